This is an optimization exercise on Yosys and OpenROAD, whose aim is a short achievable clock period and few clock cycles, not a production implementation.
Function was checked by simulation only, so behaviour that the tests miss may differ from the original.
Runs are listed by start time; runs that overlapped did not see each other's results, and the first one shown may already differ from the original design.
The series may have gaps, and a smaller design here may also do less where the tests do not look.

==> design/flow/design.v <==
`timescale 1ns/1ps
module fetch_unit (
	input  logic        clk,
	input  logic        nrst,
	input  logic        take,         
	output logic        ibus_req_valid,
	input  logic        ibus_req_ready,
	output logic [31:0] ibus_addr,
	output logic        ibus_we,
	output logic [31:0] ibus_wdata,
	input  logic        ibus_rsp_valid,
	input  logic [31:0] ibus_rdata,
	output logic        fetch_valid,
	output logic [31:0] fetch_instr
);
	localparam logic        F_IDLE   = 1'b0;
	localparam logic        F_WAIT   = 1'b1;
	localparam logic [31:0] RESET_PC = 32'h0000_0000;
	logic        state;
	logic [31:0] pc;
	logic        buf_valid;
	logic [31:0] buf_instr;  
	assign ibus_req_valid = nrst && (state == F_IDLE) && (!buf_valid || take);  
	assign ibus_addr      = pc;
	assign ibus_we        = 1'b0;  
	assign ibus_wdata     = '0;
	assign fetch_valid = buf_valid;
	assign fetch_instr = buf_instr;
	always_ff @(posedge clk) begin
		if (!nrst) begin
			state     <= F_IDLE;
			pc        <= RESET_PC;
			buf_valid <= 1'b0;
		end else begin
			case (state)
				F_IDLE: if (ibus_req_valid && ibus_req_ready) begin
					state <= F_WAIT;
					pc    <= pc + 32'd4;  
				end
				F_WAIT: if (ibus_rsp_valid) state <= F_IDLE;
				default: state <= F_IDLE;
			endcase
			if (ibus_rsp_valid) buf_valid <= 1'b1;  
			else if (take)      buf_valid <= 1'b0;
		end
	end
	always_ff @(posedge clk) begin
		if (ibus_rsp_valid) buf_instr <= ibus_rdata;
	end
endmodule
`timescale 1ns/1ps
module decoder (
	input  logic [31:0] instr,
	output logic [4:0]  rs1,
	output logic [4:0]  rs2,
	output logic [4:0]  rd,
	output logic [31:0] imm,
	output logic [2:0]  alu_op,
	output logic        use_imm,   
	output logic        rf_we,
	output logic        is_load,
	output logic        is_store
);
	localparam logic [2:0] ALU_ADD    = 3'd0;
	localparam logic [2:0] ALU_SUB    = 3'd1;
	localparam logic [2:0] ALU_AND    = 3'd2;
	localparam logic [2:0] ALU_OR     = 3'd3;
	localparam logic [2:0] ALU_XOR    = 3'd4;
	localparam logic [2:0] ALU_SLT    = 3'd5;
	localparam logic [2:0] ALU_PASS_B = 3'd6;  
	localparam logic [6:0] OP_REG   = 7'b0110011;
	localparam logic [6:0] OP_IMM   = 7'b0010011;
	localparam logic [6:0] OP_LUI   = 7'b0110111;
	localparam logic [6:0] OP_LOAD  = 7'b0000011;
	localparam logic [6:0] OP_STORE = 7'b0100011;
	logic [6:0] opcode;
	logic [2:0] funct3;
	logic [6:0] funct7;
	logic       valid;           
	logic       use_rs1, use_rs2, use_rd;
	logic       ld, st;
	assign opcode = instr[6:0];
	assign funct3 = instr[14:12];
	assign funct7 = instr[31:25];
	always_comb begin
		valid   = 1'b0;
		use_rs1 = 1'b0;
		use_rs2 = 1'b0;
		use_rd  = 1'b0;
		ld      = 1'b0;
		st      = 1'b0;
		use_imm = 1'b0;
		alu_op  = ALU_ADD;
		imm     = '0;
		case (opcode)
			OP_REG: begin
				{valid, use_rs1, use_rs2, use_rd} = 4'b1111;
				case ({funct7, funct3})
					{7'h00, 3'b000}: alu_op = ALU_ADD;
					{7'h20, 3'b000}: alu_op = ALU_SUB;
					{7'h00, 3'b111}: alu_op = ALU_AND;
					{7'h00, 3'b110}: alu_op = ALU_OR;
					{7'h00, 3'b100}: alu_op = ALU_XOR;
					{7'h00, 3'b010}: alu_op = ALU_SLT;
					default:         valid  = 1'b0;
				endcase
			end
			OP_IMM: begin
				{valid, use_rs1, use_rd, use_imm} = 4'b1111;
				imm = {{20{instr[31]}}, instr[31:20]};  
				case (funct3)
					3'b000:  alu_op = ALU_ADD;
					3'b111:  alu_op = ALU_AND;
					3'b110:  alu_op = ALU_OR;
					3'b100:  alu_op = ALU_XOR;
					default: valid  = 1'b0;  
				endcase
			end
			OP_LUI: begin
				{valid, use_rd, use_imm} = 3'b111;
				imm    = {instr[31:12], 12'h000};  
				alu_op = ALU_PASS_B;
			end
			OP_LOAD: begin
				{use_rs1, use_rd, use_imm, ld} = 4'b1111;
				valid = (funct3 == 3'b010);  
				imm   = {{20{instr[31]}}, instr[31:20]};
			end
			OP_STORE: begin
				{use_rs1, use_rs2, use_imm, st} = 4'b1111;
				valid = (funct3 == 3'b010);  
				imm   = {{20{instr[31]}}, instr[31:25], instr[11:7]};  
			end
			default: valid = 1'b0;
		endcase
	end
	assign rs1      = (valid && use_rs1) ? instr[19:15] : '0;
	assign rs2      = (valid && use_rs2) ? instr[24:20] : '0;
	assign rd       = (valid && use_rd)  ? instr[11:7]  : '0;
	assign rf_we    = valid && use_rd && (instr[11:7] != '0);
	assign is_load  = valid && ld;
	assign is_store = valid && st;
endmodule
`timescale 1ns/1ps
module reg_file (
	input  logic        clk,
	input  logic        nrst,
	input  logic [4:0]  rd_addr1,
	input  logic [4:0]  rd_addr2,
	input  logic [4:0]  wr_addr,
	input  logic        wr_en,
	input  logic [31:0] wr_data,
	output logic [31:0] rd_data1,
	output logic [31:0] rd_data2
);
	logic [31:0] regs [0:31];
	always_ff @(posedge clk) begin
		if (!nrst) begin
			for (int i = 0; i < 32; i++) regs[i] <= '0;
		end else if (wr_en && wr_addr != '0) begin
			regs[wr_addr] <= wr_data;  
		end
	end
	assign rd_data1 = (rd_addr1 == '0) ? '0 :
		(wr_en && wr_addr == rd_addr1) ? wr_data : regs[rd_addr1];
	assign rd_data2 = (rd_addr2 == '0) ? '0 :
		(wr_en && wr_addr == rd_addr2) ? wr_data : regs[rd_addr2];
endmodule
`timescale 1ns/1ps
module forward_unit (
	input  logic [4:0] ex_rs1, ex_rs2,
	input  logic [4:0] mem_rd, wb_rd,
	input  logic [4:0] dec_rs1, dec_rs2,
	input  logic [4:0] ex_rd,
	input  logic       mem_we, wb_we,
	input  logic       ex_is_load,
	output logic [1:0] fwd_a, fwd_b,
	output logic       load_stall
);
	localparam logic [1:0] FWD_NONE = 2'd0;  
	localparam logic [1:0] FWD_MEM  = 2'd1;
	localparam logic [1:0] FWD_WB   = 2'd2;
	function automatic logic [1:0] pick(input logic [4:0] rs, input logic [4:0] mrd,
			input logic mwe, input logic [4:0] wrd, input logic wwe);
		if (rs == '0)               pick = FWD_NONE;
		else if (mwe && mrd == rs)  pick = FWD_MEM;
		else if (wwe && wrd == rs)  pick = FWD_WB;
		else                        pick = FWD_NONE;
	endfunction
	assign fwd_a = pick(ex_rs1, mem_rd, mem_we, wb_rd, wb_we);
	assign fwd_b = pick(ex_rs2, mem_rd, mem_we, wb_rd, wb_we);
	assign load_stall = ex_is_load && (ex_rd != '0) &&
		((ex_rd == dec_rs1) || (ex_rd == dec_rs2));  
endmodule
`timescale 1ns/1ps
module alu (
	input  logic [31:0] a,
	input  logic [31:0] b,
	input  logic [2:0]  op,
	output logic [31:0] result
);
	localparam logic [2:0] ALU_ADD    = 3'd0;
	localparam logic [2:0] ALU_SUB    = 3'd1;
	localparam logic [2:0] ALU_AND    = 3'd2;
	localparam logic [2:0] ALU_OR     = 3'd3;
	localparam logic [2:0] ALU_XOR    = 3'd4;
	localparam logic [2:0] ALU_SLT    = 3'd5;
	localparam logic [2:0] ALU_PASS_B = 3'd6;
	always_comb begin
		case (op)
			ALU_ADD:    result = a + b;
			ALU_SUB:    result = a - b;
			ALU_AND:    result = a & b;
			ALU_OR:     result = a | b;
			ALU_XOR:    result = a ^ b;
			ALU_SLT:    result = {31'b0, $signed(a) < $signed(b)};  
			ALU_PASS_B: result = b;   
			default:    result = '0;
		endcase
	end
endmodule
`timescale 1ns/1ps
module mem_arbiter (
	input  logic        clk,
	input  logic        nrst,
	input  logic        ibus_req_valid,
	output logic        ibus_req_ready,
	input  logic [31:0] ibus_addr,
	input  logic        ibus_we,
	input  logic [31:0] ibus_wdata,
	output logic        ibus_rsp_valid,
	output logic [31:0] ibus_rdata,
	input  logic        dbus_req_valid,
	output logic        dbus_req_ready,
	input  logic [31:0] dbus_addr,
	input  logic        dbus_we,
	input  logic [31:0] dbus_wdata,
	output logic        dbus_rsp_valid,
	output logic [31:0] dbus_rdata,
	output logic        mem_valid,
	output logic        mem_we,
	input  logic        mem_ready,
	input  logic        mem_rvalid,
	output logic [31:0] mem_addr,
	output logic [31:0] mem_wdata,
	input  logic [31:0] mem_rdata
);
	localparam logic [1:0] A_IDLE   = 2'd0;
	localparam logic [1:0] A_BUSY_I = 2'd1;
	localparam logic [1:0] A_BUSY_D = 2'd2;
	logic [1:0] state;
	logic       lock_i;   
	logic       gnt_d;
	assign gnt_d     = dbus_req_valid && !lock_i;
	assign mem_valid = (state == A_IDLE) && (dbus_req_valid || ibus_req_valid);
	assign mem_addr  = gnt_d ? dbus_addr  : ibus_addr;
	assign mem_we    = gnt_d ? dbus_we    : ibus_we;
	assign mem_wdata = gnt_d ? dbus_wdata : ibus_wdata;
	assign dbus_req_ready = (state == A_IDLE) && gnt_d && mem_ready;
	assign ibus_req_ready = (state == A_IDLE) && !gnt_d && mem_ready;
	assign dbus_rsp_valid = mem_rvalid && (state == A_BUSY_D);
	assign ibus_rsp_valid = mem_rvalid && (state == A_BUSY_I);
	assign dbus_rdata     = mem_rdata;
	assign ibus_rdata     = mem_rdata;
	always_ff @(posedge clk) begin
		if (!nrst) begin
			state  <= A_IDLE;
			lock_i <= 1'b0;
		end else begin
			lock_i <= mem_valid && !mem_ready && !gnt_d;
			case (state)
				A_IDLE:   if (mem_valid && mem_ready) state <= gnt_d ? A_BUSY_D : A_BUSY_I;
				A_BUSY_I,
				A_BUSY_D: if (mem_rvalid) state <= A_IDLE;
				default:  state <= A_IDLE;
			endcase
		end
	end
endmodule
`timescale 1ns/1ps
module riscv_core (
	input  logic        clk,
	input  logic        nrst,         
	output logic        mem_valid,
	input  logic        mem_ready,
	output logic [31:0] mem_addr,
	output logic        mem_we,
	output logic [31:0] mem_wdata,
	input  logic        mem_rvalid,
	input  logic [31:0] mem_rdata
);
	localparam logic [1:0]  FWD_MEM   = 2'd1;
	localparam logic [1:0]  FWD_WB    = 2'd2;
	localparam logic [31:0] NOP_INSTR = 32'h0000_0013;  
	logic        ibus_req_valid, ibus_req_ready, ibus_we, ibus_rsp_valid;
	logic [31:0] ibus_addr, ibus_wdata, ibus_rdata;
	logic        dbus_req_valid, dbus_req_ready, dbus_we, dbus_rsp_valid;
	logic [31:0] dbus_addr, dbus_wdata, dbus_rdata;
	logic        pipe_en, take, load_stall;
	logic        fetch_valid;
	logic [31:0] fetch_instr, dec_instr;
	logic [4:0]  d_rs1, d_rs2, d_rd;
	logic [31:0] d_imm, rf_rd1, rf_rd2;
	logic [2:0]  d_alu_op, ex_alu_op;
	logic        d_use_imm, d_rf_we, d_is_load, d_is_store;
	logic [4:0]  ex_rs1, ex_rs2, ex_rd, mem_rd, wb_rd;
	logic [31:0] ex_op1, ex_op2, ex_imm;
	logic        ex_use_imm, ex_rf_we, ex_is_load, ex_is_store;
	logic [1:0]  fwd_a, fwd_b;
	logic [31:0] opa, opb, alu_res;
	logic [31:0] mem_alu, mem_sdata, wb_data;
	logic        mem_rf_we, mem_is_load, mem_is_store, wb_rf_we;
	logic        mem_access, d_sent;
	fetch_unit u_fetch (.clk(clk), .nrst(nrst), .take(take),
		.ibus_req_valid(ibus_req_valid), .ibus_req_ready(ibus_req_ready),
		.ibus_addr(ibus_addr), .ibus_we(ibus_we), .ibus_wdata(ibus_wdata),
		.ibus_rsp_valid(ibus_rsp_valid), .ibus_rdata(ibus_rdata),
		.fetch_valid(fetch_valid), .fetch_instr(fetch_instr));
	always_ff @(posedge clk) begin
		if (!nrst)     dec_instr <= NOP_INSTR;
		else if (take) dec_instr <= fetch_valid ? fetch_instr : NOP_INSTR;  
	end
	decoder u_dec (.instr(dec_instr), .rs1(d_rs1), .rs2(d_rs2), .rd(d_rd), .imm(d_imm),
		.alu_op(d_alu_op), .use_imm(d_use_imm), .rf_we(d_rf_we),
		.is_load(d_is_load), .is_store(d_is_store));
	reg_file u_rf (.clk(clk), .nrst(nrst), .rd_addr1(d_rs1), .rd_addr2(d_rs2),
		.wr_addr(wb_rd), .wr_en(wb_rf_we), .wr_data(wb_data),
		.rd_data1(rf_rd1), .rd_data2(rf_rd2));
	always_ff @(posedge clk) begin
		if (!nrst) begin
			{ex_rf_we, ex_is_load, ex_is_store} <= '0;
			{ex_rd, ex_rs1, ex_rs2} <= '0;
		end else if (pipe_en) begin
			if (load_stall) begin  
				{ex_rf_we, ex_is_load, ex_is_store} <= '0;
				{ex_rd, ex_rs1, ex_rs2} <= '0;
			end else begin
				{ex_rf_we, ex_is_load, ex_is_store} <= {d_rf_we, d_is_load, d_is_store};
				{ex_rd, ex_rs1, ex_rs2} <= {d_rd, d_rs1, d_rs2};
			end
		end
	end
	always_ff @(posedge clk) begin
		if (pipe_en) begin
			ex_op1     <= rf_rd1;
			ex_op2     <= rf_rd2;
			ex_imm     <= d_imm;
			ex_alu_op  <= d_alu_op;
			ex_use_imm <= d_use_imm;
		end
	end
	forward_unit u_fwd (.ex_rs1(ex_rs1), .ex_rs2(ex_rs2), .mem_rd(mem_rd), .wb_rd(wb_rd),
		.dec_rs1(d_rs1), .dec_rs2(d_rs2), .ex_rd(ex_rd), .mem_we(mem_rf_we),
		.wb_we(wb_rf_we), .ex_is_load(ex_is_load), .fwd_a(fwd_a), .fwd_b(fwd_b),
		.load_stall(load_stall));
	always_comb begin
		case (fwd_a)
			FWD_MEM: opa = mem_alu;
			FWD_WB:  opa = wb_data;
			default: opa = ex_op1;
		endcase
		case (fwd_b)
			FWD_MEM: opb = mem_alu;
			FWD_WB:  opb = wb_data;
			default: opb = ex_op2;  
		endcase
	end
	alu u_alu (.a(opa), .b(ex_use_imm ? ex_imm : opb), .op(ex_alu_op), .result(alu_res));
	always_ff @(posedge clk) begin
		if (!nrst) begin
			{mem_rf_we, mem_is_load, mem_is_store} <= '0;
			mem_rd <= '0;
		end else if (pipe_en) begin
			{mem_rf_we, mem_is_load, mem_is_store} <= {ex_rf_we, ex_is_load, ex_is_store};
			mem_rd <= ex_rd;
		end
	end
	always_ff @(posedge clk) begin
		if (pipe_en) begin
			mem_alu   <= alu_res;  
			mem_sdata <= opb;
		end
	end
	assign mem_access     = mem_is_load || mem_is_store;
	assign dbus_req_valid = mem_access && !d_sent;
	assign dbus_addr      = mem_alu;
	assign dbus_we        = mem_is_store;
	assign dbus_wdata     = mem_sdata;
	assign pipe_en = !mem_access || dbus_rsp_valid;  
	assign take    = pipe_en && !load_stall;
	always_ff @(posedge clk) begin
		if (!nrst)                                  d_sent <= 1'b0;
		else if (dbus_rsp_valid)                    d_sent <= 1'b0;
		else if (dbus_req_valid && dbus_req_ready) d_sent <= 1'b1;
	end
	always_ff @(posedge clk) begin
		if (!nrst) begin
			wb_rf_we <= 1'b0;
			wb_rd    <= '0;
		end else if (pipe_en) begin
			wb_rf_we <= mem_rf_we;
			wb_rd    <= mem_rd;
		end
	end
	always_ff @(posedge clk) begin
		if (pipe_en) wb_data <= mem_is_load ? dbus_rdata : mem_alu;
	end
	mem_arbiter u_arb (.clk(clk), .nrst(nrst),
		.ibus_req_valid(ibus_req_valid), .ibus_req_ready(ibus_req_ready),
		.ibus_addr(ibus_addr), .ibus_we(ibus_we), .ibus_wdata(ibus_wdata),
		.ibus_rsp_valid(ibus_rsp_valid), .ibus_rdata(ibus_rdata),
		.dbus_req_valid(dbus_req_valid), .dbus_req_ready(dbus_req_ready),
		.dbus_addr(dbus_addr), .dbus_we(dbus_we), .dbus_wdata(dbus_wdata),
		.dbus_rsp_valid(dbus_rsp_valid), .dbus_rdata(dbus_rdata),
		.mem_valid(mem_valid), .mem_we(mem_we), .mem_ready(mem_ready),
		.mem_rvalid(mem_rvalid), .mem_addr(mem_addr), .mem_wdata(mem_wdata),
		.mem_rdata(mem_rdata));
endmodule
==> design/flow/run.sh <==
#!/bin/bash
# synth_recipe.tcl (not shown) runs the flow's synth.tcl, then flattens the netlist and writes it again
# the make line also repeats each setting of config.mk as NAME=value (left out here)
make -C /OpenROAD-flow-scripts/flow DESIGN_CONFIG=/design/flow/config.mk WORK_HOME=/design/flow/orfs CLKGATE_MAP_FILE= SYNTH_SCRIPT=/design/flow/synth_recipe.tcl finish
==> design/flow/config.mk <==
export PLATFORM = sky130hd
export DESIGN_NAME = riscv_core
export DESIGN_NICKNAME = riscv_core
export VERILOG_FILES = /design/flow/design.v
export SDC_FILE = /design/flow/constraint.sdc
export NUM_CORES = 4
export LEC_CHECK = 0
export CAP_MARGIN = 20
export CORE_MARGIN = 2
export CORE_UTILIZATION = 40
export SLEW_MARGIN = 20
==> design/flow/constraint.sdc <==
create_clock -name core_clock -period 7.5 [get_ports {clk}]
set_input_delay 1.5000 -clock core_clock [delete_from_list [all_inputs] [get_ports {clk}]]
set_output_delay 1.5000 -clock core_clock [all_outputs]
set_load 0.01 [all_outputs]
==> results of run 1 <==
## final timing paths
check / startpoint / to / slack (ps)
worst max-delay path: mem_rd[1]$_SDFFE_PN0P_ / mem_alu[0]$_DFFE_PP_ / 960
worst min-delay path: ex_rf_we$_SDFFE_PN0P_ / ex_rf_we$_SDFFE_PN0P_ / 470
worst max register to register: mem_rd[1]$_SDFFE_PN0P_ / mem_alu[0]$_DFFE_PP_ / 960
worst min register to register: ex_rf_we$_SDFFE_PN0P_ / ex_rf_we$_SDFFE_PN0P_ / 470
## state kept, by name, summed over array words and instances, names as in the netlist, 2 cells and up
signal             flops
ex_op2                32
u_arb.state            2
ex_rs1                 5
dec_instr             32
ex_op1                32
ex_rd                  5
u_rf.regs           1024
mem_sdata             32
wb_rd                  5
mem_alu               32
u_fetch.pc            30
mem_rd                 5
wb_data               32
ex_rs2                 5
ex_alu_op              3
ex_imm                32
u_fetch.buf_instr     32
## metal layers
layer | part of all wire [%] | wire length [um] | vias up
li1 | - | - | 27000
met1 | 37 | 124000 | 31700
met3 | 13 | 43900 | 1024
met4 | 7.7 | 26300 | 6
met5 | 0.011 | 38 | -
met2 | 43 | 145000 | 4920
## worst max-delay path: cells and delay by family (launching register included)
kind | cells | cell delay, ps
AOI/OAI and AO/OA | 12 | 3370
xor gates and xnor gates | 1 | 170
adders and majority gates | 2 | 1100
DFF | 1 | 440
and+or+nand+nor | 6 | 1120
## Yosys cell counts (9+ instances only)
library cell  instances
a211o_1              22
and2_1             1074
o211ai_1             24
nor2_1              358
nand3_1             308
a311oi_1             64
nor3_1               61
mux2i_1             408
a2bb2oi_1            21
mux2_2               96
o221ai_1            146
nand2b_1             21
o21a_1               16
and3_1               50
ha_1                108
a31oi_1             149
nor4_1               10
buf_1                61
o31ai_1               9
inv_1               146
nor2b_1              46
a21o_1               36
a221oi_1             72
o22ai_1              17
or3_1                14
dfxtp_1             100
nand4_1              38
a22o_1               21
a32o_1               26
xor2_1               36
edfxtp_1           1252
a22oi_1              99
a21oi_1             342
mux4_2               52
o21bai_1             16
buf_2                54
o22a_1                9
a211oi_1            181
clkbuf_1            585
o21ai_0             241
nand2_1             919
xnor2_1              43
## cells by family after synthesis
kind of cell             Yosys count  share of synthesized area [%]
multiplexers                     556                           8.23
adder cells (fa/ha/maj)          110                           1.81
AND/OR/NAND/NOR                 2944                           19.3
flip-flops                      1352                           51.4
AO/OA/AOI/OAI                   1585                           14.1
other                              1                        0.00487
buffers and inverters            854                           4.27
XOR/XNOR                          79                          0.898
## metrics by stage
stage / util, % / cells / instance area [sq um]
after floorplan: - / 7512 / 77100
after CTS: 45.0 / 9959 / 86300
after global placement: 42.3 / 9676 / 81300
after detailed placement: 42.3 / 9676 / 81300
final: 45.0 / 9973 / 86400
after global routing: 45.0 / 9961 / 86400
## final cells by class
type                    count  share of cell area (%)
diodes                     13                  0.0376
inverters                 149                   0.662
clock buffers             194                    4.79
clock inverters            89                    1.07
multi-input cells        5306                    40.4
flip-flops and latches   1352                    45.8
repair buffers            344                    3.52
well taps                2526                    3.66
==> run summary, run 1 <==
multi-input logic area=0.0349 sq mm; starting density of the core=40.1%; drt drc=0; pre-CTS WS=1090 ps; drt total wl=340 mm; final worst setup slack=961 ps; Setup Viol. Count Final=0; Worst Tran Pin Value=1310 ps; Core ar.=0.192 sq mm; number of port buffers=101; HP Class=register to register; Setup TNS=0 ps; ys flop type=edfxtp_1; most frequent cells in the layout=edfxtp_1, and2_1, nand2_1, mux2i_1, a21oi_1; CP most frequent cell=o21ai_0; Max Root-Sink Buffers=3; Initial DRC Count=10,500; Slew Limit Fails=0; Final nets=7,456; root buf cell=clkbuf_16; Fmax=153 MHz; Die X=443 um; first-pass iteration count of the detailed router=10; first-pass GRT wire length=470 mm; via count=64,700; critical-path cell list=xor2_1 -> nor4_1 -> and3_1 -> or4_1 -> ha_2 -> nor2_1 -> a21oi_1 -> nor2_1 -> a21oi_1 -> fa_1 -> nand2b_1 -> a221oi_1 -> o211ai_1 -> o311ai_0 -> o21ba_2 -> o21ai_0 -> o21ai_0 -> a21oi_1 -> o21ai_0 -> a22oi_1 -> o21ai_0; Yosys reg bits=1,352; Setup Skew=37.3 ps; register area share after synthesis=51.4%; Area Growth Syn to Fin=12.2%; met1 GRT Util=42.6%; crit path kind=register to register; Worst setup SP type=register; hold depth=2; Reg clk slew, reported paths=60 ps; top-level port count=102; routed len/inst=34.0 um; Final ANT Viol Nets=0; CTS tree=done; grt ovf=0; DIE HEIGHT=443 um; CP peak stage delay=780 ps; largest net degree at the start of global routing=137; HPWL after detailed placement=213 mm; grt met3 use=9.62%; run status=no timing/DRC/antenna violations; Post-synth EDFFs=1,252; Layout fillers=17,800; fin crit share=87.2%; Max-cap violations=0; Mapped Area=0.0770 sq mm; Yosys Warn Count=7; Reg area=0.0396 sq mm; share of layout cells above drive strength 1=10.0%; antenna violations before repair=26; num rows=161; crit path DAT=7070 ps; RSZ-0062 raised after global routing=false; library cells used by synthesis=92; M2 GR Usage=49.8%; Crit. End Element=register; worst-case reg-to-reg path depth=21; routability cong.=0.982; min Tclk post-route=6540 ps; Num CTS Buffers=157; Synth top area share=48.8%; top post-synthesis cells by area=edfxtp_1, and2_1, mux2i_1; # hold bufs at CTS=0; Avg Inst Size Synth=10.3 sq um; commonest non-fill, non-tap cell in the layout=edfxtp_1; via/cell ratio=6.48; final hold vios=0; post-cts sizing count=0; GR Util All Layers=33.6%; number of global-route vias before repair=60,400; busiest layer in global routing=met2; Post-CTS Setup Bufs=0; CP max-delay cell=ha_2; WP data required=8030 ps; Clock H-tree levels=4; ys async rst share=0%; max_slew headroom=12.3%; CTS Sinks=1,352; worst skew pair latency=860 ps; Crit Path Max Fanout=37; die area=0.196 sq mm; Synth area leader=edfxtp_1; Hold Slack=467 ps; Synth Instances=7,481
Testbench counts, summed over its fixed seeds: cycles 27,492.
Power of run 1 is not shown: the default activity estimate is doubtful for this run.
==> run 2, diff against run 1 <==
==> design/flow/design.v (replaced) <==
`timescale 1ns/1ps
module fetch_unit #(
	parameter int Q  = 2,     
	parameter int HW = 120
) (
	input  logic          clk,
	input  logic          nrst,
	input  logic          iss_f,      
	input  logic          acc_f,      
	input  logic          resp_f,     
	input  logic [31:0]   rdata,
	input  logic          pop,        
	output logic          f_ok,       
	output logic [31:0]   f_pc,
	output logic          h_v,
	output logic [HW-1:0] h,          
	output logic          q1_v,
	output logic [HW-1:0] dec_q1      
);
	logic [31:0]  q [1:Q];
	logic [Q:1]   qv;
	logic [Q:0]   alloc;   
	logic         load_h;  
	assign f_ok   = !alloc[Q];
	assign q1_v   = qv[1];
	assign load_h = qv[1] && (pop || !h_v);
	decoder u_dq (.instr(q[1]), .rs1(dec_q1[4:0]), .rs2(dec_q1[9:5]), .rd(dec_q1[14:10]),
		.rs1_oh(dec_q1[45:15]), .rs2_oh(dec_q1[76:46]), .imm(dec_q1[108:77]),
		.use_imm(dec_q1[109]), .rf_we(dec_q1[110]), .is_load(dec_q1[111]),
		.is_store(dec_q1[112]), .valid(dec_q1[113]), .alu_sel(dec_q1[118:114]),
		.inv(dec_q1[119]));
	always_ff @(posedge clk) begin
		if (!nrst) begin
			f_pc  <= '0;
			alloc <= '0;
			h_v   <= 1'b0;
			qv    <= '0;
		end else begin
			if (acc_f) f_pc <= f_pc + 32'd4;
			if (iss_f && !pop)      alloc <= {alloc[Q-1:0], 1'b1};
			else if (pop && !iss_f) alloc <= {1'b0, alloc[Q:1]};
			if (pop || !h_v) h_v <= qv[1];
			for (int i = 1; i <= Q; i++) begin
				if (load_h) qv[i] <= (i < Q) ? (qv[i+1] || (resp_f && qv[i])) : (resp_f && qv[i]);
				else        qv[i] <= qv[i] || (resp_f && (i == 1 || qv[i-1]));
			end
		end
	end
	always_ff @(posedge clk) begin
		if (load_h) h <= dec_q1;
		for (int i = 1; i <= Q; i++) begin
			if (load_h) begin
				if (i < Q && qv[i+1])     q[i] <= q[i+1];
				else if (resp_f && qv[i]) q[i] <= rdata;
			end else if (resp_f && !qv[i] && (i == 1 || qv[i-1])) begin
				q[i] <= rdata;
			end
		end
	end
endmodule
`timescale 1ns/1ps
module decoder (
	input  logic [31:0] instr,
	output logic [4:0]  rs1,       
	output logic [4:0]  rs2,
	output logic [4:0]  rd,
	output logic [31:1] rs1_oh,    
	output logic [31:1] rs2_oh,
	output logic [31:0] imm,
	output logic        use_imm,   
	output logic        rf_we,     
	output logic        is_load,
	output logic        is_store,
	output logic        valid,     
	output logic [4:0]  alu_sel,   
	output logic        inv        
);
	localparam logic [6:0] OP_REG   = 7'b0110011;
	localparam logic [6:0] OP_IMM   = 7'b0010011;
	localparam logic [6:0] OP_LUI   = 7'b0110111;
	localparam logic [6:0] OP_LOAD  = 7'b0000011;
	localparam logic [6:0] OP_STORE = 7'b0100011;
	logic [6:0] opcode;
	logic [2:0] funct3;
	logic [6:0] funct7;
	logic       ok, u1, u2, ud, ld, st;
	assign opcode = instr[6:0];
	assign funct3 = instr[14:12];
	assign funct7 = instr[31:25];
	always_comb begin
		ok      = 1'b0;
		u1      = 1'b0;
		u2      = 1'b0;
		ud      = 1'b0;
		ld      = 1'b0;
		st      = 1'b0;
		use_imm = 1'b0;
		alu_sel = 5'b00001;
		inv     = 1'b0;
		imm     = {{20{instr[31]}}, instr[31:20]};  
		case (opcode)
			OP_REG: begin
				{u1, u2, ud} = 3'b111;
				case ({funct7, funct3})
					{7'h00, 3'b000}: ok = 1'b1;
					{7'h20, 3'b000}: begin ok = 1'b1; inv = 1'b1; end
					{7'h00, 3'b111}: begin ok = 1'b1; alu_sel = 5'b00010; end
					{7'h00, 3'b110}: begin ok = 1'b1; alu_sel = 5'b00100; end
					{7'h00, 3'b100}: begin ok = 1'b1; alu_sel = 5'b01000; end
					{7'h00, 3'b010}: begin ok = 1'b1; alu_sel = 5'b10000; inv = 1'b1; end
					default: ;
				endcase
			end
			OP_IMM: begin
				{u1, ud, use_imm} = 3'b111;
				case (funct3)
					3'b000: ok = 1'b1;
					3'b111: begin ok = 1'b1; alu_sel = 5'b00010; end
					3'b110: begin ok = 1'b1; alu_sel = 5'b00100; end
					3'b100: begin ok = 1'b1; alu_sel = 5'b01000; end
					default: ;  
				endcase
			end
			OP_LUI: begin
				{ok, ud, use_imm} = 3'b111;
				imm = {instr[31:12], 12'h000};  
			end
			OP_LOAD: begin
				{u1, ud, use_imm, ld} = 4'b1111;
				ok = (funct3 == 3'b010);  
			end
			OP_STORE: begin
				{u1, u2, use_imm, st} = 4'b1111;
				ok  = (funct3 == 3'b010);  
				imm = {{20{instr[31]}}, instr[31:25], instr[11:7]};  
			end
			default: ;
		endcase
	end
	assign rs1      = (ok && u1) ? instr[19:15] : '0;
	assign rs2      = (ok && u2) ? instr[24:20] : '0;
	assign rd       = instr[11:7];
	assign rf_we    = ok && ud && (rd != '0);
	assign is_load  = ok && ld && (rd != '0);
	assign is_store = ok && st;
	assign valid    = ok && (st || (ud && rd != '0));
	for (genvar i = 1; i < 32; i++) begin : g_oh
		assign rs1_oh[i] = ok && u1 && (instr[19:15] == 5'(i));
		assign rs2_oh[i] = ok && u2 && (instr[24:20] == 5'(i));
	end
endmodule
`timescale 1ns/1ps
module reg_file (
	input  logic        clk,
	input  logic        nrst,
	input  logic [31:1] rd_sel1,   
	input  logic [31:1] rd_sel2,
	output logic [31:1] written,
	output logic [31:0] rd_data1,
	output logic [31:0] rd_data2,
	input  logic [31:1] wa_sel,    
	input  logic [31:0] wa_data,
	input  logic [31:1] wb_sel,
	input  logic [31:0] wb_data
);
	logic [31:0] regs [1:31];
	logic [31:1] wrt;    
	for (genvar i = 1; i < 32; i++) begin : g_reg
		logic [31:0] r;
		logic        ha, hb;
		assign ha = wa_sel[i];
		assign hb = wb_sel[i];
		always_ff @(posedge clk) begin
			if (hb)      r <= wb_data;
			else if (ha) r <= wa_data;
		end
		always_ff @(posedge clk) begin
			if (!nrst)         wrt[i] <= 1'b0;
			else if (ha || hb) wrt[i] <= 1'b1;
		end
		assign regs[i] = r;
	end
	assign written = wrt;
	always_comb begin
		rd_data1 = '0;
		rd_data2 = '0;
		for (int i = 1; i < 32; i++) begin
			rd_data1 = rd_data1 | ({32{rd_sel1[i]}} & regs[i]);
			rd_data2 = rd_data2 | ({32{rd_sel2[i]}} & regs[i]);
		end
	end
endmodule
`timescale 1ns/1ps
module forward_unit (
	input  logic        clk,
	input  logic        nrst,
	input  logic [4:0]  rs1, rs2, rd,
	input  logic        wr, is_load,
	input  logic [4:0]  q_rs1, q_rs2, q_rd,
	input  logic        q_wr, q_ld,
	input  logic        q1_v, load_h, pop, resp_ld,
	input  logic        ldp,
	input  logic [4:0]  ld_rd,
	input  logic        e_v, e_wr,
	input  logic [4:0]  e_rd,
	input  logic [31:1] oh1, oh2, q_oh1, q_oh2,
	input  logic [31:1] written,      
	input  logic [31:1] wr_now,       
	input  logic [31:1] wr_next,      
	input  logic [31:1] ld_oh,        
	output logic [31:1] sel1, sel2,   
	input  logic [31:0] w_res,
	input  logic [31:0] ld_data,
	input  logic [31:0] rf1, rf2,
	output logic [31:0] op1, op2,
	output logic        hz_e,     
	output logic        hz_ld     
);
	function automatic logic ld_dep(input logic [4:0] r, input logic [4:0] a, input logic [4:0] b,
			input logic [4:0] d, input logic w, input logic l);
		ld_dep = l || (r == a) || (r == b) || (w && d == r);
	endfunction
	logic       bw1, bw2, bl1, bl2, nbw1, nbw2, nbl1, nbl2;
	logic [31:1] n_wr;
	always_ff @(posedge clk) begin
		if (!nrst) begin
			hz_e  <= 1'b0;
			hz_ld <= 1'b0;
		end else begin
			hz_e <= pop && wr && !is_load && q1_v && ((rd == q_rs1) || (rd == q_rs2));
			if (pop && is_load)  hz_ld <= q1_v && ld_dep(rd, q_rs1, q_rs2, q_rd, q_wr, q_ld);
			else if (resp_ld)    hz_ld <= 1'b0;
			else if (load_h)     hz_ld <= ldp && ld_dep(ld_rd, q_rs1, q_rs2, q_rd, q_wr, q_ld);
		end
		bw1 <= nbw1;
		bw2 <= nbw2;
		bl1 <= nbl1;
		bl2 <= nbl2;
	end
	assign nbw1 = e_v && e_wr && (load_h ? (e_rd == q_rs1) : (e_rd == rs1));
	assign nbw2 = e_v && e_wr && (load_h ? (e_rd == q_rs2) : (e_rd == rs2));
	assign nbl1 = resp_ld && (load_h ? (ld_rd == q_rs1) : (ld_rd == rs1));
	assign nbl2 = resp_ld && (load_h ? (ld_rd == q_rs2) : (ld_rd == rs2));
	assign n_wr = written | wr_now;
	always_ff @(posedge clk) begin
		if (!nrst) begin
			sel1 <= '0;
			sel2 <= '0;
		end else begin
			sel1 <= (load_h ? q_oh1 : oh1) & n_wr & ~wr_next & ~(ld_oh & {31{resp_ld}});
			sel2 <= (load_h ? q_oh2 : oh2) & n_wr & ~wr_next & ~(ld_oh & {31{resp_ld}});
		end
	end
	assign op1 = ({32{bw1}} & w_res) | ({32{bl1}} & ld_data) | rf1;
	assign op2 = ({32{bw2}} & w_res) | ({32{bl2}} & ld_data) | rf2;
endmodule
`timescale 1ns/1ps
module alu (
	input  logic [31:0] p,
	input  logic [31:0] g,
	input  logic        cin,
	input  logic [4:0]  sel,      
	output logic [31:0] sum,
	output logic [31:0] result
);
	logic        slt;
	logic [31:0] gg [0:5];
	logic [31:0] pp [0:5];
	assign gg[0] = g;
	assign pp[0] = p;
	for (genvar l = 0; l < 5; l++) begin : g_lvl
		localparam int D = 1 << l;
		for (genvar i = 0; i < 32; i++) begin : g_bit
			if (i >= D) begin : g_cmb
				assign gg[l+1][i] = gg[l][i] | (pp[l][i] & gg[l][i-D]);
				assign pp[l+1][i] = pp[l][i] & pp[l][i-D];
			end else begin : g_pass
				assign gg[l+1][i] = gg[l][i];
				assign pp[l+1][i] = pp[l][i];
			end
		end
	end
	assign sum = p ^ {gg[5][30:0], cin};
	assign slt = p[31] ? sum[31] : g[31];
	assign result = ({32{sel[0]}} & sum) |
	                ({32{sel[1]}} & g) |
	                ({32{sel[2]}} & (p | g)) |
	                ({32{sel[3]}} & p) |
	                {31'd0, sel[4] & slt};
endmodule
`timescale 1ns/1ps
module mem_arbiter (
	input  logic        clk,
	input  logic        nrst,
	input  logic        dq_v,
	input  logic [31:0] dq_addr,
	input  logic        dq_we,
	input  logic [31:0] dq_data,
	input  logic        e_req,
	input  logic [31:0] e_addr,
	input  logic        e_we,
	input  logic [31:0] e_data,
	input  logic        f_ok,
	input  logic [31:0] f_pc,
	output logic        free,      
	output logic        iss_d,
	output logic        iss_e,
	output logic        iss_f,
	output logic        acc_f,     
	output logic        acc_d,     
	output logic        resp_f,
	output logic        resp_ld,
	output logic        mem_valid,
	input  logic        mem_ready,
	output logic [31:0] mem_addr,
	output logic        mem_we,
	output logic [31:0] mem_wdata,
	input  logic        mem_rvalid
);
	localparam logic [1:0] K_F = 2'd0;
	localparam logic [1:0] K_L = 2'd1;
	localparam logic [1:0] K_S = 2'd2;
	logic       busy;   
	logic [1:0] kind;
	logic       any, hold;
	logic [31:0] n_addr, n_data, o_addr, o_data, h_addr;
	logic        n_we, o_we, e_sel;
	logic [1:0]  n_kind, o_kind;
	assign free    = !mem_valid && (!busy || mem_rvalid);
	assign hold    = mem_valid && !mem_ready;
	assign any     = dq_v || e_req || f_ok;
	assign iss_d   = free && dq_v;
	assign iss_e   = free && !dq_v && e_req;
	assign iss_f   = free && !dq_v && !e_req && f_ok;
	assign acc_f   = mem_valid && mem_ready && (kind == K_F);
	assign acc_d   = mem_valid && mem_ready && (kind != K_F);
	assign resp_f  = busy && mem_rvalid && (kind == K_F);
	assign resp_ld = busy && mem_rvalid && (kind == K_L);
	assign e_sel  = !dq_v && e_req;
	assign o_addr = dq_v ? dq_addr : f_pc;
	assign o_data = dq_v ? dq_data : e_data;
	assign o_we   = dq_v && dq_we;
	assign o_kind = dq_v ? (dq_we ? K_S : K_L) : K_F;
	assign n_addr = e_sel ? e_addr : o_addr;
	assign n_data = e_sel ? e_data : o_data;
	assign n_we   = e_sel ? e_we : o_we;
	assign n_kind = e_sel ? (e_we ? K_S : K_L) : o_kind;
	assign h_addr = (kind == K_F) ? f_pc : dq_addr;
	always_ff @(posedge clk) begin
		if (!nrst) begin
			mem_valid <= 1'b0;
			busy      <= 1'b0;
		end else begin
			if (mem_valid && mem_ready) begin
				mem_valid <= 1'b0;
				busy      <= 1'b1;
			end else if (free) begin
				mem_valid <= any;
				busy      <= 1'b0;
			end
		end
		if (free && any) kind <= n_kind;
		mem_addr  <= hold ? h_addr : n_addr;
		mem_we    <= hold ? (kind != K_F) && dq_we : n_we;
		mem_wdata <= hold ? dq_data : n_data;
	end
endmodule
`timescale 1ns/1ps
module riscv_core (
	input  logic        clk,
	input  logic        nrst,         
	output logic        mem_valid,
	input  logic        mem_ready,
	output logic [31:0] mem_addr,
	output logic        mem_we,
	output logic [31:0] mem_wdata,
	input  logic        mem_rvalid,
	input  logic [31:0] mem_rdata
);
	logic        free, resp_f, resp_ld;
	logic        iss_d, iss_e, iss_f, acc_f, acc_d;
	logic        q_v;
	logic [119:0] h;
	logic        pop;
	logic [31:1] d_oh1, d_oh2;
	logic [4:0]  d_rs1, d_rs2, d_rd;
	logic [31:0] d_imm;
	logic        d_wr, d_ld, d_st, d_valid, d_use_imm;
	logic [4:0]  d_alu;   
	logic        d_inv;   
	logic [31:0] rf_rd1, rf_rd2, op1, op2;
	logic        e_v, e_wr, e_ld, e_st, e_adv, e_mem;
	logic [4:0]  e_rd;
	logic [31:0] e_p, e_g, e_sd, alu_res, e_sum, opb;
	logic [4:0]  e_alu;
	logic        e_cin;
	logic        w_v;
	logic [4:0]  w_rd;
	logic [31:0] w_res;
	logic        ldp;        
	logic [4:0]  ld_rd;
	logic        ld_wv;      
	logic [31:0] ld_data;
	logic        dq_v, dq_we;
	logic [31:0] dq_addr, dq_data;
	fetch_unit u_fetch (.clk(clk), .nrst(nrst), .iss_f(iss_f), .acc_f(acc_f), .resp_f(resp_f),
		.rdata(mem_rdata), .pop(pop), .f_ok(f_ok), .f_pc(f_pc),
		.h_v(q_v), .h(h), .q1_v(q1_v), .dec_q1(dec_q1));
	logic [119:0] dec_q1;
	logic         q1_v, hz_e, hz_ld, load_h;
	assign load_h = q1_v && (pop || !q_v);
	logic        f_ok;
	logic [31:0] f_pc;
	assign d_rs1     = h[4:0];
	assign d_rs2     = h[9:5];
	assign d_rd      = h[14:10];
	assign d_oh1     = h[45:15];
	assign d_oh2     = h[76:46];
	assign d_imm     = h[108:77];
	assign d_use_imm = h[109];
	assign d_wr      = h[110];
	assign d_ld      = h[111];
	assign d_st      = h[112];
	assign d_valid   = h[113];
	assign d_alu     = h[118:114];
	assign d_inv     = h[119];
	reg_file u_rf (.clk(clk), .nrst(nrst), .rd_sel1(sel1), .rd_sel2(sel2), .written(written),
		.rd_data1(rf_rd1), .rd_data2(rf_rd2),
		.wa_sel(w_oh), .wa_data(w_res),
		.wb_sel(ld_oh & {31{ld_wv}}), .wb_data(ld_data));
	logic [31:1] d_rd_oh, e_oh, w_oh, ld_oh, sel1, sel2, written;
	for (genvar i = 1; i < 32; i++) begin : g_rdoh
		assign d_rd_oh[i] = (d_rd == 5'(i));
	end
	forward_unit u_fwd (.clk(clk), .nrst(nrst),
		.rs1(d_rs1), .rs2(d_rs2), .rd(d_rd), .wr(d_wr), .is_load(d_ld),
		.q_rs1(dec_q1[4:0]), .q_rs2(dec_q1[9:5]), .q_rd(dec_q1[14:10]),
		.q_wr(dec_q1[110]), .q_ld(dec_q1[111]),
		.q1_v(q1_v), .load_h(load_h), .pop(pop), .resp_ld(resp_ld),
		.ldp(ldp), .ld_rd(ld_rd), .e_v(e_v), .e_wr(e_wr), .e_rd(e_rd),
		.oh1(d_oh1), .oh2(d_oh2), .q_oh1(dec_q1[45:15]), .q_oh2(dec_q1[76:46]),
		.written(written), .wr_now(w_oh | (ld_oh & {31{ld_wv}})),
		.wr_next(e_oh & {31{e_v && e_wr}}), .ld_oh(ld_oh), .sel1(sel1), .sel2(sel2),
		.w_res(w_res), .ld_data(ld_data),
		.rf1(rf_rd1), .rf2(rf_rd2), .op1(op1), .op2(op2), .hz_e(hz_e), .hz_ld(hz_ld));
	assign opb = (d_use_imm ? d_imm : op2) ^ {32{d_inv}};
	assign e_mem = e_ld || e_st;
	assign e_adv = !(e_v && e_mem && dq_v);
	assign pop   = q_v && !hz_e && !hz_ld && e_adv;
	always_ff @(posedge clk) begin
		if (!nrst) begin
			e_v <= 1'b0;
			{e_wr, e_ld, e_st} <= '0;
		end else if (e_adv) begin
			e_v <= pop && d_valid;
			{e_wr, e_ld, e_st} <= (pop && d_valid) ? {d_wr && !d_ld, d_ld, d_st} : 3'b000;
		end
	end
	always_ff @(posedge clk) begin
		if (e_adv) begin
			e_rd  <= d_rd;
			e_p   <= op1 ^ opb;
			e_g   <= (op1 & opb) | {31'd0, (op1[0] ^ opb[0]) & d_inv};
			e_cin <= d_inv;
			e_sd  <= op2;
			e_oh  <= d_rd_oh;
			e_alu <= d_alu;
		end
	end
	alu u_alu (.p(e_p), .g(e_g), .cin(e_cin), .sel(e_alu), .sum(e_sum), .result(alu_res));
	always_ff @(posedge clk) begin
		if (!nrst) begin
			w_v  <= 1'b0;
			w_oh <= '0;
		end else begin
			w_v  <= e_v && e_wr;
			w_oh <= e_oh & {31{e_v && e_wr}};
		end
		w_rd  <= e_rd;
		w_res <= alu_res;
	end
	always_ff @(posedge clk) begin
		if (!nrst) begin
			ldp   <= 1'b0;
			ld_wv <= 1'b0;
		end else begin
			if (pop && d_valid && d_ld && e_adv) ldp <= 1'b1;
			else if (resp_ld)                    ldp <= 1'b0;
			ld_wv <= resp_ld;
		end
		if (pop && d_ld) begin
			ld_rd <= d_rd;
			ld_oh <= d_rd_oh;
		end
		if (resp_ld)     ld_data <= mem_rdata;
	end
	always_ff @(posedge clk) begin
		if (!nrst) dq_v <= 1'b0;
		else if (e_v && e_mem && !dq_v) dq_v <= 1'b1;
		else if (acc_d) dq_v <= 1'b0;
		if (e_v && e_mem && !dq_v) begin
			dq_addr <= e_sum;
			dq_we   <= e_st;
			dq_data <= e_sd;
		end
	end
	mem_arbiter u_arb (.clk(clk), .nrst(nrst),
		.dq_v(dq_v), .dq_addr(dq_addr), .dq_we(dq_we), .dq_data(dq_data),
		.e_req(e_v && e_mem), .e_addr(e_sum), .e_we(e_st), .e_data(e_sd),
		.f_ok(f_ok), .f_pc(f_pc),
		.free(free), .iss_d(iss_d), .iss_e(iss_e), .iss_f(iss_f),
		.acc_f(acc_f), .acc_d(acc_d),
		.resp_f(resp_f), .resp_ld(resp_ld),
		.mem_valid(mem_valid), .mem_ready(mem_ready), .mem_addr(mem_addr),
		.mem_we(mem_we), .mem_wdata(mem_wdata), .mem_rvalid(mem_rvalid));
endmodule
--- a/design/flow/config.mk
+++ b/design/flow/config.mk
@@ -6,6 +6,10 @@
 export NUM_CORES = 4
 export LEC_CHECK = 0
+export ABC_CLOCK_PERIOD_IN_PS = 2500
 export CAP_MARGIN = 20
 export CORE_MARGIN = 2
-export CORE_UTILIZATION = 40
+export CORE_UTILIZATION = 55
+export CTS_CLUSTER_DIAMETER = 80
+export CTS_CLUSTER_SIZE = 30
+export SETUP_SLACK_MARGIN = 4.75
 export SLEW_MARGIN = 20
==> run 2 against run 1 <==
Final cell count decreased by 16%. Critical path type unchanged. Worst setup slack improved by 3600 ps. Non-clock buffer count increased by 141. Die area decreased by 22%. Still clean. Wire length increased by 20%. Sequential cell count increased by 369. Highest routed layer unchanged. Critical path depth decreased by 14. Count of clock-buffer cells in the layout decreased by 90. Synthesized cell count decreased by 16%. Worst hold slack got worse by 28 ps. Global-route usage increased by 18 points.
==> run summary, run 2 <==
Reg clk slew, reported paths=110 ps (+50 ps); CTS tree=done; Final ANT Viol Nets=0 (unchanged); # hold bufs at CTS=0 (unchanged); routed len/inst=48.8 um (+43%); RSZ-0062 raised after global routing=true; Worst Tran Pin Value=1390 ps (+77.2 ps); Area Growth Syn to Fin=12.2% (about the same); Max Root-Sink Buffers=3 (unchanged); top post-synthesis cells by area=edfxtp_1, mux2_2, dfxtp_1; CP Capture Point=e_p[3]$_DFFE_PN_; Area after DPL=0.0858 sq mm (+5.6%); grt met3 use=27.1% (+18 points); top-level port count=102 (unchanged); post-route cell area=0.0928 sq mm (+7.4%); Fmax=341 MHz (+120%); most numerous cell in the Yosys netlist=edfxtp_1; Core ar.=0.150 sq mm (-22%); WP data required=8050 ps (+20 ps); drt total wl=407 mm (+20%); GR Util All Layers=51.7% (+18 points); Setup Viol. Count Final=0 (unchanged); pre-CTS WS=3080 ps (+1990 ps); Initial DRC Count=16,500 (+57%); run status=no timing/DRC/antenna violations; met1 GRT Util=64.2% (+22 points); Die X=392 um (-12%); Final nets=6,275 (-16%); Clock H-tree levels=3 (-1); Avg Inst Size Synth=13.2 sq um (+28%); die area=0.154 sq mm (-22%); Max-cap violations=0 (unchanged); HPWL after detailed placement=217 mm (+1.9%); via count=69,000 (+6.7%); number of port buffers=101 (unchanged); max FFs per register=992 (-3.1%); Synth Instances=6,254 (-16%); starting density of the core=55.3% (+15 points); CTS Sinks=1,721 (+27%); antenna violations before repair=33 (+27%); Synth top cells by count=edfxtp_1, mux2_2, a22oi_1; DIE HEIGHT=392 um (-12%); busiest layer in global routing=met2; via/cell ratio=8.26 (+27%); Setup Skew=59.3 ps (+22.0 ps); drt drc=0 (unchanged); fin crit share=39.1% (-48 points); Slew Limit Fails=0 (unchanged); register area share after synthesis=59.2% (+7.8 points); final hold vios=0 (unchanged); Post-synth EDFFs=1,449 (+16%); ys async rst share=0% (unchanged); M2 GR Usage=67.0% (+17 points); worst skew pair latency=800 ps (-60 ps); Synth top area share=52.6% (+3.8 points); largest register by flop count=u_rf.g.r; most frequent cells in the layout=edfxtp_1, mux2_2, a22oi_1, nand2_1, a22o_1; Crit Path Max Fanout=24 (-35%); Yosys reg bits=1,721 (+27%); Num CTS Buffers=90 (-43%); crit path from=u_fwd.sel1[12]$_SDFF_PN0_; min Tclk post-route=2930 ps (-3610 ps); share of layout cells above drive strength 1=33.6% (+24 points); crit path DAT=3480 ps (-3590 ps); Worst setup SP type=register; crit path kind=register to register; Yosys Warn Count=18 (+11); grt ovf=0 (unchanged); HP Class=register to register; root buf cell=clkbuf_16; Inst Count DP=7,961 (-18%); final instance count without filler cells=8,352 (-16%); Mapped Area=0.0827 sq mm (+7.4%); max_slew headroom=7.61% (-4.7 points); number of global-route vias before repair=61,200 (+1.3%); largest net degree at the start of global routing=85 (-38%); commonest non-fill, non-tap cell in the layout=edfxtp_1; library cells used by synthesis=91 (-1.1%); final worst setup slack=4570 ps (+3610 ps); Crit. End Element=register; r2r setup slk=4570 ps (+3610 ps); first-pass iteration count of the detailed router=14 (+4); ys flop type=edfxtp_1; num rows=142 (-12%); Synth area leader=edfxtp_1; first-pass GRT wire length=534 mm (+14%); RR Startpoint=u_fwd.sel1[12]$_SDFF_PN0_; Setup TNS=0 ps (unchanged); Top Registers=u_rf.g.r x992, u_fetch.h x120, u_fetch.q x64; worst-case reg-to-reg path depth=7 (-67%); routability cong.=0.986 (+0.39%); reg2reg end=e_p[3]$_DFFE_PN_
==> run 2: repair_timing <==
| item | in CTS | in global routing |
|---|---|---|
| gates resized for setup | 593 | 206 |
| cloned | 8 | 3 |
| pin swaps | 19 | 53 |
| endpoints found under the setup margin | 1280 | 337 |
| setup buffers | 76 | 78 |
==> run 2: kinds of logic after synthesis <==
| logic type | Yosys count | share of synthesized area (%) |
|---|---|---|
| AOI/OAI and AO/OA | 1501 | 14.2 |
| xor gates and xnor gates | 124 | 1.31 |
| adders and majority gates | 34 | 0.514 |
| buffers and inverters | 665 | 3.16 |
| DFF | 1721 | 59.2 |
| muxes | 1100 | 14.9 |
| and+or+nand+nor | 1109 | 6.69 |
==> run 2: worst min-delay path by stage <==
stage | start | to | slack, ps | cells after the start
2_1_floorplan | u_fetch.h[114]$_DFFE_PP_ | e_alu[0]$_DFFE_PN_ | 400 | 0
3_3_place_gp | u_fetch.h[115]$_DFFE_PP_ | e_alu[1]$_DFFE_PN_ | 400 | 0
3_5_place_dp | u_fetch.h[115]$_DFFE_PP_ | e_alu[1]$_DFFE_PN_ | 410 | 0
4_1_cts | u_fetch.h[115]$_DFFE_PP_ | e_alu[1]$_DFFE_PN_ | 440 | 0
5_1_grt | u_fetch.h[117]$_DFFE_PP_ | e_alu[3]$_DFFE_PN_ | 440 | 0
6_report | u_fetch.h[115]$_DFFE_PP_ | e_alu[1]$_DFFE_PN_ | 440 | 0
==> run 2: per-layer routing <==
metal / vias to the layer above / part of all wire [%] / routed length (um)
met3: 2435 / 18 / 72800
met2: 7875 / 38 / 155000
met4: 40 / 11 / 43400
met5: - / 0.18 / 748
li1: 24800 / - / -
met1: 33900 / 33 / 136000
==> run 2: layout make-up <==
| cell class | count | area [sq um] |
|---|---|---|
| multi-input cells | 3871 | 32600 |
| well taps | 2016 | 2520 |
| clock inverters | 66 | 943 |
| fillers | 11800 | 56800 |
| inverters | 35 | 184 |
| repair inverters | 1 | 8.76 |
| repair buffers | 485 | 4870 |
| diodes | 53 | 133 |
| flip-flops and latches | 1721 | 49200 |
| clock buffers | 104 | 2370 |
==> run 2: critical path: stages (launching register included) <==
cell	delay, ps
dfxtp_2	540
buf_8	350
a22o_1	240
a221oi_1	290
nand4_1	170
nor3_2	330
nand2_2	310
ha_1	400
==> run 2: stage by stage <==
| stage | util [%] | hold WS [ps] |
|---|---|---|
| 2_1_floorplan | - | 400 |
| 3_3_place_gp | 57.4 | 401 |
| 3_5_place_dp | 57.4 | 414 |
| 4_1_cts | 60.8 | 440 |
| 5_1_grt | 62.0 | 443 |
| 6_report | 62.0 | 439 |
Testbench counts for the RTL of run 2, summed over its fixed seeds: cycles 27,346.
Power of run 2 is not shown: the default activity estimate is doubtful for this run.
==> run 3, diff against run 2 <==
--- a/design/flow/config.mk
+++ b/design/flow/config.mk
@@ -10,6 +10,6 @@
 export CORE_MARGIN = 2
 export CORE_UTILIZATION = 55
-export CTS_CLUSTER_DIAMETER = 80
-export CTS_CLUSTER_SIZE = 30
+export CTS_CLUSTER_DIAMETER = 70
+export CTS_CLUSTER_SIZE = 25
 export SETUP_SLACK_MARGIN = 4.75
 export SLEW_MARGIN = 20
==> run 3 against run 2 <==
Via count is essentially flat. Final cell count grew 0.48%. Cell area grew 1.0%. Wire length grew 0.21%. First-iteration DRC count shrank 0.74%. Sequential cell count is the same. Register-to-register slack lost 40 ps. Synthesized cell count is the same. Count of clock-buffer cells in the layout grew 20. Worst setup slack lost 37 ps.
==> run summary, run 3 <==
die area=0.154 sq mm (unchanged); XOR/XNOR Fraction of Synth Area=1.31% (unchanged); Reg clk slew, reported paths=100 ps (about the same); run status=no timing/DRC/antenna violations; r2r setup slk=4530 ps (-40 ps); WP data required=8050 ps (about the same); share of layout cells above drive strength 1=34.2% (+0.60 points); min Tclk post-route=2970 ps (+36.7 ps); Final ANT Viol Nets=0 (unchanged); crit path DAT=3520 ps (+40 ps); commonest non-fill, non-tap cell in the layout=edfxtp_1; crit path kind=register to register; Max Root-Sink Buffers=3 (unchanged); Clock H-tree levels=3 (unchanged); Max-cap violations=0 (unchanged); Area after DPL=0.0858 sq mm (unchanged); Worst Path Buf+Inv=1 (unchanged); simple-gate area share of the yosys netlist=6.69% (unchanged); final hold vios=0 (unchanged); Area Growth Syn to Fin=13.4%; Core ar.=0.150 sq mm (unchanged); Synth area leader=edfxtp_1; starting density of the core=55.3% (unchanged); num rows=142 (unchanged); RR Startpoint=u_fwd.sel1[22]$_SDFF_PN0_; Worst Tran Pin Value=1350 ps (-31.0 ps); first-pass iteration count of the detailed router=17 (+3); number of port buffers=101 (unchanged); Hold Slack=438 ps (-0.669 ps); critical-path cell list=buf_6 -> a22o_1 -> a221oi_1 -> nand4_1 -> nor3_1 -> nand2_2 -> ha_1; Avg Inst Size Synth=13.2 sq um (unchanged); root buf cell=clkbuf_16; max FFs per register=992 (unchanged); grt ovf=0 (unchanged); hold path endpoint=e_alu[1]$_DFFE_PN_; Die X=392 um (unchanged); CP peak stage delay=610 ps (+70 ps); Layout fillers=11,600 (-1.0%); via count=69,000 (+0.022%); Setup TNS=0 ps (unchanged); number of global-route vias before repair=61,400 (+0.29%); fin crit share=39.6% (+0.49 points); RSZ-0062 raised after global routing=true; Setup Skew=27.1 ps (-32.2 ps); antenna violations before repair=40 (+21%); CTS Sinks=1,721 (unchanged); Inst Count DP=7,961 (unchanged); Post-synth EDFFs=1,449 (unchanged); drt total wl=408 mm (+0.21%); worst-case reg-to-reg path depth=7 (unchanged); Num CTS Buffers=114 (+27%); library cells used by synthesis=91 (unchanged); Fmax=337 MHz (-1.2%); Initial DRC Count=16,400 (-0.74%); HP Class=register to register; register area share after synthesis=59.2% (unchanged); Yosys Warn Count=18 (unchanged); largest family of logic cells by synthesized area=multiplexers; drt drc=0 (unchanged); multiplexer share of the synthesized area=14.9% (unchanged); HPWL after detailed placement=217 mm (unchanged); max_slew headroom=9.67% (+2.1 points); Final nets=6,312 (+0.59%); DIE HEIGHT=392 um (unchanged); most frequent cells in the layout=edfxtp_1, mux2_2, a22oi_1, nand2_1, a22o_1; min-delay src=u_fetch.h[115]$_DFFE_PP_; post-route cell area=0.0938 sq mm (+1.0%); ys flop type=edfxtp_1; worst skew pair latency=800 ps (about the same); largest register by flop count=u_rf.g.r; CTS tree=done; Slew Limit Fails=0 (unchanged); Mapped Area=0.0827 sq mm (unchanged); Synth Instances=6,254 (unchanged); Yosys reg bits=1,721 (unchanged); Synth top cells by count=edfxtp_1, mux2_2, a22oi_1; Compound-Gate Fraction of Synth Area=14.2% (unchanged); GR Util All Layers=51.9% (+0.14 points); final instance count without filler cells=8,392 (+0.48%); Setup Viol. Count Final=0 (unchanged); Crit Path Max Fanout=21 (-13%); first-pass GRT wire length=536 mm (+0.26%); routability cong.=0.986 (unchanged); Adder-Cell Fraction of Synth Area=0.514% (unchanged); hold depth=0 (unchanged); Top Registers=u_rf.g.r x992, u_fetch.h x120, u_fetch.q x64; top-level port count=102 (unchanged); largest net degree at the start of global routing=85 (unchanged); top post-synthesis cells by area=edfxtp_1, mux2_2, dfxtp_1; Reg area=0.0492 sq mm (about the same); delay-heaviest family, CP=simple AND/OR/NAND/NOR gates; Crit. End Element=register; routed len/inst=48.6 um (-0.27%); Worst setup SP type=register; Synth top area share=52.6% (unchanged); CP max-delay cell=dfxtp_2; multi-input logic area=0.0326 sq mm (about the same); reg2reg end=e_p[12]$_DFFE_PN_; most numerous cell in the Yosys netlist=edfxtp_1; ys async rst share=0% (unchanged); via/cell ratio=8.23 (-0.46%)
## run 3: cell types whose count changed in the layout (fill, tap and decap cells not counted), sizes merged
cell,before,now
buf,443,458
bufbuf,4,3
bufinv,3,6
clkbuf,108,127
clkinv,21,30
clkinvlp,7,6
diode,53,34
inv,71,86
## run 3: worst reg2reg max path, stage by stage (launching register included)
cell,delay [ps]
dfxtp_2,610
buf_6,440
a22o_1,350
a221oi_1,250
nand4_1,150
nor3_1,320
nand2_2,250
ha_1,360
## run 3: cell families (layout without fill, tap and decap cells)
| family | after synthesis | after routing |
|---|---|---|
| AOI/OAI and AO/OA | 1501 | 1502 |
| other | 0 | 34 |
| muxes | 1100 | 1100 |
| xor gates and xnor gates | 124 | 124 |
| DFF | 1721 | 1721 |
| adders and majority gates | 34 | 34 |
| and+or+nand+nor | 1109 | 1111 |
| buffers and inverters | 665 | 750 |
## run 3: worst max path at each step
stage	slack [ps]	depth (start not counted)	to	from
after floorplan	4510	2	u_fetch.q[1][0]$_DFFE_PP_	mem_rvalid
after global placement	3100	7	u_fwd.sel1[23]$_SDFF_PN0_	mem_rvalid
after detailed placement	3080	7	u_fwd.sel1[16]$_SDFF_PN0_	mem_rvalid
after CTS	4680	7	w_res[17]$_DFF_P_	e_p[12]$_DFFE_PN_
after global routing	4660	7	e_p[4]$_DFFE_PN_	u_fwd.sel1[22]$_SDFF_PN0_
final	4530	7	e_p[12]$_DFFE_PN_	u_fwd.sel1[22]$_SDFF_PN0_
## run 3: layer usage
layer	global-route usage [%]	wire (um)
met1	64.3	135000
met2	67.5	155000
met3	27.3	74600
met4	38.9	43200
met5	2.23	787
## run 3: final cells by class
cell class / count / area share, %
Clock inverter: 92 / 1.30
Multi-Input combinational cell: 3871 / 34.8
Inverter: 35 / 0.196
Timing Repair inverter: 1 / 0.00934
Timing Repair Buffer: 498 / 5.36
Sequential cell: 1721 / 52.4
Clock buffer: 124 / 3.15
Tap cell: 2016 / 2.69
Antenna cell: 34 / 0.0907
## run 3: per-stage QoR
stage | setup slack, ps | utilization (%)
floorplan | 4510 | -
global placement | 3100 | 57.4
detailed placement | 3080 | 57.4
CTS | 4680 | 61.3
global route | 4660 | 62.6
finish | 4530 | 62.7
## run 3: timing repair
action	in CTS	in global routing
gates cloned	7	2
hold buffers	0	0
setup endpoints to repair	1284	388
gates resized for setup	588	224
pin swaps	17	62
setup buffers	70	101
Power of run 3 is not shown: the default activity estimate is doubtful for this run.
==> run 4, diff against run 3 <==
--- a/design/flow/design.v
+++ b/design/flow/design.v
@@ -195,25 +195,25 @@
 	input  logic        clk,
 	input  logic        nrst,
-	input  logic [4:0]  rs1, rs2, rd,
-	input  logic        wr, is_load,
-	input  logic [4:0]  q_rs1, q_rs2, q_rd,
-	input  logic        q_wr, q_ld,
-	input  logic        q1_v, load_h, pop, resp_ld,
-	input  logic        ldp,
-	input  logic [4:0]  ld_rd,
-	input  logic        e_v, e_wr,
+	input  logic [4:0]  h_rs1, h_rs2, h_rd,
+	input  logic        h_wr, h_ld,
+	input  logic [31:1] h_oh1, h_oh2,
+	input  logic [31:1] q_oh1, q_oh2,
+	input  logic        load_h,
+	input  logic [4:0]  o_rs1, o_rs2, o_rd,
+	input  logic        o_wr, o_ld,
+	input  logic        pop, o_adv,
+	input  logic        e_v, e_wr, e_add,
 	input  logic [4:0]  e_rd,
-	input  logic [31:1] oh1, oh2, q_oh1, q_oh2,
+	input  logic        w_v,
+	input  logic [4:0]  w_rd,
+	input  logic        resp_ld, ldp, ld_wv,
+	input  logic [4:0]  ld_rd,
 	input  logic [31:1] written,      
 	input  logic [31:1] wr_now,       
-	input  logic [31:1] wr_next,      
-	input  logic [31:1] ld_oh,        
-	output logic [31:1] sel1, sel2,   
-	input  logic [31:0] w_res,
-	input  logic [31:0] ld_data,
-	input  logic [31:0] rf1, rf2,
+	input  logic [31:0] w_sum, w_lg, w2_res, ld_data, ld2_data, o_v1, o_v2,
 	output logic [31:0] op1, op2,
-	output logic        hz_e,     
-	output logic        hz_ld     
+	output logic [31:1] sel1, sel2,   
+	output logic        hz_e,         
+	output logic        hz_ld         
 );
 	function automatic logic ld_dep(input logic [4:0] r, input logic [4:0] a, input logic [4:0] b,
@@ -221,37 +221,39 @@
 		ld_dep = l || (r == a) || (r == b) || (w && d == r);
 	endfunction
-	logic       bw1, bw2, bl1, bl2, nbw1, nbw2, nbl1, nbl2;
-	logic [31:1] n_wr;
+	function automatic logic [5:0] bsel(input logic p, input logic [4:0] hs, input logic [4:0] os,
+			input logic ev, input logic ewr, input logic eadd, input logic [4:0] erd,
+			input logic rl, input logic [4:0] lrd, input logic wv, input logic [4:0] wrd,
+			input logic lwv);
+		logic nw, nl, nw2, nl2;
+		nw  = ev && ewr && (p ? (erd == hs) : (erd == os));
+		nl  = rl && (p ? (lrd == hs) : (lrd == os));
+		nw2 = p && wv && (wrd == hs) && !nw && !nl;
+		nl2 = p && lwv && (lrd == hs) && !nw && !nl;
+		bsel = {nw && eadd, nw && !eadd, nl, nw2, nl2, !(nw || nl || nw2 || nl2)};
+	endfunction
+	logic [5:0] b1, b2;   
 	always_ff @(posedge clk) begin
 		if (!nrst) begin
 			hz_e  <= 1'b0;
 			hz_ld <= 1'b0;
+			sel1  <= '0;
+			sel2  <= '0;
+			b1    <= 6'b000001;
+			b2    <= 6'b000001;
 		end else begin
-			hz_e <= pop && wr && !is_load && q1_v && ((rd == q_rs1) || (rd == q_rs2));
-			if (pop && is_load)  hz_ld <= q1_v && ld_dep(rd, q_rs1, q_rs2, q_rd, q_wr, q_ld);
-			else if (resp_ld)    hz_ld <= 1'b0;
-			else if (load_h)     hz_ld <= ldp && ld_dep(ld_rd, q_rs1, q_rs2, q_rd, q_wr, q_ld);
-		end
-		bw1 <= nbw1;
-		bw2 <= nbw2;
-		bl1 <= nbl1;
-		bl2 <= nbl2;
-	end
-	assign nbw1 = e_v && e_wr && (load_h ? (e_rd == q_rs1) : (e_rd == rs1));
-	assign nbw2 = e_v && e_wr && (load_h ? (e_rd == q_rs2) : (e_rd == rs2));
-	assign nbl1 = resp_ld && (load_h ? (ld_rd == q_rs1) : (ld_rd == rs1));
-	assign nbl2 = resp_ld && (load_h ? (ld_rd == q_rs2) : (ld_rd == rs2));
-	assign n_wr = written | wr_now;
-	always_ff @(posedge clk) begin
-		if (!nrst) begin
-			sel1 <= '0;
-			sel2 <= '0;
-		end else begin
-			sel1 <= (load_h ? q_oh1 : oh1) & n_wr & ~wr_next & ~(ld_oh & {31{resp_ld}});
-			sel2 <= (load_h ? q_oh2 : oh2) & n_wr & ~wr_next & ~(ld_oh & {31{resp_ld}});
+			hz_e <= o_adv && pop && o_wr && ((o_rd == h_rs1) || (o_rd == h_rs2));
+			if (o_adv && o_ld)  hz_ld <= pop && ld_dep(o_rd, h_rs1, h_rs2, h_rd, h_wr, h_ld);
+			else if (resp_ld)   hz_ld <= 1'b0;
+			else if (pop)       hz_ld <= ldp && ld_dep(ld_rd, h_rs1, h_rs2, h_rd, h_wr, h_ld);
+			sel1 <= (load_h ? q_oh1 : h_oh1) & (written | wr_now);
+			sel2 <= (load_h ? q_oh2 : h_oh2) & (written | wr_now);
+			b1 <= bsel(pop, h_rs1, o_rs1, e_v, e_wr, e_add, e_rd, resp_ld, ld_rd, w_v, w_rd, ld_wv);
+			b2 <= bsel(pop, h_rs2, o_rs2, e_v, e_wr, e_add, e_rd, resp_ld, ld_rd, w_v, w_rd, ld_wv);
 		end
 	end
-	assign op1 = ({32{bw1}} & w_res) | ({32{bl1}} & ld_data) | rf1;
-	assign op2 = ({32{bw2}} & w_res) | ({32{bl2}} & ld_data) | rf2;
+	assign op1 = ({32{b1[5]}} & w_sum) | ({32{b1[4]}} & w_lg) | ({32{b1[3]}} & ld_data) |
+	             ({32{b1[2]}} & w2_res) | ({32{b1[1]}} & ld2_data) | ({32{b1[0]}} & o_v1);
+	assign op2 = ({32{b2[5]}} & w_sum) | ({32{b2[4]}} & w_lg) | ({32{b2[3]}} & ld_data) |
+	             ({32{b2[2]}} & w2_res) | ({32{b2[1]}} & ld2_data) | ({32{b2[0]}} & o_v2);
 endmodule
 `timescale 1ns/1ps
@@ -262,5 +264,5 @@
 	input  logic [4:0]  sel,      
 	output logic [31:0] sum,
-	output logic [31:0] result
+	output logic [31:0] logic_res   
 );
 	logic        slt;
@@ -283,9 +285,8 @@
 	assign sum = p ^ {gg[5][30:0], cin};
 	assign slt = p[31] ? sum[31] : g[31];
-	assign result = ({32{sel[0]}} & sum) |
-	                ({32{sel[1]}} & g) |
-	                ({32{sel[2]}} & (p | g)) |
-	                ({32{sel[3]}} & p) |
-	                {31'd0, sel[4] & slt};
+	assign logic_res = ({32{sel[1]}} & g) |
+	                   ({32{sel[2]}} & (p | g)) |
+	                   ({32{sel[3]}} & p) |
+	                   {31'd0, sel[4] & slt};
 endmodule
 `timescale 1ns/1ps
@@ -380,36 +381,39 @@
 	logic        free, resp_f, resp_ld;
 	logic        iss_d, iss_e, iss_f, acc_f, acc_d;
-	logic        q_v;
-	logic [119:0] h;
-	logic        pop;
-	logic [31:1] d_oh1, d_oh2;
-	logic [4:0]  d_rs1, d_rs2, d_rd;
-	logic [31:0] d_imm;
-	logic        d_wr, d_ld, d_st, d_valid, d_use_imm;
-	logic [4:0]  d_alu;   
-	logic        d_inv;   
-	logic [31:0] rf_rd1, rf_rd2, op1, op2;
-	logic        e_v, e_wr, e_ld, e_st, e_adv, e_mem;
-	logic [4:0]  e_rd;
-	logic [31:0] e_p, e_g, e_sd, alu_res, e_sum, opb;
-	logic [4:0]  e_alu;
-	logic        e_cin;
+	logic        f_ok;
+	logic [31:0] f_pc;
+	logic         h_v, q1_v, load_h, pop;
+	logic [119:0] h, dec_q1;
+	logic [4:0]   d_rs1, d_rs2, d_rd;
+	logic [31:1]  d_oh1, d_oh2, d_rd_oh;
+	logic [31:0]  d_imm;
+	logic         d_wr, d_ld, d_st, d_valid, d_use_imm, d_inv;
+	logic [4:0]   d_alu;   
+	logic [31:1] sel1, sel2, written;
+	logic [31:0] rf_rd1, rf_rd2;
+	logic        o_v, o_wr, o_ld, o_st, o_use_imm, o_inv, o_adv;
+	logic [4:0]  o_rs1, o_rs2, o_rd, o_alu;
+	logic [31:1] o_oh;
+	logic [31:0] o_imm, o_v1, o_v2, op1, op2, opb;
+	logic        hz_e, hz_ld;
+	logic        e_v, e_wr, e_ld, e_st, e_adv, e_mem, e_cin;
+	logic [4:0]  e_rd, e_alu;
+	logic [31:1] e_oh;
+	logic [31:0] e_p, e_g, e_sd, e_sum, alu_res;
 	logic        w_v;
 	logic [4:0]  w_rd;
-	logic [31:0] w_res;
+	logic [31:1] w_oh;
+	logic [31:0] w_sum, w_lg, w_res, w2_res;
 	logic        ldp;        
 	logic [4:0]  ld_rd;
+	logic [31:1] ld_oh, ld_woh;   
 	logic        ld_wv;      
-	logic [31:0] ld_data;
+	logic [31:0] ld_data, ld2_data;
 	logic        dq_v, dq_we;
 	logic [31:0] dq_addr, dq_data;
 	fetch_unit u_fetch (.clk(clk), .nrst(nrst), .iss_f(iss_f), .acc_f(acc_f), .resp_f(resp_f),
 		.rdata(mem_rdata), .pop(pop), .f_ok(f_ok), .f_pc(f_pc),
-		.h_v(q_v), .h(h), .q1_v(q1_v), .dec_q1(dec_q1));
-	logic [119:0] dec_q1;
-	logic         q1_v, hz_e, hz_ld, load_h;
-	assign load_h = q1_v && (pop || !q_v);
-	logic        f_ok;
-	logic [31:0] f_pc;
+		.h_v(h_v), .h(h), .q1_v(q1_v), .dec_q1(dec_q1));
+	assign load_h = q1_v && (pop || !h_v);
 	assign d_rs1     = h[4:0];
 	assign d_rs2     = h[9:5];
@@ -425,27 +429,48 @@
 	assign d_alu     = h[118:114];
 	assign d_inv     = h[119];
-	reg_file u_rf (.clk(clk), .nrst(nrst), .rd_sel1(sel1), .rd_sel2(sel2), .written(written),
-		.rd_data1(rf_rd1), .rd_data2(rf_rd2),
-		.wa_sel(w_oh), .wa_data(w_res),
-		.wb_sel(ld_oh & {31{ld_wv}}), .wb_data(ld_data));
-	logic [31:1] d_rd_oh, e_oh, w_oh, ld_oh, sel1, sel2, written;
 	for (genvar i = 1; i < 32; i++) begin : g_rdoh
 		assign d_rd_oh[i] = (d_rd == 5'(i));
 	end
+	reg_file u_rf (.clk(clk), .nrst(nrst), .rd_sel1(sel1), .rd_sel2(sel2), .written(written),
+		.rd_data1(rf_rd1), .rd_data2(rf_rd2),
+		.wa_sel(w_oh), .wa_data(w_res),
+		.wb_sel(ld_woh), .wb_data(ld_data));
 	forward_unit u_fwd (.clk(clk), .nrst(nrst),
-		.rs1(d_rs1), .rs2(d_rs2), .rd(d_rd), .wr(d_wr), .is_load(d_ld),
-		.q_rs1(dec_q1[4:0]), .q_rs2(dec_q1[9:5]), .q_rd(dec_q1[14:10]),
-		.q_wr(dec_q1[110]), .q_ld(dec_q1[111]),
-		.q1_v(q1_v), .load_h(load_h), .pop(pop), .resp_ld(resp_ld),
-		.ldp(ldp), .ld_rd(ld_rd), .e_v(e_v), .e_wr(e_wr), .e_rd(e_rd),
-		.oh1(d_oh1), .oh2(d_oh2), .q_oh1(dec_q1[45:15]), .q_oh2(dec_q1[76:46]),
-		.written(written), .wr_now(w_oh | (ld_oh & {31{ld_wv}})),
-		.wr_next(e_oh & {31{e_v && e_wr}}), .ld_oh(ld_oh), .sel1(sel1), .sel2(sel2),
-		.w_res(w_res), .ld_data(ld_data),
-		.rf1(rf_rd1), .rf2(rf_rd2), .op1(op1), .op2(op2), .hz_e(hz_e), .hz_ld(hz_ld));
-	assign opb = (d_use_imm ? d_imm : op2) ^ {32{d_inv}};
+		.h_rs1(d_rs1), .h_rs2(d_rs2), .h_rd(d_rd), .h_wr(d_wr), .h_ld(d_ld),
+		.h_oh1(d_oh1), .h_oh2(d_oh2), .q_oh1(dec_q1[45:15]), .q_oh2(dec_q1[76:46]),
+		.load_h(load_h),
+		.o_rs1(o_rs1), .o_rs2(o_rs2), .o_rd(o_rd), .o_wr(o_wr), .o_ld(o_ld),
+		.pop(pop), .o_adv(o_adv),
+		.e_v(e_v), .e_wr(e_wr), .e_add(e_alu[0]), .e_rd(e_rd), .w_v(w_v), .w_rd(w_rd),
+		.resp_ld(resp_ld), .ldp(ldp), .ld_wv(ld_wv), .ld_rd(ld_rd),
+		.written(written), .wr_now(w_oh | ld_woh),
+		.w_sum(w_sum), .w_lg(w_lg), .w2_res(w2_res), .ld_data(ld_data), .ld2_data(ld2_data),
+		.o_v1(o_v1), .o_v2(o_v2), .op1(op1), .op2(op2),
+		.sel1(sel1), .sel2(sel2), .hz_e(hz_e), .hz_ld(hz_ld));
 	assign e_mem = e_ld || e_st;
 	assign e_adv = !(e_v && e_mem && dq_v);
-	assign pop   = q_v && !hz_e && !hz_ld && e_adv;
+	assign o_adv = o_v && !hz_e && !hz_ld && e_adv;
+	assign pop   = h_v && (!o_v || o_adv);
+	always_ff @(posedge clk) begin
+		if (!nrst)      o_v <= 1'b0;
+		else if (pop)   o_v <= d_valid;
+		else if (o_adv) o_v <= 1'b0;
+		if (pop) begin
+			o_rs1     <= d_rs1;
+			o_rs2     <= d_rs2;
+			o_rd      <= d_rd;
+			o_oh      <= d_rd_oh;
+			o_imm     <= d_imm;
+			o_use_imm <= d_use_imm;
+			o_inv     <= d_inv;
+			o_alu     <= d_alu;
+			o_wr      <= d_wr && !d_ld;
+			o_ld      <= d_ld;
+			o_st      <= d_st;
+		end
+		o_v1 <= pop ? rf_rd1 : op1;
+		o_v2 <= pop ? rf_rd2 : op2;
+	end
+	assign opb = (o_use_imm ? o_imm : op2) ^ {32{o_inv}};
 	always_ff @(posedge clk) begin
 		if (!nrst) begin
@@ -453,20 +478,20 @@
 			{e_wr, e_ld, e_st} <= '0;
 		end else if (e_adv) begin
-			e_v <= pop && d_valid;
-			{e_wr, e_ld, e_st} <= (pop && d_valid) ? {d_wr && !d_ld, d_ld, d_st} : 3'b000;
+			e_v <= o_adv;
+			{e_wr, e_ld, e_st} <= o_adv ? {o_wr, o_ld, o_st} : 3'b000;
 		end
 	end
 	always_ff @(posedge clk) begin
 		if (e_adv) begin
-			e_rd  <= d_rd;
+			e_rd  <= o_rd;
 			e_p   <= op1 ^ opb;
-			e_g   <= (op1 & opb) | {31'd0, (op1[0] ^ opb[0]) & d_inv};
-			e_cin <= d_inv;
+			e_g   <= (op1 & opb) | {31'd0, (op1[0] ^ opb[0]) & o_inv};
+			e_cin <= o_inv;
 			e_sd  <= op2;
-			e_oh  <= d_rd_oh;
-			e_alu <= d_alu;
+			e_oh  <= o_oh;
+			e_alu <= o_alu;
 		end
 	end
-	alu u_alu (.p(e_p), .g(e_g), .cin(e_cin), .sel(e_alu), .sum(e_sum), .result(alu_res));
+	alu u_alu (.p(e_p), .g(e_g), .cin(e_cin), .sel(e_alu), .sum(e_sum), .logic_res(alu_res));
 	always_ff @(posedge clk) begin
 		if (!nrst) begin
@@ -477,21 +502,27 @@
 			w_oh <= e_oh & {31{e_v && e_wr}};
 		end
-		w_rd  <= e_rd;
-		w_res <= alu_res;
+		w_rd   <= e_rd;
+		w_sum  <= e_sum;
+		w_lg   <= alu_res;
+		w_res  <= e_alu[0] ? e_sum : alu_res;   
+		w2_res <= w_res;
 	end
 	always_ff @(posedge clk) begin
 		if (!nrst) begin
-			ldp   <= 1'b0;
-			ld_wv <= 1'b0;
+			ldp    <= 1'b0;
+			ld_wv  <= 1'b0;
+			ld_woh <= '0;
 		end else begin
-			if (pop && d_valid && d_ld && e_adv) ldp <= 1'b1;
-			else if (resp_ld)                    ldp <= 1'b0;
-			ld_wv <= resp_ld;
+			if (o_adv && o_ld) ldp <= 1'b1;
+			else if (resp_ld)  ldp <= 1'b0;
+			ld_wv  <= resp_ld;
+			ld_woh <= ld_oh & {31{resp_ld}};
 		end
-		if (pop && d_ld) begin
-			ld_rd <= d_rd;
-			ld_oh <= d_rd_oh;
+		if (o_adv && o_ld) begin
+			ld_rd <= o_rd;
+			ld_oh <= o_oh;
 		end
-		if (resp_ld)     ld_data <= mem_rdata;
+		if (resp_ld) ld_data <= mem_rdata;
+		ld2_data <= ld_data;
 	end
 	always_ff @(posedge clk) begin
==> run 4 against run 3 <==
Now fails the layout checks on antenna violations. Clock skew rose by 11 ps. Global-route usage fell by 3.5 points. Core utilization fell by 1.4 points. Non-clock buffer count fell by 80. Fmax fell by 0.16%. Cell area rose by 7.7%. Critical path type unchanged.
==> run summary, run 4 <==
run status=failed layout checks; SO Viols=antenna violations; hold path endpoint=o_imm[11]$_DFFE_PP_; fin crit share=39.6% (+0.062 points); Crit. End Element=register; Initial DRC Count=17,400 (+5.9%); routed len/inst=46.5 um (-4.3%); most numerous cell in the Yosys netlist=edfxtp_1; commonest non-fill, non-tap cell in the layout=edfxtp_1; Die X=412 um (+5.1%); Crit Path Max Fanout=33 (+57%); WL met2=162 mm (+4.6%); GR Util All Layers=48.4% (-3.5 points); Area Growth Syn to Fin=10.5%; Hold Slack=419 ps (-19.4 ps); Synth top cells by count=edfxtp_1, mux2_2, clkbuf_1; number of port buffers=101 (unchanged); Num CTS Buffers=134 (+18%); HP Class=register to register; ys async rst share=0% (unchanged); CP peak stage delay=800 ps (+190 ps); max FFs per register=992 (unchanged); number of global-route vias before repair=65,700 (+7.1%); Worst setup SP type=register; Synth top area share=50.5% (-2.1 points); top post-synthesis cells by area=edfxtp_1, mux2_2, dfxtp_1; first-pass GRT wire length=557 mm (+4.0%); ys flop type=edfxtp_1; hold depth=0 (unchanged); largest net degree at the start of global routing=102 (+20%); CTS tree=done; Synth Instances=6,817 (+9.0%); WP data required=8250 ps (+200 ps); critical-path cell list=buf_6 -> or2_2 -> buf_4 -> o21ai_0 -> a21oi_1; WL met3=73.1 mm (-2.0%); Clock H-tree levels=4 (+1); Post-synth EDFFs=1,537 (+6.1%); first-pass iteration count of the detailed router=13 (-4); pre-CTS WS=2950 ps (-127 ps); num rows=149 (+4.9%); grt ovf=0 (unchanged); worst-case reg-to-reg path depth=5 (-2); drt total wl=420 mm (+3.0%); max_slew headroom=12.4% (+2.7 points); starting density of the core=55.4% (+0.15 points); Setup TNS=0 ps (unchanged); CP max-delay cell=buf_4; DIE HEIGHT=412 um (+5.1%); top-level port count=102 (unchanged); r2r setup slk=4530 ps (about the same); min-delay src=u_fetch.h[88]$_DFFE_PP_; Mapped Area=0.0915 sq mm (+11%); drt drc=0 (unchanged); Setup Viol. Count Final=0 (unchanged); Fmax=336 MHz (-0.16%); Top Registers=u_rf.g.r x992, u_fetch.h x120, u_fetch.q x64; register area share after synthesis=61.6% (+2.4 points); crit path kind=register to register; Worst Tran Pin Value=1310 ps (-40.3 ps); Max Root-Sink Buffers=3 (unchanged); via count=72,500 (+5.1%); wl on met1=148 mm (+9.4%); root buf cell=clkbuf_16; HPWL after detailed placement=222 mm (+2.6%); most frequent cells in the layout=edfxtp_1, mux2_2, a22oi_1, dfxtp_1, a22o_1; antenna violations before repair=34 (-15%); RSZ-0062 raised after global routing=true; Setup Skew=38.2 ps (+11.1 ps); Final ANT Viol Nets=2 (+2); die area=0.170 sq mm (+10%); RR Startpoint=ld_woh[21]$_SDFF_PN0_; library cells used by synthesis=73 (-20%); CTS Sinks=2,047 (+19%); # hold bufs at CTS=0 (unchanged); Synth area leader=edfxtp_1; Yosys reg bits=2,047 (+19%); largest register by flop count=u_rf.g.r; Max-cap violations=0 (unchanged); final hold vios=0 (unchanged); Slew Limit Fails=0 (unchanged); Avg Inst Size Synth=13.4 sq um (+1.5%); share of layout cells above drive strength 1=29.6% (-4.6 points); Final nets=6,760 (+7.1%); final worst setup slack=4530 ps (-4.63 ps); Core ar.=0.165 sq mm (+10%); Yosys Warn Count=18 (unchanged); via/cell ratio=8.03 (-2.4%); reg2reg end=u_fwd.sel1[21]$_SDFF_PN0_; Top Layer Used=met5; crit path DAT=3720 ps (+200 ps); Reg clk slew, reported paths=90 ps (about the same); routability cong.=0.972 (-1.4%); min Tclk post-route=2970 ps (+4.63 ps); worst skew pair latency=840 ps (+40 ps)
[run 4: cell types whose count changed after synthesis, sizes merged, moves of 71 or more]
cell    delta
dfxtp    +238
nand2    -182
clkbuf   +135
a22oi     +92
edfxtp    +88
buf       -75
nor2      +71
[run 4: worst max-delay path by stage]
stage	start	endpoint	slack, ps	cells after the start
finish	ld_woh[21]$_SDFF_PN0_	u_fwd.sel1[21]$_SDFF_PN0_	4530	5
global route	u_fwd.sel1[16]$_SDFF_PN0_	o_v1[1]$_DFF_P_	4610	6
CTS	e_p[3]$_DFFE_PN_	w_res[23]$_DFF_P_	4620	10
detailed placement	mem_ready	u_arb.mem_addr[23]$_DFF_P_	2950	7
global placement	mem_ready	u_arb.mem_addr[23]$_DFF_P_	3060	7
floorplan	mem_ready	u_fetch.f_pc[25]$_SDFFE_PN0P_	4490	9
[run 4: per-stage QoR]
step	instances	util, %	instance area, sq um
final	9031	61.2	101000
after global routing	8988	61.2	101000
after CTS	8939	60.6	100000
after detailed placement	8657	57.4	94700
after global placement	8657	57.4	94600
after floorplan	6817	-	91600
[run 4: layout make-up]
class                      instances  area [sq um]
sequential                      2047         56600
fill                           13000         63900
timing repair inverter             6          52.6
tap                             2189          2740
clock inverter                    85          1070
timing repair buffer             418          3560
antenna                           48           120
inverter                          53           234
multi-input combinational       4030         33100
clock buffer                     155          3580
[run 4: per-layer routing]
| layer | global-route usage (%) | vias up |
|---|---|---|
| met5 | 2.20 | - |
| met4 | 32.4 | 37 |
| met3 | 21.8 | 2330 |
| met2 | 63.2 | 7924 |
| met1 | 63.9 | 35600 |
| li1 | - | 26600 |
[run 4: what timing repair did]
action | CTS | global route
setup endpoints to repair | 784 | 341
setup buffers | 35 | 40
gates resized for setup | 439 | 97
pin swaps | 14 | 17
gates cloned | 7 | 2
[run 4: critical path, delay by kind of cell, from the launching register on]
family                 cells  cell delay [ps]
buffers and inverters      2             1430
AO/OA/AOI/OAI              2              440
flip-flops                 1              330
AND/OR/NAND/NOR            1              670
[run 4: logic make-up (layout without fill, tap and decap cells)]
kind of cell,count (synthesis),after routing,synth area share [%]
xor gates and xnor gates,147,147,1.41
and+or+nand+nor,1096,1098,6.02
AOI/OAI and AO/OA,1621,1622,13.6
adders and majority gates,34,34,0.465
DFF,2047,2047,61.6
other,0,48,0
buffers and inverters,743,717,3.09
muxes,1129,1129,13.8
Testbench counts for the RTL of run 4, summed over its fixed seeds: cycles 27,346.
Power of run 4 is not shown: the default activity estimate is doubtful for this run.
==> run 5, diff against run 4 <==
--- a/design/flow/config.mk
+++ b/design/flow/config.mk
@@ -12,4 +12,4 @@
 export CTS_CLUSTER_DIAMETER = 70
 export CTS_CLUSTER_SIZE = 25
-export SETUP_SLACK_MARGIN = 4.75
+export SETUP_SLACK_MARGIN = 4.8
 export SLEW_MARGIN = 20
==> run 5 against run 4 <==
Worst hold slack about the same. Sequential share of layout area down 0.068 points. Fmax up 2.7%. Die area unchanged. Critical path depth unchanged. The run now finishes clean. Critical endpoint is now o_v2[23]$_DFF_P_. Synthesized area unchanged. Global-route usage about the same.
==> run summary, run 5 <==
run status=no timing/DRC/antenna violations; routed len/inst=46.6 um (+0.16%); most numerous cell in the Yosys netlist=edfxtp_1; Slew Limit Fails=0 (unchanged); Initial DRC Count=17,800 (+2.2%); Final nets=6,774 (+0.21%); max_slew headroom=13.8% (+1.5 points); top post-synthesis cells by area=edfxtp_1, mux2_2, dfxtp_1; busiest layer in global routing=met1; Num CTS Buffers=138 (+3.0%); Clock H-tree levels=4 (unchanged); Hold Slack=418 ps (-0.471 ps); Post-synth EDFFs=1,537 (unchanged); Final ANT Viol Nets=0 (-2); Avg Inst Size Synth=13.4 sq um (unchanged); ys async rst share=0% (unchanged); library cells used by synthesis=73 (unchanged); first-pass GRT wire length=558 mm (+0.18%); Synth area leader=edfxtp_1; Mapped Area=0.0915 sq mm (unchanged); via count=72,400 (-0.15%); most frequent cells in the layout=edfxtp_1, mux2_2, a22oi_1, dfxtp_1; final hold vios=0 (unchanged); antenna violations before repair=25 (-26%); Area Growth Syn to Fin=10.6%; HP Class=register to register; drt drc=0 (unchanged); share of layout cells above drive strength 1=29.9% (+0.32 points); max FFs per register=992 (unchanged); fin crit share=38.6% (-1.0 points); crit path DAT=3530 ps (-190 ps); ys flop type=edfxtp_1; Die X=412 um (unchanged); Setup TNS=0 ps (unchanged); Setup Skew=41.5 ps (+3.26 ps); root buf cell=clkbuf_16; crit path kind=register to register; Max-cap violations=0 (unchanged); Crit Path Max Fanout=21 (-36%); GR Util All Layers=48.4% (about the same); largest net degree at the start of global routing=102 (unchanged); starting density of the core=55.4% (unchanged); min Tclk post-route=2900 ps (-77.0 ps); Worst Tran Pin Value=1290 ps (-22.3 ps); Reg clk slew, reported paths=90 ps (about the same); first-pass iteration count of the detailed router=13 (unchanged); RSZ-0062 raised after global routing=true; WP data required=8140 ps (-110 ps); Synth Instances=6,817 (unchanged); M2 GR Usage=63.4% (+0.19 points); commonest non-fill, non-tap cell in the layout=edfxtp_1; Synth top cells by count=edfxtp_1, mux2_2, clkbuf_1; Synth top area share=50.5% (unchanged); CTS Sinks=2,047 (unchanged); CTS tree=done; grt met3 use=22.7% (+0.92 points); Fmax=345 MHz (+2.7%); via/cell ratio=8.02 (about the same); die area=0.170 sq mm (unchanged); drt total wl=421 mm (about the same); grt ovf=0 (unchanged); number of port buffers=101 (unchanged); num rows=149 (unchanged); Crit. End Element=register; HPWL after detailed placement=227 mm (+2.1%); met1 GRT Util=63.9% (+0.078 points); DIE HEIGHT=412 um (unchanged); Yosys Warn Count=18 (unchanged); register area share after synthesis=61.6% (unchanged); worst skew pair latency=820 ps (-20 ps); Top Registers=u_rf.g.r x992, u_fetch.h x120, u_fetch.q x64; Setup Viol. Count Final=0 (unchanged); Core ar.=0.165 sq mm (unchanged); Max Root-Sink Buffers=3 (unchanged); Worst setup SP type=register; largest register by flop count=u_rf.g.r; top-level port count=102 (unchanged); number of global-route vias before repair=65,800 (+0.16%); routability cong.=0.954 (-1.9%); Yosys reg bits=2,047 (unchanged)
## run 5: repair_timing
item	CTS	global route
gates cloned	7	1
setup endpoints to repair	919	445
setup buffers	34	45
pin swaps	14	32
hold buffers	0	0
resized for setup	440	117
## run 5: cell type report
| type | count | area, sq um |
|---|---|---|
| antenna | 27 | 67.6 |
| clock buffer | 158 | 3680 |
| clock inverter | 87 | 1050 |
| fill | 12900 | 63800 |
| inverter | 53 | 274 |
| multi-input combinational | 4030 | 33200 |
| sequential | 2047 | 56600 |
| tap | 2189 | 2740 |
| timing repair buffer | 429 | 3570 |
| timing repair inverter | 5 | 43.8 |
## run 5: metrics by stage
stage / std cells / utilization [%] / setup slack, ps / instance area (sq um)
global placement: 8663 / 57.4 / 3040 / 94700
detailed placement: 8663 / 57.4 / 2940 / 94700
floorplan: 6817 / - / 4490 / 91600
finish: 9025 / 61.3 / 4600 / 101000
global route: 9000 / 61.3 / 4670 / 101000
CTS: 8949 / 60.7 / 4670 / 100000
## run 5: logic make-up after synthesis
kind of cell | after synthesis | share of synthesized area, %
flip-flops | 2047 | 61.6
AND/OR/NAND/NOR | 1096 | 6.02
buffers and inverters | 743 | 3.09
adder cells (fa/ha/maj) | 34 | 0.465
multiplexers | 1129 | 13.8
XOR/XNOR | 147 | 1.41
AO/OA/AOI/OAI | 1621 | 13.6
## run 5: metal layers
layer  up-vias  wire length, um
li1      26600                -
met1     35800           147000
met2      7784           162000
met3      2248            74700
met4        24            36200
met5         -              513
## run 5: path summary, 6_finish.rpt
path                            startpoint                  to  slack [ps]  cells past startpoint
hold reg to reg         o_alu[4]$_DFFE_PP_  e_alu[4]$_DFFE_PN_         420                      0
hold / removal          o_alu[4]$_DFFE_PP_  e_alu[4]$_DFFE_PN_         420                      0
setup reg to reg  u_fwd.sel2[8]$_SDFF_PN0_    o_v2[23]$_DFF_P_        4600                      5
setup / recovery  u_fwd.sel2[8]$_SDFF_PN0_    o_v2[23]$_DFF_P_        4600                      5
## run 5: critical path, stage by stage, from the launching register on
cell and delay [ps]:
dfxtp_2 630, buf_4 500, a222oi_1 530, nand4_1 160, nor3_2 720, a21oi_1 140
Power of run 5 is not shown: the default activity estimate is doubtful for this run.
==> run 6, diff against run 5 <==
--- a/design/flow/config.mk
+++ b/design/flow/config.mk
@@ -9,5 +9,5 @@
 export CAP_MARGIN = 20
 export CORE_MARGIN = 2
-export CORE_UTILIZATION = 55
+export CORE_UTILIZATION = 62
 export CTS_CLUSTER_DIAMETER = 70
 export CTS_CLUSTER_SIZE = 25
==> run 6 against run 5 <==
Die area shrank 11%. Synthesized cell count is the same. Count of clock-buffer cells in the layout grew 1. Non-clock buffer count shrank 26. Critical path depth grew 1. Worst hold slack gained 3.8 ps. Register-to-register slack is essentially flat. Still clean on timing, DRC and antenna. Worst setup slack lost 13 ps. Synthesized area is the same. Sequential cell count is the same. Critical endpoint is now o_v2[24]$_DFF_P_. Largest cell class unchanged. Via count grew 1.0%. Cell area shrank 0.43%.
==> run summary, run 6 <==
run status=no timing/DRC/antenna violations; Avg Inst Size Synth=13.4 sq um (unchanged); num rows=140 (-6.0%); largest net degree at the start of global routing=102 (unchanged); Clock H-tree levels=4 (unchanged); Top Registers=u_rf.g.r x992, u_fetch.h x120, u_fetch.q x64; die area=0.151 sq mm (-11%); final worst setup slack=4590 ps (-13.0 ps); via count=73,200 (+1.0%); Setup Viol. Count Final=0 (unchanged); Mapped Area=0.0915 sq mm (unchanged); Setup Skew=29.7 ps (-11.8 ps); Reg area=0.0566 sq mm (about the same); min Tclk post-route=2910 ps (+13.0 ps); Worst setup SP type=register; XOR/XNOR Fraction of Synth Area=1.41% (unchanged); Num CTS Buffers=134 (-2.9%); grt ovf=0 (unchanged); Final ANT Viol Nets=0 (unchanged); Synth area leader=edfxtp_1; Max Root-Sink Buffers=3 (unchanged); routed len/inst=46.3 um (-0.59%); Area Growth Syn to Fin=10.1%; top-level port count=102 (unchanged); RSZ-0062 raised after global routing=true; CP max-delay cell=dfxtp_2; largest register by flop count=u_rf.g.r; multiplexer share of the synthesized area=13.8% (unchanged); worst skew pair latency=820 ps (about the same); fin crit share=38.8% (+0.17 points); library cells used by synthesis=73 (unchanged); first-pass GRT wire length=537 mm (-3.7%); final hold vios=0 (unchanged); Synth top area share=50.5% (unchanged); ys async rst share=0% (unchanged); post-route cell area=0.101 sq mm (-0.43%); HPWL after detailed placement=212 mm (-6.8%); Core ar.=0.146 sq mm (-11%); first-pass iteration count of the detailed router=12 (-1); WP data required=8200 ps (+60 ps); Die X=388 um (-5.8%); root buf cell=clkbuf_16; Setup TNS=0 ps (unchanged); commonest non-fill, non-tap cell in the layout=edfxtp_1; Worst Tran Pin Value=1390 ps (+101 ps); multi-input logic area=0.0332 sq mm (about the same); top post-synthesis cells by area=edfxtp_1, mux2_2, dfxtp_1; routability cong.=0.992 (+4.0%); drt total wl=404 mm (-3.9%); Initial DRC Count=18,200 (+2.6%); Crit. End Element=register; Slew Limit Fails=0 (unchanged); Area after DPL=0.0941 sq mm (-0.62%); number of port buffers=101 (unchanged); GR Util All Layers=52.0% (+3.6 points); crit path kind=register to register; critical-path cell list=buf_4 -> a22o_1 -> a221oi_1 -> nand4_1 -> nor3_2 -> a21oi_1; Crit Path Max Fanout=21 (unchanged); Synth top cells by count=edfxtp_1, mux2_2, clkbuf_1; CTS tree=done; Final nets=6,741 (-0.49%); number of global-route vias before repair=66,300 (+0.63%); CP peak stage delay=670 ps (-50 ps); max_slew headroom=7.14% (-6.7 points); Reg clk slew, reported paths=100 ps (about the same); Synth Instances=6,817 (unchanged); max FFs per register=992 (unchanged); pre-CTS WS=3030 ps (+89.4 ps); starting density of the core=62.6% (+7.2 points); delay-heaviest family, CP=simple AND/OR/NAND/NOR gates; via/cell ratio=8.38 (+4.5%); Adder-Cell Fraction of Synth Area=0.465% (unchanged); drt drc=0 (unchanged); largest family of logic cells by synthesized area=multiplexers; CTS Sinks=2,047 (unchanged); Worst Path Buf+Inv=1 (unchanged); Compound-Gate Fraction of Synth Area=13.6% (unchanged); Fmax=344 MHz (-0.45%); most numerous cell in the Yosys netlist=edfxtp_1; crit path DAT=3610 ps (+80 ps); Max-cap violations=0 (unchanged); Post-synth EDFFs=1,537 (unchanged); share of layout cells above drive strength 1=29.8% (-0.13 points); antenna violations before repair=23 (-8.0%); HP Class=register to register; final core occ=69.0% (+7.6 points); Layout fillers=10,300 (-20%); register area share after synthesis=61.6% (unchanged); most frequent cells in the layout=edfxtp_1, mux2_2, a22oi_1, dfxtp_1, a22o_1; simple-gate area share of the yosys netlist=6.02% (unchanged); DIE HEIGHT=388 um (-5.8%); ys flop type=edfxtp_1; Yosys reg bits=2,047 (unchanged); Yosys Warn Count=18 (unchanged)
-- run 6: cell counts after synthesis --
Identical to the previous run, type by type.
-- run 6: what timing repair did --
item                                    4_1_cts  5_1_grt
endpoints found under the setup margin      881      499
hold buffers                                  0        0
gates cloned                                  5        1
resized for setup                           454      117
pin swaps                                    12       22
setup buffers                                39       47
-- run 6: logic make-up after synthesis --
family,count (synthesis)
flops,2047
compound gates,1621
mux,1129
simple gates,1096
buf+inv,743
xor+xnor,147
fa+ha+maj,34
-- run 6: area by class of cell --
| type | count | share of cell area (%) |
|---|---|---|
| clock buffers | 159 | 3.62 |
| multi-input cells | 4029 | 32.9 |
| repair buffers | 403 | 3.44 |
| repair inverters | 3 | 0.0261 |
| flip-flops and latches | 2047 | 56.2 |
| inverters | 53 | 0.227 |
| diodes | 27 | 0.0671 |
| clock inverters | 90 | 1.13 |
| well taps | 1917 | 2.38 |
-- run 6: worst paths after layout --
kind,start,end,slack [ps],cells past startpoint
setup / recovery,u_fwd.sel2[19]$_SDFF_PN0_,o_v2[24]$_DFF_P_,4590,6
hold / removal,u_fetch.h[83]$_DFFE_PP_,o_imm[6]$_DFFE_PP_,420,0
setup reg to reg,u_fwd.sel2[19]$_SDFF_PN0_,o_v2[24]$_DFF_P_,4590,6
hold reg to reg,u_fetch.h[83]$_DFFE_PP_,o_imm[6]$_DFFE_PP_,420,0
-- run 6: per-stage QoR --
stage,hold slack (ps),instances
2_1_floorplan,370,6817
3_3_place_gp,402,8357
3_5_place_dp,405,8358
4_1_cts,419,8651
5_1_grt,429,8702
6_report,422,8728
-- run 6: routing by layer --
metal  track usage (%)  up-vias  part of all wire (%)
li1                  -    26600                     -
met1              66.9    35500                    33
met2              66.0     8548                    37
met3              28.7     2535                    20
met4              35.6       22                   9.5
met5              1.28        -                 0.075
-- run 6: worst register-to-register path: cells and delay by family, from the launching register on --
kind | cells | cell delay, ps
buffers and inverters | 1 | 560
AOI/OAI and AO/OA | 3 | 790
and+or+nand+nor | 2 | 770
DFF | 1 | 670
Power of run 6 is not shown: the default activity estimate is doubtful for this run.
==> run 7, diff against run 6 <==
--- a/design/flow/config.mk
+++ b/design/flow/config.mk
@@ -9,7 +9,8 @@
 export CAP_MARGIN = 20
 export CORE_MARGIN = 2
-export CORE_UTILIZATION = 62
+export CORE_UTILIZATION = 55
 export CTS_CLUSTER_DIAMETER = 70
 export CTS_CLUSTER_SIZE = 25
+export PLACE_DENSITY = 0.7
 export SETUP_SLACK_MARGIN = 4.8
 export SLEW_MARGIN = 20
==> run 7 against run 6 <==
Wire length is 1.1% lower. Count of clock-buffer cells in the layout is 1 higher. Register-to-register slack worse by 30 ps. Via count is 0.24% higher. Largest cell class unchanged. Final cell count is 3.1% higher. Die area is 13% higher. Cell area is 0.17% higher. Sequential cell count stayed put. Clock skew is 26 ps higher. Fmax is 1.1% lower.
==> run summary, run 7 <==
run status=no timing/DRC/antenna violations; Reg clk slew, reported paths=90 ps (about the same); Synth top cells by count=edfxtp_1, mux2_2, clkbuf_1; Synth Instances=6,817 (unchanged); Top Registers=u_rf.g.r x992, u_fetch.h x120, u_fetch.q x64; WL met2=151 mm (-0.60%); grt ovf=0 (unchanged); routed len/inst=44.4 um (-4.1%); Avg Inst Size Synth=13.4 sq um (unchanged); hold depth=0 (unchanged); number of port buffers=101 (unchanged); crit path kind=register to register; ys flop type=edfxtp_1; register area share after synthesis=61.6% (unchanged); Yosys Warn Count=18 (unchanged); most frequent cells in the layout=edfxtp_1, mux2_2, a22oi_1, dfxtp_1, a22o_1; fin crit share=39.2% (+0.43 points); final hold vios=0 (unchanged); first-pass GRT wire length=533 mm (-0.74%); # hold bufs at CTS=0 (unchanged); Hold Slack=359 ps (-63.0 ps); GR Util All Layers=45.6% (-6.5 points); worst skew pair latency=830 ps (about the same); Yosys reg bits=2,047 (unchanged); via/cell ratio=8.15 (-2.8%); Mapped Area=0.0915 sq mm (unchanged); reg2reg end=o_v2[10]$_DFF_P_; drt drc=0 (unchanged); num rows=149 (+6.4%); number of global-route vias before repair=66,900 (+0.91%); share of layout cells above drive strength 1=29.4% (-0.36 points); top-level port count=102 (unchanged); crit path DAT=3620 ps (about the same); Synth top area share=50.5% (unchanged); final core occ=61.2% (-7.8 points); HPWL after detailed placement=209 mm (-1.4%); Max-cap violations=0 (unchanged); Crit Path Max Fanout=20 (-4.8%); ys async rst share=0% (unchanged); Clock H-tree levels=4 (unchanged); largest net degree at the start of global routing=82 (-20%); Worst Tran Pin Value=1360 ps (-36.9 ps); Final nets=6,724 (-0.25%); wl on met1=131 mm (-2.8%); Worst setup SP type=register; RR Startpoint=u_fwd.sel2[4]$_SDFF_PN0_; r2r setup slk=4560 ps (-30 ps); drt total wl=400 mm (-1.1%); RSZ-0062 raised after global routing=true; CTS tree=done; Top Layer Used=met5; Setup Viol. Count Final=0 (unchanged); Num CTS Buffers=132 (-1.5%); largest register by flop count=u_rf.g.r; first-pass iteration count of the detailed router=15 (+3); min-delay src=w_res[3]$_DFF_P_; root buf cell=clkbuf_16; max_slew headroom=9.61% (+2.5 points); library cells used by synthesis=73 (unchanged); Post-synth EDFFs=1,537 (unchanged); die area=0.170 sq mm (+13%); antenna violations before repair=33 (+43%); hold path endpoint=w2_res[3]$_DFF_P_; Fmax=340 MHz (-1.1%); min Tclk post-route=2940 ps (+32.1 ps); HP Class=register to register; Setup Skew=55.9 ps (+26.2 ps); Core ar.=0.165 sq mm (+13%); WL met3=78.2 mm (-1.2%); Slew Limit Fails=0 (unchanged); via count=73,300 (+0.24%); Area Growth Syn to Fin=10.3%; max FFs per register=992 (unchanged); DIE HEIGHT=412 um (+6.1%); most numerous cell in the Yosys netlist=edfxtp_1; starting density of the core=55.4% (-7.2 points); routability cong.=0.991 (-0.12%); Final ANT Viol Nets=0 (unchanged); Initial DRC Count=19,300 (+5.9%); Max Root-Sink Buffers=3 (unchanged); Setup TNS=0 ps (unchanged); top post-synthesis cells by area=edfxtp_1, mux2_2, dfxtp_1; Crit. End Element=register; WP data required=8180 ps (-20 ps); commonest non-fill, non-tap cell in the layout=edfxtp_1; worst-case reg-to-reg path depth=5 (-1); Synth area leader=edfxtp_1; Die X=412 um (+6.1%); CTS Sinks=2,047 (unchanged)
-- run 7: cell counts after synthesis --
Identical to the previous run, type by type.
-- run 7: cell families after synthesis --
group	count (synthesis)	synth area share [%]
adder cells (fa/ha/maj)	34	0.465
AND/OR/NAND/NOR	1096	6.02
multiplexers	1129	13.8
XOR/XNOR	147	1.41
buffers and inverters	743	3.09
flip-flops	2047	61.6
AO/OA/AOI/OAI	1621	13.6
-- run 7: cell type report --
type,instances,area [sq um]
clock buffer,160,3610
timing repair inverter,3,26.3
timing repair buffer,388,3440
sequential,2047,56600
fill,12700,64100
antenna,46,115
multi-input combinational,4029,33200
tap,2189,2740
clock inverter,85,961
inverter,53,274
-- run 7: how the worst max path moves through the flow --
stage                               start                       endpoint  slack (ps)  cells after the start
2_1_floorplan                   mem_ready  u_fetch.f_pc[25]$_SDFFE_PN0P_        4490                      9
3_3_place_gp                    mem_ready     u_arb.mem_addr[23]$_DFF_P_        3520                      8
3_5_place_dp                    mem_ready     u_arb.mem_addr[23]$_DFF_P_        3440                      8
4_1_cts        u_arb.mem_addr[24]$_DFF_P_                   mem_addr[24]        4650                      1
5_1_grt                  e_g[0]$_DFFE_PN_     u_arb.mem_addr[28]$_DFF_P_        4640                     11
6_report         u_fwd.sel2[4]$_SDFF_PN0_               o_v2[10]$_DFF_P_        4560                      5
-- run 7: through the flow --
stage | setup WS, ps | area, sq um | cells
after floorplan | 4490 | 91600 | 6817
after global placement | 3520 | 94400 | 8624
after detailed placement | 3440 | 94400 | 8624
after CTS | 4650 | 99700 | 8903
after global routing | 4640 | 101000 | 8957
final | 4560 | 101000 | 9000
-- run 7: critical path, stage by stage, from the launching register on --
cell and delay, ps:
dfxtp_2 640, buf_4 470, a222oi_1 490, nand4_1 230, nor3_2 760, a21oi_1 150
-- run 7: what timing repair did --
action	in CTS	in global routing
hold endpoints to repair	0	0
setup buffers	29	40
cloned	5	4
pin swaps	13	27
endpoints found under the setup margin	651	407
gates resized for setup	435	116
-- run 7: layer usage --
| metal | vias up | GRT usage (%) |
|---|---|---|
| li1 | 26600 | - |
| met4 | 22 | 31.0 |
| met5 | - | 1.41 |
| met3 | 2667 | 25.2 |
| met1 | 35500 | 57.3 |
| met2 | 8588 | 59.1 |
Power of run 7 is not shown: the default activity estimate is doubtful for this run.
==> run 8, diff against run 7 <==
--- a/design/flow/config.mk
+++ b/design/flow/config.mk
@@ -9,8 +9,8 @@
 export CAP_MARGIN = 20
 export CORE_MARGIN = 2
-export CORE_UTILIZATION = 55
+export CORE_UTILIZATION = 58
 export CTS_CLUSTER_DIAMETER = 70
 export CTS_CLUSTER_SIZE = 25
-export PLACE_DENSITY = 0.7
+export PLACE_DENSITY = 0.65
 export SETUP_SLACK_MARGIN = 4.8
 export SLEW_MARGIN = 20
==> run 8 against run 7 <==
Sequential share of layout area shrank 0.086 points. Critical path depth grew 1. Worst hold slack gained 1.8 ps. Clock skew shrank 22 ps. Final cell count shrank 1.2%. Count of clock-buffer cells in the layout grew 4. Via count grew 0.17%. Cell area grew 0.12%. Largest cell class unchanged.
==> run summary, run 8 <==
Reg clk slew, reported paths=100 ps (about the same); die area=0.161 sq mm (-5.1%); starting density of the core=58.5% (+3.0 points); number of global-route vias before repair=66,700 (-0.31%); CTS Sinks=2,047 (unchanged); delay-heaviest family, CP=simple AND/OR/NAND/NOR gates; Worst Tran Pin Value=1430 ps (+71.0 ps); WP data required=8170 ps (about the same); final instance count without filler cells=8,894 (-1.2%); first-pass iteration count of the detailed router=17 (+2); Max Root-Sink Buffers=3 (unchanged); Layout fillers=11,700 (-7.5%); library cells used by synthesis=73 (unchanged); Synth top cells by count=edfxtp_1, mux2_2, clkbuf_1; hold path endpoint=w2_res[27]$_DFF_P_; register area share after synthesis=61.6% (unchanged); reg2reg end=o_v1[23]$_DFF_P_; Setup Viol. Count Final=0 (unchanged); HPWL after detailed placement=216 mm (+3.4%); Setup Skew=34.0 ps (-21.9 ps); Fmax=343 MHz (+0.98%); Initial DRC Count=18,100 (-6.4%); worst skew pair latency=800 ps (-30 ps); commonest non-fill, non-tap cell in the layout=edfxtp_1; ys async rst share=0% (unchanged); Crit. End Element=register; most frequent cells in the layout=edfxtp_1, mux2_2, a22oi_1, dfxtp_1, a22o_1; Worst Path Buf+Inv=1 (unchanged); run status=no timing/DRC/antenna violations; r2r setup slk=4590 ps (+30 ps); first-pass GRT wire length=545 mm (+2.1%); Clock H-tree levels=4 (unchanged); largest register by flop count=u_rf.g.r; via/cell ratio=8.26 (+1.4%); top-level port count=102 (unchanged); share of layout cells above drive strength 1=29.8% (+0.38 points); drt drc=0 (unchanged); drt total wl=411 mm (+2.8%); Avg Inst Size Synth=13.4 sq um (unchanged); critical-path cell list=buf_4 -> a22o_1 -> a221oi_1 -> nand4_1 -> nor3_2 -> a21oi_1; Setup TNS=0 ps (unchanged); CP max-delay cell=dfxtp_2; crit path kind=register to register; Worst setup SP type=register; hold depth=0 (unchanged); pre-CTS WS=2940 ps (-499 ps); DIE HEIGHT=401 um (-2.6%); number of port buffers=101 (unchanged); fin crit share=38.8% (-0.38 points); Mapped Area=0.0915 sq mm (unchanged); via count=73,500 (+0.17%); final worst setup slack=4590 ps (+28.4 ps); largest net degree at the start of global routing=75 (-8.5%); Core ar.=0.156 sq mm (-5.2%); Num CTS Buffers=134 (+1.5%); Yosys reg bits=2,047 (unchanged); Top Registers=u_rf.g.r x992, u_fetch.h x120, u_fetch.q x64; GR Util All Layers=49.2% (+3.6 points); min Tclk post-route=2910 ps (-28.4 ps); final hold vios=0 (unchanged); Inst Count DP=8,531 (-1.1%); CP peak stage delay=720 ps (-40 ps); routability cong.=0.982 (-0.82%); Synth Instances=6,817 (unchanged); RSZ-0062 raised after global routing=true; grt ovf=0 (unchanged); routed len/inst=46.2 um (+4.0%); min-delay src=w_res[27]$_DFF_P_; top post-synthesis cells by area=edfxtp_1, mux2_2, dfxtp_1; Final nets=6,770 (+0.68%); Yosys Warn Count=18 (unchanged); worst-case reg-to-reg path depth=6 (+1); Final ANT Viol Nets=0 (unchanged); root buf cell=clkbuf_16; RR Startpoint=u_fwd.sel1[30]$_SDFF_PN0_; max FFs per register=992 (unchanged); most numerous cell in the Yosys netlist=edfxtp_1; Die X=401 um (-2.6%); HP Class=register to register; CTS tree=done; Post-synth EDFFs=1,537 (unchanged); max_slew headroom=4.88% (-4.7 points); Max-cap violations=0 (unchanged); Area Growth Syn to Fin=10.5%; ys flop type=edfxtp_1; Slew Limit Fails=0 (unchanged); Synth top area share=50.5% (unchanged); antenna violations before repair=28 (-15%); Crit Path Max Fanout=19 (-5.0%); crit path DAT=3590 ps (-30 ps); num rows=145 (-2.7%); Synth area leader=edfxtp_1
## run 8: cell counts after synthesis
No cell type changed its count.
## run 8: what timing repair did
item	CTS	global route
hold endpoints to repair	0	0
pin swaps	12	40
endpoints found under the setup margin	833	452
gates resized for setup	425	143
setup buffers	30	46
hold buffers	0	0
cloned	7	4
## run 8: final cells by class
type	count	area, sq um	share of cell area, %
antenna	27	67.6	0.0669
clock buffer	164	3700	3.66
clock inverter	81	865	0.856
inverter	53	236	0.234
multi-input combinational	4030	33300	32.9
sequential	2047	56600	56.0
tap	2058	2570	2.55
timing repair buffer	430	3730	3.69
timing repair inverter	4	35.0	0.0347
## run 8: worst register-to-register path, stage by stage (launching register included)
cell and delay, ps:
dfxtp_2 720, buf_4 580, a22o_1 270, a221oi_1 270
nand4_1 220, nor3_2 580, a21oi_1 140
## run 8: metal layers
layer	GRT usage, %	routed length [um]	vias to the layer above
li1	-	-	26600
met1	63.2	138000	36000
met2	63.9	156000	8382
met3	25.3	76900	2476
met4	33.5	39500	33
met5	1.07	507	-
## run 8: cell families after synthesis
kind of cell / Yosys count / synth area share, %
adders and majority gates: 34 / 0.465
buffers and inverters: 743 / 3.09
DFF: 2047 / 61.6
muxes: 1129 / 13.8
AOI/OAI and AO/OA: 1621 / 13.6
and+or+nand+nor: 1096 / 6.02
xor gates and xnor gates: 147 / 1.41
## run 8: how the worst max path moves through the flow
| stage | cells after the start | slack, ps | startpoint | to |
|---|---|---|---|---|
| detailed placement | 7 | 2940 | mem_ready | u_arb.mem_addr[23]$_DFF_P_ |
| floorplan | 9 | 4490 | mem_ready | u_fetch.f_pc[25]$_SDFFE_PN0P_ |
| global placement | 7 | 3020 | mem_ready | u_arb.mem_addr[23]$_DFF_P_ |
| global route | 12 | 4650 | e_p[1]$_DFFE_PN_ | dq_addr[27]$_DFFE_PP_ |
| finish | 6 | 4590 | u_fwd.sel1[30]$_SDFF_PN0_ | o_v1[23]$_DFF_P_ |
| CTS | 5 | 4590 | mem_rvalid | u_fetch.q[1][16]$_DFFE_PP_ |
## run 8: through the flow
stage | cell area, sq um | hold slack (ps) | util, %
5_1_grt | 101000 | 363 | 64.6
3_5_place_dp | 94500 | 346 | 60.5
6_report | 101000 | 361 | 64.6
4_1_cts | 99800 | 360 | 63.8
2_1_floorplan | 91600 | 370 | -
3_3_place_gp | 94500 | 345 | 60.4
Power of run 8 is not shown: the default activity estimate is doubtful for this run.

[re-timing with driven ports]
No port has a modelled driver above. Below, the same layouts with a new extraction and two added sets of constraints.
Step 1: set_driving_cell puts a clkbuf_16 on clk and a buf_2 on each other input, an assumption about the parent block.
Step 2, shift: input delay + t, output delay - t, t = (earliest + latest rising clock arrival at the registers) / 2. This alone moves slack from input paths to output paths.
a / b / c = ideal ports / drivers / drivers and shift; a / b = the first two.
run | t, ns | slack for setup (ns) | worst setup path after step 2 | latest minus earliest clock arrival (ns) | worst data-port slew with drivers (ns)
run 1 | 0.932 | 0.961 / 0.961 / 0.961 | register to register | 0.043 / 0.043 | 0.09
run 2 | 0.857 | 4.569 / 4.569 / 4.025 | input to register | 0.060 / 0.059 | 0.06
run 3 | 0.875 | 4.532 / 4.532 / 4.029 | input to register | 0.029 / 0.029 | 0.07
run 4 | 0.909 | 4.528 / 4.528 / 4.137 | input to register | 0.045 / 0.045 | 0.04
run 5 | 0.893 | 4.605 / 4.605 / 4.027 | input to register | 0.047 / 0.047 | 0.04
run 6 | 0.901 | 4.591 / 4.591 / 4.017 | input to register | 0.042 / 0.043 | 0.04
run 7 | 0.897 | 4.559 / 4.559 / 4.054 | input to register | 0.070 / 0.071 | 0.07
run 8 | 0.871 | 4.588 / 4.588 / 4.117 | input to register | 0.042 / 0.043 | 0.04
The setup slack of run 5, which loses most, moves by 0.000 ns with the drivers and by -0.578 ns with both steps.
